From an optimization exercise on the open Yosys and OpenROAD flow, aimed at small area; shortcuts taken in it are not production practice.
Only simulation tests tie the RTL to the original design; equivalence was not proved.
Runs are listed by start time; runs that overlapped did not see each other's results, and the first one shown may already differ from the original design.
Not every run is shown, and edits may drop behaviour that the tests do not exercise.

$ cat design/flow/design.v
package pong_pkg;
	typedef logic [10:0] coord_t;
	typedef logic [6:0] score_t;
	typedef struct packed
	{
		logic r;
		logic g;
		logic b;
	} rgb_t;
	typedef enum logic [1:0]
	{
		UP_RIGHT   = 2'd0,
		UP_LEFT    = 2'd1,
		DOWN_LEFT  = 2'd2,
		DOWN_RIGHT = 2'd3
	} dir_t;
	typedef struct packed
	{
		coord_t ball_row;
		coord_t ball_col;
		coord_t pad_col;
		logic   boost;
	} snapshot_t;
endpackage
`timescale 1ns/1ps
module raster_timing
(
	input  logic   clk,
	input  logic   rst,
	output pong_pkg::coord_t col,
	output pong_pkg::coord_t row,
	output logic   hsync,
	output logic   vsync,
	output logic   frame_start
);
	localparam pong_pkg::coord_t H_LAST    = pong_pkg::coord_t'(1040 - 1);
	localparam pong_pkg::coord_t V_LAST    = pong_pkg::coord_t'(666 - 1);
	localparam pong_pkg::coord_t HS_START  = pong_pkg::coord_t'(919);
	localparam pong_pkg::coord_t HS_END    = pong_pkg::coord_t'(1039);
	localparam pong_pkg::coord_t VS_START  = pong_pkg::coord_t'(659);
	localparam pong_pkg::coord_t VS_END    = pong_pkg::coord_t'(665);
	localparam pong_pkg::coord_t BLANK_ROW = pong_pkg::coord_t'(623 + 1);
	always_ff @(posedge clk, posedge rst)
	begin
		if (rst)
		begin
			col <= '0;
			row <= '0;
		end
		else if (col == H_LAST)
		begin
			col <= '0;
			if (row == V_LAST)
				row <= '0;
			else
				row <= row + 11'd1;
		end
		else
			col <= col + 11'd1;
	end
	assign hsync = !((col >= HS_START) && (col < HS_END));
	assign vsync = !((row >= VS_START) && (row < VS_END));
	assign frame_start = (row == BLANK_ROW) && (col == '0);
endmodule
`timescale 1ns/1ps
module game_core
#(
	parameter int unsigned step_period = 500000
)
(
	input  logic      clk,
	input  logic      rst,
	input  logic      left,
	input  logic      right,
	input  logic      boost,
	input  logic      snap_ack,
	output logic      snap_req,
	output pong_pkg::snapshot_t snap_data,
	output pong_pkg::score_t    score
);
	localparam int unsigned FAST_LIMIT = (step_period / 100 < 7) ? 7 : step_period / 100;
	localparam pong_pkg::coord_t PAD_MIN    = pong_pkg::coord_t'(104 + 50);
	localparam pong_pkg::coord_t PAD_MAX    = pong_pkg::coord_t'(904 - 50);
	localparam pong_pkg::coord_t TOP_HIT    = pong_pkg::coord_t'((23 + 102) + 10);
	localparam pong_pkg::coord_t LEFT_HIT   = pong_pkg::coord_t'(104 + 10);
	localparam pong_pkg::coord_t RIGHT_HIT  = pong_pkg::coord_t'(904 - 10);
	localparam pong_pkg::coord_t BOTTOM_HIT = pong_pkg::coord_t'((623 - 102) - 10);
	localparam pong_pkg::coord_t CATCH      = pong_pkg::coord_t'(60);
	logic [31:0] step_cnt;
	logic [31:0] limit;
	logic [3:0]  tier;
	logic        step_tick;
	pong_pkg::coord_t ball_row, ball_col, pad_col;
	pong_pkg::dir_t   dir;
	pong_pkg::coord_t row_next, col_next, pad_next, move_step;
	pong_pkg::dir_t   dir_next;
	pong_pkg::score_t score_next;
	logic   miss, up_next, right_next;
	logic   offer, launch;
	assign tier  = (score >= 7'd30) ? 4'd10 : 4'(score / 7'd3);
	always_comb
	begin
		case (tier)
			4'd0:    limit = step_period;
			4'd1:    limit = step_period * 9 / 10;
			4'd2:    limit = step_period * 8 / 10;
			4'd3:    limit = step_period * 7 / 10;
			4'd4:    limit = step_period * 6 / 10;
			4'd5:    limit = step_period * 5 / 10;
			4'd6:    limit = step_period * 4 / 10;
			4'd7:    limit = step_period * 3 / 10;
			4'd8:    limit = step_period * 2 / 10;
			4'd9:    limit = step_period * 1 / 10;
			default: limit = FAST_LIMIT;
		endcase
	end
	assign step_tick = (step_cnt >= limit);
	always_ff @(posedge clk, posedge rst)
	begin
		if (rst)
			step_cnt <= '0;
		else if (step_tick)
			step_cnt <= '0;
		else
			step_cnt <= step_cnt + 32'd1;
	end
	always_comb
	begin
		pad_next = pad_col;
		if (left)
		begin
			if (pad_col > PAD_MIN)
				pad_next = pad_col - pong_pkg::coord_t'(5);
		end
		else if (right)
		begin
			if (pad_col < PAD_MAX)
				pad_next = pad_col + pong_pkg::coord_t'(5);
		end
		dir_next   = dir;
		miss       = 1'b0;
		score_next = score;
		if (ball_row <= TOP_HIT)
		begin
			case (dir)
				pong_pkg::UP_RIGHT: dir_next = pong_pkg::DOWN_RIGHT;
				pong_pkg::UP_LEFT:  dir_next = pong_pkg::DOWN_LEFT;
				default:  dir_next = dir;
			endcase
		end
		else if (ball_col <= LEFT_HIT)
		begin
			case (dir)
				pong_pkg::UP_LEFT:   dir_next = pong_pkg::UP_RIGHT;
				pong_pkg::DOWN_LEFT: dir_next = pong_pkg::DOWN_RIGHT;
				default:   dir_next = dir;
			endcase
		end
		else if (ball_col >= RIGHT_HIT)
		begin
			case (dir)
				pong_pkg::UP_RIGHT:   dir_next = pong_pkg::UP_LEFT;
				pong_pkg::DOWN_RIGHT: dir_next = pong_pkg::DOWN_LEFT;
				default:    dir_next = dir;
			endcase
		end
		else if (ball_row >= BOTTOM_HIT)
		begin
			if ((ball_col + CATCH >= pad_col) && (ball_col <= pad_col + CATCH))
			begin
				case (dir)
					pong_pkg::DOWN_RIGHT: dir_next = pong_pkg::UP_RIGHT;
					pong_pkg::DOWN_LEFT:  dir_next = pong_pkg::UP_LEFT;
					default:    dir_next = dir;
				endcase
				if (score != pong_pkg::score_t'(99))
					score_next = score + 7'd1;
			end
			else
			begin
				miss       = 1'b1;
				score_next = '0;
			end
		end
		up_next    = (dir_next == pong_pkg::UP_RIGHT) || (dir_next == pong_pkg::UP_LEFT);
		right_next = (dir_next == pong_pkg::UP_RIGHT) || (dir_next == pong_pkg::DOWN_RIGHT);
		move_step  = (up_next && boost) ? pong_pkg::coord_t'(5) : 11'd1;
		row_next   = up_next ? ball_row - move_step : ball_row + move_step;
		col_next   = right_next ? ball_col + move_step : ball_col - move_step;
		if (miss)
		begin
			row_next = pong_pkg::coord_t'((23 + 120));
			col_next = ball_col;
		end
	end
	always_ff @(posedge clk, posedge rst)
	begin
		if (rst)
		begin
			ball_row <= pong_pkg::coord_t'((23 + 120));
			ball_col <= pong_pkg::coord_t'((104 + 400));
			pad_col  <= pong_pkg::coord_t'((104 + 400));
			dir      <= pong_pkg::DOWN_RIGHT;
			score    <= '0;
		end
		else if (step_tick)
		begin
			ball_row <= row_next;
			ball_col <= col_next;
			pad_col  <= pad_next;
			dir      <= dir_next;
			score    <= score_next;
		end
	end
	assign launch = offer && !snap_req && !snap_ack;
	always_ff @(posedge clk, posedge rst)
	begin
		if (rst)
		begin
			offer    <= 1'b0;
			snap_req <= 1'b0;
		end
		else
		begin
			offer <= step_tick;
			if (launch)
				snap_req <= 1'b1;
			else if (snap_req && snap_ack)
				snap_req <= 1'b0;
		end
	end
	always_ff @(posedge clk)
	begin
		if (launch)
		begin
			snap_data.ball_row <= ball_row;
			snap_data.ball_col <= ball_col;
			snap_data.pad_col  <= pad_col;
			snap_data.boost    <= boost && ((dir == pong_pkg::UP_RIGHT) || (dir == pong_pkg::UP_LEFT));
		end
	end
endmodule
`timescale 1ns/1ps
module frame_state_buffer
#(
	parameter pong_pkg::snapshot_t init_value = '0
)
(
	input  logic     clk,
	input  logic     rst,
	input  logic     req,
	input  pong_pkg::snapshot_t data,
	input  logic     frame_start,
	output logic     ack,
	output pong_pkg::snapshot_t shown
);
	pong_pkg::snapshot_t pending;
	always_ff @(posedge clk, posedge rst)
	begin
		if (rst)
			ack <= 1'b0;
		else if (req && !ack)
			ack <= 1'b1;
		else if (!req && ack)
			ack <= 1'b0;
	end
	always_ff @(posedge clk, posedge rst)
	begin
		if (rst)
		begin
			pending <= init_value;
			shown   <= init_value;
		end
		else
		begin
			if (req && !ack)
				pending <= data;
			if (frame_start)
				shown <= pending;
		end
	end
endmodule
`timescale 1ns/1ps
module pixel_renderer
(
	input  logic      clk,
	input  logic      rst,
	input  pong_pkg::coord_t    col,
	input  pong_pkg::coord_t    row,
	input  pong_pkg::snapshot_t shown,
	input  pong_pkg::rgb_t      bg,
	input  logic      hsync_in,
	input  logic      vsync_in,
	output pong_pkg::rgb_t      rgb,
	output logic      hsync,
	output logic      vsync
);
	localparam pong_pkg::coord_t HALF_W     = pong_pkg::coord_t'(50);
	localparam pong_pkg::coord_t HALF_H     = pong_pkg::coord_t'(10);
	localparam pong_pkg::coord_t PLAYER_ROW = pong_pkg::coord_t'((23 + 500));
	localparam pong_pkg::coord_t CPU_ROW    = pong_pkg::coord_t'((23 + 100));
	localparam pong_pkg::coord_t F_TOP      = pong_pkg::coord_t'(23);
	localparam pong_pkg::coord_t F_BOTTOM   = pong_pkg::coord_t'(623);
	localparam pong_pkg::coord_t F_LEFT     = pong_pkg::coord_t'(104);
	localparam pong_pkg::coord_t F_RIGHT    = pong_pkg::coord_t'(904);
	logic signed [11:0] d_row, d_col;
	logic [23:0]        sq_row, sq_col;
	logic [24:0]        dist2;
	logic               in_field;
	pong_pkg::rgb_t     colour;
	function automatic logic in_pad(pong_pkg::coord_t c, pong_pkg::coord_t r, pong_pkg::coord_t cc, pong_pkg::coord_t rc);
		in_pad = (c + HALF_W >= cc) && (c <= cc + HALF_W)
			&& (r + HALF_H >= rc) && (r <= rc + HALF_H);
	endfunction
	assign d_row  = $signed({1'b0, row}) - $signed({1'b0, shown.ball_row});
	assign d_col  = $signed({1'b0, col}) - $signed({1'b0, shown.ball_col});
	assign sq_row = 24'(d_row) * 24'(d_row);
	assign sq_col = 24'(d_col) * 24'(d_col);
	assign dist2  = {1'b0, sq_row} + {1'b0, sq_col};
	assign in_field = (col >= F_LEFT) && (col <= F_RIGHT) && (row >= F_TOP) && (row <= F_BOTTOM);
	always_comb
	begin
		if (dist2 < 25'(100))
			colour = shown.boost ? pong_pkg::rgb_t'(3'b110) : pong_pkg::rgb_t'(3'b100);
		else if (in_pad(col, row, shown.pad_col, PLAYER_ROW))
			colour = pong_pkg::rgb_t'(3'b010);
		else if (in_pad(col, row, shown.ball_col, CPU_ROW))
			colour = pong_pkg::rgb_t'(3'b001);
		else if (in_field)
			colour = bg;
		else
			colour = pong_pkg::rgb_t'(3'b000);
	end
	always_ff @(posedge clk, posedge rst)
	begin
		if (rst)
		begin
			rgb   <= pong_pkg::rgb_t'(3'b000);
			hsync <= 1'b1;
			vsync <= 1'b1;
		end
		else
		begin
			rgb   <= colour;
			hsync <= hsync_in;
			vsync <= vsync_in;
		end
	end
endmodule
`timescale 1ns/1ps
module pong_top
(
	input  logic   clk,
	input  logic   rst,
	input  logic   left,
	input  logic   right,
	input  logic   boost,
	input  logic [2:0] bg,
	output logic [2:0] rgb,
	output logic   hsync,
	output logic   vsync,
	output logic [6:0] score
);
	localparam int unsigned step_period = 200;
	localparam pong_pkg::snapshot_t START_SNAP = {
		pong_pkg::coord_t'((23 + 120)),
		pong_pkg::coord_t'((104 + 400)),
		pong_pkg::coord_t'((104 + 400)),
		1'b0
	};
	pong_pkg::coord_t    col, row;
	logic      raw_hsync, raw_vsync, frame_start;
	logic      snap_req, snap_ack;
	pong_pkg::snapshot_t snap_data, shown;
	raster_timing raster_timing_i (
		.clk         (clk),
		.rst         (rst),
		.col         (col),
		.row         (row),
		.hsync       (raw_hsync),
		.vsync       (raw_vsync),
		.frame_start (frame_start)
	);
	game_core #(.step_period(step_period)) game_core_i (
		.clk       (clk),
		.rst       (rst),
		.left      (left),
		.right     (right),
		.boost     (boost),
		.snap_ack  (snap_ack),
		.snap_req  (snap_req),
		.snap_data (snap_data),
		.score     (score)
	);
	frame_state_buffer #(
		.init_value (START_SNAP)
	) frame_state_buffer_i (
		.clk         (clk),
		.rst         (rst),
		.req         (snap_req),
		.data        (snap_data),
		.frame_start (frame_start),
		.ack         (snap_ack),
		.shown       (shown)
	);
	pixel_renderer pixel_renderer_i (
		.clk      (clk),
		.rst      (rst),
		.col      (col),
		.row      (row),
		.shown    (shown),
		.bg       (bg),
		.hsync_in (raw_hsync),
		.vsync_in (raw_vsync),
		.rgb      (rgb),
		.hsync    (hsync),
		.vsync    (vsync)
	);
endmodule
$ cat design/flow/run.sh
#!/bin/bash
# synth_recipe.tcl (not shown) runs the flow's synth.tcl, then flattens the netlist and writes it again
# the make line also repeats each setting of config.mk as NAME=value (left out here)
make -C /OpenROAD-flow-scripts/flow DESIGN_CONFIG=/design/flow/config.mk WORK_HOME=/design/flow/orfs CLKGATE_MAP_FILE= SYNTH_SCRIPT=/design/flow/synth_recipe.tcl finish
$ cat design/flow/config.mk
export PLATFORM = sky130hd
export DESIGN_NAME = pong_top
export DESIGN_NICKNAME = pong_top
export VERILOG_FILES = /design/flow/design.v
export SDC_FILE = /design/flow/constraint.sdc
export NUM_CORES = 4
export LEC_CHECK = 0
export CAP_MARGIN = 20
export CORE_MARGIN = 2
export CORE_UTILIZATION = 40
export SLEW_MARGIN = 20
$ cat design/flow/constraint.sdc
create_clock -name core_clock -period 20.0 [get_ports {clk}]
set_input_delay 4.0000 -clock core_clock [delete_from_list [all_inputs] [get_ports {clk}]]
set_output_delay 4.0000 -clock core_clock [all_outputs]
set_load 0.01 [all_outputs]
==> metrics.csv, run 1 <==
stage;metric;value;unit
floorplanning;die_area;0.0618;sq mm
cts;cts_buffers;24;
cts;clk_pin_slew_worst_paths;0.06;ns
floorplanning;ios;20;
floorplanning;initial_core_util;40.5;%
global_route;grt_overflow_total;0;
outcome;outcome;complete, no violations;
finish;areaGrowthSynthToFinish;8.25;%
routing;drt-initial-drc-count;1148;
sta;hold_viol_final;0;
sta;rsz0062_at_grt;no;
sta;drv_slew;0;
cts;root_buffer;clkbuf_16;
setup_path;setup.worst_path.start_class;flip-flop;
sta;fmax;95.7;MHz
setup_path;cpPeakStageDelay;0.55;ns
synth;ys_ff_latch;206;
floorplanning;core;0.0590;sq mm
cts;htree_levels;1;
global_route;gr-usage-all-layers;18.1;%
synth;synthTopCellsByArea;fa_1, ha_1, dfrtp_1;
cts;clockBufferDepth;3;
routing;num_vias;17800;
setup_path;slowest_stage;fa_1;
setup_path;crit_top_cell;fa_1;
synth;synth_warnings;4;
global_route;grt_pass1_vias;18400;
cts;cts_resized;0;
floorplanning;die_x;249;um
routing;drc;0;
synth;syn-instance-count;2549;
setup_path;cp_max_fo;11;
flow_run;cap_violations;0;
finish;drive_gt1_share;7.49;%
finish;antennaDiodeCount;0;
synth;synth_top_flop_cell;dfrtp_1;
synth;async_reset_ff_share;83.5;%
sta;fin_tns_setup;0;ns
sta;slew_headroom;35.3;%
setup_path;worstSetupPathType;reg -> reg;
setup_path;r2r_cells;39;
cts;cts.sinks;206;
floorplanning;fp-row-count;89;
global_route;grt_max_degree;107;
sta;period_needed;10.44;ns
place;dpl.hpwl;45300;um
setup_path;cp_data_required_time;20.40;ns
routing;wl;55400;um
min_path;whs_path_depth;1;
setup_path;endpoint_kind;flip-flop;
routing;wl_met2;25800;um
cts;worstSkewPairLatency;0.54;ns
synth;synth-edff-count;34;
cts;ctsHoldBuffers;0;
sta;fin_skew;0.0166;ns
synth;yosysTopAreaCell;fa_1;
routing;wl_met1;26300;um
synth;yosysSeqAreaShare;22.5;%
routing;top_layer;met4;
finish;nNetsFinal;3113;
synth;netlist_area;0.0239;sq mm
routing;wl_per_cell;16.5;um
synth;synth_top_area_share;20.8;%
global_route;grt_pass1_wl;93800;um
sta;setup_viol;0;
routing;dr.pass1.iters;6;
sta;min_period_over_period;52.2;%
sta;worst_pin_slew;0.970;ns
floorplanning;die_y;249;um
global_route;grt_antenna_before_repair;0;
cts;cts_setup_buffers;0;
place;portBuffers;19;
min_path;hold_path.class;reg -> reg;
cts;cts_tree;built;
synth;synth_cell_types;88;
routing;wl_met3;2100;um
synth;synth.avg_cell_area;9.39;sq um
routing;antenna_left;0;
place;routabilityCongestion;0.921;
setup_path;crit_arrival;10.85;ns
routing;via_per_inst;5.31;
routing by layer:
metal / up-vias / global-route usage, %
li1: 8629 / -
met1: 8810 / 25.7
met2: 321 / 29.7
met3: 79 / 1.99
met4: 0 / 4.05
met5: - / 0
registers in the layout, summed over array words and instances, names as in the netlist:
| signal | cells |
|---|---|
| frame_state_buffer_i.ack | 1 |
| frame_state_buffer_i.pending | 34 |
| frame_state_buffer_i.shown | 34 |
| game_core_i.ball_col | 11 |
| game_core_i.ball_row | 11 |
| game_core_i.dir | 2 |
| game_core_i.offer | 1 |
| game_core_i.pad_col | 11 |
| game_core_i.score | 7 |
| game_core_i.snap_data | 34 |
| game_core_i.snap_req | 1 |
| game_core_i.step_cnt | 32 |
| pixel_renderer_i.hsync | 1 |
| pixel_renderer_i.rgb | 3 |
| pixel_renderer_i.vsync | 1 |
| raster_timing_i.col | 11 |
| raster_timing_i.row | 11 |
cells by family after synthesis:
kind of cell	synth area share (%)
buffers and inverters	6.75
flip-flops	22.5
other	0.0157
AND/OR/NAND/NOR	14.1
XOR/XNOR	5.60
multiplexers	2.71
adder cells (fa/ha/maj)	35.7
AO/OA/AOI/OAI	12.6
cell usage in the layout (no fill, tap or decap), types with 56 or more instances in the layout:
master	n
a21oi_1	115
dfrtp_1	117
fa_1	249
ha_1	285
inv_1	357
nand2_1	209
nor2_1	184
nor3_1	56
o21ai_0	125
xnor2_1	108
final timing paths:
| kind | endpoint | slack (ns) | startpoint |
|---|---|---|---|
| worst max register to register | pixel_renderer_i.rgb[1] | 9.56 | raster_timing_i.col[0] |
| max in group asynchronous | raster_timing_i.col[3] | 14.50 | rst |
| worst max-delay path | pixel_renderer_i.rgb[1] | 9.56 | raster_timing_i.col[0] |
| min in group asynchronous | game_core_i.step_cnt[20] | 4.07 | rst |
| worst min-delay path | frame_state_buffer_i.pending[30] | 0.47 | game_core_i.snap_data[30] |
| worst min register to register | frame_state_buffer_i.pending[30] | 0.47 | game_core_i.snap_data[30] |
Yosys cell counts (5+ instances only):
library cell and count:
nand3_1 45, a21o_1 29, nor3_1 56, inv_1 358, o31ai_1 7, a21boi_0 10
nor2b_1 27, o2bb2ai_1 5, a211oi_1 14, a221oi_1 5, nor4_1 19, a211o_1 12
nor2_1 184, ha_1 285, fa_1 249, clkinv_1 8, o21ai_1 7, or3_1 12
mux2_2 47, o311a_1 6, nand3b_1 8, clkbuf_1 51, dfstp_2 55, a31oi_1 23
nand2b_1 27, a21oi_1 115, nand4_1 30, o21bai_1 10, and4_1 6, o21a_1 19
nor3b_1 8, o211ai_1 12, o31a_1 6, or2_2 14, dfrtp_1 117, xor2_1 45
inv_2 5, o21ai_0 125, and2_1 27, edfxtp_1 34, and3_1 18, mux2i_1 12
nand2_1 209, xnor2_1 108
layout make-up:
| class | count | area, sq um |
|---|---|---|
| Clock buffer | 31 | 657 |
| Clock inverter | 13 | 176 |
| Fill cell | 5628 | 33100 |
| Inverter | 371 | 1400 |
| Multi-Input combinational cell | 1936 | 17000 |
| Sequential cell | 206 | 5390 |
| Tap cell | 773 | 967 |
| Timing Repair Buffer | 32 | 288 |
worst max-delay path: cells and delay by family, from the launching register on:
| kind | cells | cell delay, ns |
|---|---|---|
| buf+inv | 5 | 0.70 |
| simple gates | 7 | 1.72 |
| mux | 1 | 0.14 |
| flops | 1 | 0.39 |
| fa+ha+maj | 9 | 3.89 |
| compound gates | 16 | 3.32 |
| xor+xnor | 1 | 0.17 |
through the flow:
step	hold slack (ns)	util (%)	worst slack, ns	instance area [sq um]	instances
floorplan	0.440	-	10.85	24000	2571
finish	0.474	43.9	9.56	25900	3362
global placement	0.460	42.5	9.66	25100	3318
detailed placement	0.462	42.5	9.58	25100	3318
CTS	0.474	43.9	9.53	25900	3362
global route	0.491	43.9	8.83	25900	3362
Power of run 1 is not shown: the default activity estimate is doubtful for this run.
==> run 2, diff against run 1 <==
==> design/flow/design.v (replaced) <==
package pong_pkg;
	typedef logic [10:0] coord_t;
	typedef logic [6:0] score_t;
	typedef struct packed
	{
		logic r;
		logic g;
		logic b;
	} rgb_t;
	typedef enum logic [1:0]
	{
		UP_RIGHT   = 2'd0,
		UP_LEFT    = 2'd1,
		DOWN_LEFT  = 2'd2,
		DOWN_RIGHT = 2'd3
	} dir_t;
	typedef struct packed
	{
		coord_t ball_row;
		coord_t ball_col;
		coord_t pad_col;
		logic   boost;
	} snapshot_t;
endpackage
`timescale 1ns/1ps
module pong_top
(
	input  logic   clk,
	input  logic   rst,
	input  logic   left,
	input  logic   right,
	input  logic   boost,
	input  logic [2:0] bg,
	output logic [2:0] rgb,
	output logic   hsync,
	output logic   vsync,
	output logic [6:0] score
);
	function automatic logic [11:0] add12(input logic [11:0] a, input logic [11:0] b, input logic ci);
		logic c;
		c = ci;
		for (int i = 0; i < 12; i++)
		begin
			add12[i] = a[i] ^ b[i] ^ c;
			c = (a[i] & b[i]) | (c & (a[i] ^ b[i]));
		end
	endfunction
	function automatic logic [11:0] inc12(input logic [11:0] a, input logic ci);
		logic c;
		c = ci;
		for (int i = 0; i < 12; i++)
		begin
			inc12[i] = a[i] ^ c;
			c = a[i] & c;
		end
	endfunction
	logic [10:0] hc;
	logic [9:0]  vc;
	logic        h_end, v_end;
	assign h_end = hc[10] & (&hc[3:0]);
	assign v_end = vc[9] & vc[7] & vc[4] & vc[3] & vc[0];
	always_ff @(posedge clk, posedge rst)
	begin
		if (rst)
		begin
			hc <= 11'd1039;
			vc <= 10'd665;
		end
		else if (h_end)
		begin
			hc <= '0;
			vc <= v_end ? 10'd0 : 10'(inc12({2'b0, vc}, 1'b1));
		end
		else
			hc <= 11'(inc12({1'b0, hc}, 1'b1));
	end
	assign hsync = !((hc >= 11'd919) && (hc < 11'd1039));
	assign vsync = !((vc >= 10'd659) && (vc < 10'd665));
	logic [7:0] cnt;
	logic [7:0] limit;
	logic       tick;
	logic [8:0] brow;
	logic [9:0] bcol, pcol;
	logic       up, rt;    
	logic       boost_s;   
	always_comb
	begin
		if      (score < 7'd3)  limit = 8'd200;
		else if (score < 7'd6)  limit = 8'd180;
		else if (score < 7'd9)  limit = 8'd160;
		else if (score < 7'd12) limit = 8'd140;
		else if (score < 7'd15) limit = 8'd120;
		else if (score < 7'd18) limit = 8'd100;
		else if (score < 7'd21) limit = 8'd80;
		else if (score < 7'd24) limit = 8'd60;
		else if (score < 7'd27) limit = 8'd40;
		else if (score < 7'd30) limit = 8'd20;
		else                    limit = 8'd7;
	end
	assign tick = (cnt == limit);
	always_ff @(posedge clk, posedge rst)
	begin
		if (rst)
			cnt <= '0;
		else if (tick)
			cnt <= '0;
		else
			cnt <= 8'(inc12({4'b0, cnt}, 1'b1));
	end
	logic       up_n, rt_n, miss, catch_ok;
	logic [8:0] brow_n;
	logic [9:0] bcol_n, pcol_n;
	logic [6:0] score_n;
	logic        s5;
	logic [11:0] cd;
	assign cd       = add12({2'b0, bcol}, ~{2'b0, pcol}, 1'b1);
	assign catch_ok = $signed(cd) >= -12'sd60 && $signed(cd) <= 12'sd60;
	always_comb
	begin
		pcol_n = pcol;
		if (left ? (pcol > 10'd103) : (right && (pcol < 10'd803)))
			pcol_n = 10'(add12({2'b0, pcol}, {{7{left}}, !left, left, 1'b1}, 1'b0));
		up_n    = up;
		rt_n    = rt;
		miss    = 1'b0;
		score_n = score;
		if (brow <= 9'd126)
			up_n = 1'b0;
		else if (bcol <= 10'd63)
			rt_n = 1'b1;
		else if (bcol >= 10'd843)
			rt_n = 1'b0;
		else if (brow >= 9'd502)
		begin
			if (catch_ok)
			begin
				up_n = 1'b1;
				if (score != 7'd99)
					score_n = 7'(inc12({5'b0, score}, 1'b1));
			end
			else
			begin
				miss    = 1'b1;
				score_n = '0;
			end
		end
		s5     = up_n && boost;
		brow_n = 9'(add12({3'b0, brow}, {{7{up_n}}, up_n && !boost, up_n, 1'b1}, 1'b0));
		bcol_n = 10'(add12({2'b0, bcol}, {{8{!rt_n}}, !(rt_n ^ s5), !rt_n, 1'b1}, 1'b0));
		if (miss)
		begin
			brow_n = 9'd134;
			bcol_n = bcol;
		end
	end
	always_ff @(posedge clk, posedge rst)
	begin
		if (rst)
		begin
			brow  <= 9'd134;
			bcol  <= 10'd453;
			pcol  <= 10'd453;
			up    <= 1'b0;
			rt    <= 1'b1;
			score <= '0;
		end
		else if (tick)
		begin
			brow  <= brow_n;
			bcol  <= bcol_n;
			pcol  <= pcol_n;
			up    <= up_n;
			rt    <= rt_n;
			score <= score_n;
		end
	end
	logic boost_s_n;
	assign boost_s_n = (cnt == 8'd0) ? (boost && up) : boost_s;
	always_ff @(posedge clk)
		boost_s <= boost_s_n;
	logic [8:0] s_brow;
	logic [9:0] s_bcol, s_pcol;
	logic       s_boost;
	logic       swap;
	assign swap = (hc == 11'd1037) && (vc == 10'd623);
	always_ff @(posedge clk, posedge rst)
	begin
		if (rst)
		begin
			s_brow  <= 9'd134;
			s_bcol  <= 10'd453;
			s_pcol  <= 10'd453;
			s_boost <= 1'b0;
		end
		else if (swap)
		begin
			s_brow  <= brow;
			s_bcol  <= bcol;
			s_pcol  <= pcol;
			s_boost <= boost_s_n;
		end
	end
	logic [11:0] eb, ep;
	logic [10:0] fr;
	logic        b_cols, p_cols, f_rows, ball, in_field;
	logic [6:0]  lo, hi;
	logic [2:0]  colour;
	assign eb = add12({1'b0, hc}, ~{2'b0, s_bcol}, 1'b1);   
	assign ep = add12({1'b0, hc}, ~{2'b0, s_pcol}, 1'b1);   
	assign fr = 11'(add12({2'b0, vc}, ~{3'b0, s_brow}, 1'b1));   
	assign b_cols = !eb[11] && (eb[10:0] <= 11'd100);
	assign p_cols = !ep[11] && (ep[10:0] <= 11'd100);
	assign f_rows = !fr[10] && (fr[9:0] <= 10'd18);
	always_comb
	begin
		case (fr[4:0])
			5'd0, 5'd18:  begin lo = 7'd46; hi = 7'd54; end
			5'd1, 5'd17:  begin lo = 7'd45; hi = 7'd55; end
			5'd2, 5'd3, 5'd15, 5'd16:
			              begin lo = 7'd43; hi = 7'd57; end
			5'd4, 5'd14:  begin lo = 7'd42; hi = 7'd58; end
			default:      begin lo = 7'd41; hi = 7'd59; end
		endcase
	end
	assign ball     = f_rows && b_cols && (eb[6:0] >= lo) && (eb[6:0] <= hi);
	assign in_field = (hc >= 11'd103) && (hc <= 11'd903) && (vc >= 10'd23) && (vc <= 10'd623);
	always_comb
	begin
		if (ball)
			colour = s_boost ? 3'b110 : 3'b100;
		else if (p_cols && (vc >= 10'd513) && (vc <= 10'd533))
			colour = 3'b010;
		else if (b_cols && (vc >= 10'd113) && (vc <= 10'd133))
			colour = 3'b001;
		else if (in_field)
			colour = bg;
		else
			colour = 3'b000;
	end
	always_ff @(posedge clk, posedge rst)
	begin
		if (rst)
			rgb <= 3'b000;
		else
			rgb <= colour;
	end
endmodule
==> run 2 against run 1 <==
Compared with the run above: clock skew is 0.0073 ns lower; core utilization is 0.54 points higher; synthesized cell count fell by 73%; worst hold slack better by 0.0069 ns; worst setup slack improved by 1.6 ns; first-iteration DRC count fell by 74%; non-clock buffer count fell by 11; design area shrank 69%; routed wire length decreased by 72%; sequential share of layout area grew 11 points; cell count down 73%; critical path type unchanged; critical endpoint is now bcol[9]; highest routed layer unchanged.
==> metrics.csv, run 2 <==
stage;metric;value;unit
cts;cts.sinks;101;
routing;wl_met1;7120;um
sta;setup_viol;0;
routing;wl_met2;7870;um
synth;synth_compound_gate_area_share;12.8;%
floorplanning;initial_core_util;40.6;%
finish;nNetsFinal;800;
setup_path;r2r_cells;28;
setup_path;endpoint_kind;flip-flop;
global_route;grt_overflow_total;0;
finish;areaGrowthSynthToFinish;9.45;%
global_route;grt_antenna_before_repair;0;
synth;async_reset_ff_share;99.0;%
cts;cts_resized;0;
place;routabilityCongestion;0.813;
routing;dr.pass1.iters;5;
sta;drv_slew;0;
global_route;grt_max_degree;73;
floorplanning;die_y;139;um
cts;worstSkewPairLatency;0.36;ns
routing;wl_per_cell;17.1;um
routing;drc;0;
synth;synth.avg_cell_area;10.7;sq um
cts;cts_tree;built;
routing;wl;15700;um
synth;synth_most_common_cell;inv_1;
floorplanning;die_area;0.0193;sq mm
setup_path;slowest_stage;dfstp_2;
cts;clockBufferDepth;2;
routing;via_per_inst;5.52;
setup_path;crit_arrival;9.06;ns
outcome;outcome;complete, no violations;
place;dpl.hpwl;11900;um
global_route;gr-usage-all-layers;17.5;%
synth;yosys.area_share.simple;14.0;%
setup_path;cp_data_required_time;20.24;ns
finish;final_common_cell;inv_1;
cts;htree_levels;3;
place;portBuffers;19;
sta;rsz0062_at_grt;no;
min_path;hp-start;s_brow[7];
synth;synth-edff-count;0;
sta;fin_tns_setup;0;ns
setup_path;setup.worst_path.start_class;flip-flop;
synth;synthMuxAreaShare;6.01;%
floorplanning;fp-row-count;49;
synth;synth_top_flop_cell;dfrtp_1;
setup_path;crit_top_cell;fa_1;
routing;drt-initial-drc-count;297;
finish;drive_gt1_share;14.9;%
synth;yosysSeqAreaShare;35.4;%
global_route;grt_pass1_vias;5348;
cts;clk_pin_slew_worst_paths;0.08;ns
setup_path;regToRegStartpoint;pcol[0];
synth;synth_xor_area_share;1.57;%
setup_path;cp_max_fo;10;
cts;ctsHoldBuffers;0;
finish;most-common-layout-cells;inv_1, dfrtp_1, fa_1;
finish;largest-register;hc;
synth;yosysTopAreaCell;dfrtp_1;
finish;largest_register_ff_count;11;
floorplanning;die_x;139;um
finish;antennaDiodeCount;0;
cts;cts_setup_buffers;0;
floorplanning;core;0.0179;sq mm
synth;synth_top_area_share;21.7;%
synth;synthTopCellsByCount;inv_1, dfrtp_1, fa_1, ha_1, nand2_1;
sta;min_period_over_period;44.1;%
global_route;grt_pass1_wl;27300;um
floorplanning;ios;20;
routing;top_layer;met4;
cts;cts_buffers;9;
sta;hold_viol_final;0;
sta;period_needed;8.81;ns
synth;synthTopCellsByArea;dfrtp_1, fa_1, dfstp_2;
min_path;whs_path_depth;2;
synth;syn-instance-count;679;
synth;synth_comb_area_leader;adder cells;
setup_path;critPathLaunch;pcol[0];
routing;wl_met3;535;um
cts;root_buffer;clkbuf_16;
setup_path;worstSetupPathType;reg -> reg;
routing;num_vias;5086;
synth;synth_cell_types;74;
setup_path;cpPeakStageDelay;0.57;ns
synth;synth_warnings;1;
synth;synth_fa_ha_area_share;24.2;%
synth;ys_ff_latch;101;
min_path;hold_path.class;reg -> reg;
sta;fmax;113;MHz
sta;fin_skew;0.00928;ns
sta;worst_pin_slew;0.916;ns
sta;slew_headroom;39.0;%
routing;antenna_left;0;
synth;netlist_area;0.00727;sq mm
flow_run;cap_violations;0;
## run 2: changes by cell type after synthesis, moves of 34 or more
| cell | delta |
|---|---|
| inv_1 | -275 |
| ha_1 | -238 |
| fa_1 | -191 |
| nand2_1 | -163 |
| nor2_1 | -162 |
| a21oi_1 | -98 |
| xnor2_1 | -98 |
| o21ai_0 | -83 |
| dfrtp_1 | -54 |
| nor3_1 | -46 |
| xor2_1 | -42 |
| clkbuf_1 | -37 |
| edfxtp_1 | -34 |
## run 2: metrics by stage
stage	area, sq um	util (%)	worst slack [ns]	hold WS (ns)	std cells
detailed placement	7630	42.6	11.14	0.475	905
global placement	7630	42.6	11.35	0.467	905
CTS	7950	44.4	11.13	0.485	921
global route	7950	44.4	10.68	0.501	921
floorplan	7270	-	11.44	0.428	679
finish	7950	44.4	11.19	0.481	921
## run 2: area by class of cell
cell class	count	area [sq um]
Clock buffer	10	229
Clock inverter	6	92.6
Fill cell	1695	9950
Inverter	83	314
Multi-Input combinational cell	471	4260
Sequential cell	101	2570
Tap cell	229	287
Timing Repair Buffer	21	205
## run 2: cells by family (layout without fill, tap and decap cells)
group | after synthesis | in the layout
muxes | 35 | 35
adders and majority gates | 106 | 106
AOI/OAI and AO/OA | 137 | 137
DFF | 101 | 101
and+or+nand+nor | 180 | 180
xor gates and xnor gates | 13 | 13
buffers and inverters | 107 | 120
## run 2: critical path, delay by kind of cell (launching register included)
| family | cells | cell delay (ns) |
|---|---|---|
| AO/OA/AOI/OAI | 2 | 0.55 |
| XOR/XNOR | 3 | 0.48 |
| adder cells (fa/ha/maj) | 17 | 6.30 |
| buffers and inverters | 1 | 0.05 |
| flip-flops | 1 | 0.57 |
| AND/OR/NAND/NOR | 5 | 0.76 |
## run 2: final timing paths
| kind | endpoint | slack, ns |
|---|---|---|
| setup / recovery | bcol[9] | 11.19 |
| hold / removal | s_brow[7] | 0.48 |
| setup reg to reg | bcol[9] | 11.19 |
| hold reg to reg | s_brow[7] | 0.48 |
| max in group asynchronous | hc[6] | 14.78 |
| min in group asynchronous | brow[5] | 3.98 |
## run 2: layer usage
metal	track usage (%)	vias up
met5	0	-
met4	4.73	0
met3	3.35	17
met2	29.5	106
met1	23.2	2579
li1	-	2384
Power of run 2 is not shown: the default activity estimate is doubtful for this run.
==> run 3, diff against run 2 <==
--- a/design/flow/design.v
+++ b/design/flow/design.v
@@ -76,54 +76,78 @@
 	end
 	assign hsync = !((hc >= 11'd919) && (hc < 11'd1039));
 	assign vsync = !((vc >= 10'd659) && (vc < 10'd665));
-	logic [7:0] cnt;
-	logic [7:0] limit;
-	logic       tick;
+	logic [4:0] cl;
+	logic [3:0] ch;
+	logic [3:0] k;
+	logic       tick, lo_wrap;
 	logic [8:0] brow;
 	logic [9:0] bcol, pcol;
 	logic       up, rt;    
 	logic       boost_s;   
 	always_comb
 	begin
-		if      (score < 7'd3)  limit = 8'd200;
-		else if (score < 7'd6)  limit = 8'd180;
-		else if (score < 7'd9)  limit = 8'd160;
-		else if (score < 7'd12) limit = 8'd140;
-		else if (score < 7'd15) limit = 8'd120;
-		else if (score < 7'd18) limit = 8'd100;
-		else if (score < 7'd21) limit = 8'd80;
-		else if (score < 7'd24) limit = 8'd60;
-		else if (score < 7'd27) limit = 8'd40;
-		else if (score < 7'd30) limit = 8'd20;
-		else                    limit = 8'd7;
-	end
-	assign tick = (cnt == limit);
-	always_ff @(posedge clk, posedge rst)
-	begin
-		if (rst)
-			cnt <= '0;
-		else if (tick)
-			cnt <= '0;
-		else
-			cnt <= 8'(inc12({4'b0, cnt}, 1'b1));
-	end
-	logic       up_n, rt_n, miss, catch_ok;
-	logic [8:0] brow_n;
-	logic [9:0] bcol_n, pcol_n;
-	logic [6:0] score_n;
-	logic        s5;
+		case (score[4:0])
+			5'd0: k = 4'd10;
+			5'd1: k = 4'd10;
+			5'd2: k = 4'd10;
+			5'd3: k = 4'd9;
+			5'd4: k = 4'd9;
+			5'd5: k = 4'd9;
+			5'd6: k = 4'd8;
+			5'd7: k = 4'd8;
+			5'd8: k = 4'd8;
+			5'd9: k = 4'd7;
+			5'd10: k = 4'd7;
+			5'd11: k = 4'd7;
+			5'd12: k = 4'd6;
+			5'd13: k = 4'd6;
+			5'd14: k = 4'd6;
+			5'd15: k = 4'd5;
+			5'd16: k = 4'd5;
+			5'd17: k = 4'd5;
+			5'd18: k = 4'd4;
+			5'd19: k = 4'd4;
+			5'd20: k = 4'd4;
+			5'd21: k = 4'd3;
+			5'd22: k = 4'd3;
+			5'd23: k = 4'd3;
+			5'd24: k = 4'd2;
+			5'd25: k = 4'd2;
+			5'd26: k = 4'd2;
+			5'd27: k = 4'd1;
+			5'd28: k = 4'd1;
+			5'd29: k = 4'd1;
+			5'd30: k = 4'd0;
+			5'd31: k = 4'd0;
+		endcase
+		if (score >= 7'd30)
+			k = 4'd0;
+	end
+	assign tick    = (ch == k) && (cl == ((k == 4'd0) ? 5'd7 : 5'd0));
+	assign lo_wrap = (cl == 5'd19);
+	always_ff @(posedge clk, posedge rst)
+	begin
+		if (rst)
+		begin
+			cl <= '0;
+			ch <= '0;
+		end
+		else
+		begin
+			cl <= lo_wrap ? 5'd0 : 5'(inc12({7'b0, cl}, 1'b1)) & {5{!tick}};
+			ch <= 4'(inc12({8'b0, ch}, lo_wrap)) & {4{!tick}};
+		end
+	end
+	logic        miss, hit, up_n, rt_n, s5, en_p, en_b, inc_s;
 	logic [11:0] cd;
-	assign cd       = add12({2'b0, bcol}, ~{2'b0, pcol}, 1'b1);
-	assign catch_ok = $signed(cd) >= -12'sd60 && $signed(cd) <= 12'sd60;
-	always_comb
-	begin
-		pcol_n = pcol;
-		if (left ? (pcol > 10'd103) : (right && (pcol < 10'd803)))
-			pcol_n = 10'(add12({2'b0, pcol}, {{7{left}}, !left, left, 1'b1}, 1'b0));
-		up_n    = up;
-		rt_n    = rt;
-		miss    = 1'b0;
-		score_n = score;
+	assign cd  = add12({2'b0, bcol}, ~{2'b0, pcol}, 1'b1);
+	assign hit = $signed(cd) >= -12'sd60 && $signed(cd) <= 12'sd60;
+	always_comb
+	begin
+		up_n = up;
+		rt_n = rt;
+		miss = 1'b0;
+		inc_s = 1'b0;
 		if (brow <= 9'd126)
 			up_n = 1'b0;
 		else if (bcol <= 10'd63)
@@ -132,27 +156,18 @@
 			rt_n = 1'b0;
 		else if (brow >= 9'd502)
 		begin
-			if (catch_ok)
+			if (hit)
 			begin
-				up_n = 1'b1;
-				if (score != 7'd99)
-					score_n = 7'(inc12({5'b0, score}, 1'b1));
+				up_n  = 1'b1;
+				inc_s = 1'b1;
 			end
 			else
-			begin
-				miss    = 1'b1;
-				score_n = '0;
-			end
-		end
-		s5     = up_n && boost;
-		brow_n = 9'(add12({3'b0, brow}, {{7{up_n}}, up_n && !boost, up_n, 1'b1}, 1'b0));
-		bcol_n = 10'(add12({2'b0, bcol}, {{8{!rt_n}}, !(rt_n ^ s5), !rt_n, 1'b1}, 1'b0));
-		if (miss)
-		begin
-			brow_n = 9'd134;
-			bcol_n = bcol;
-		end
-	end
+				miss = 1'b1;
+		end
+	end
+	assign en_p = tick && (left ? (pcol > 10'd103) : (right && (pcol < 10'd803)));
+	assign en_b = tick && !miss;
+	assign s5   = up_n && boost;
 	always_ff @(posedge clk, posedge rst)
 	begin
 		if (rst)
@@ -164,35 +179,40 @@
 			rt    <= 1'b1;
 			score <= '0;
 		end
-		else if (tick)
-		begin
-			brow  <= brow_n;
-			bcol  <= bcol_n;
-			pcol  <= pcol_n;
-			up    <= up_n;
-			rt    <= rt_n;
-			score <= score_n;
+		else
+		begin
+			pcol <= 10'(add12({2'b0, pcol}, {{7{en_p && left}}, en_p && !left, en_p && left, en_p}, 1'b0));
+			brow <= (tick && miss) ? 9'd134
+				: 9'(add12({3'b0, brow}, {{7{en_b && up_n}}, en_b && up_n && !boost, en_b && up_n, en_b}, 1'b0));
+			bcol <= 10'(add12({2'b0, bcol}, {{8{en_b && !rt_n}}, en_b && !(rt_n ^ s5), en_b && !rt_n, en_b}, 1'b0));
+			score <= (tick && miss) ? 7'd0
+				: 7'(inc12({5'b0, score}, tick && inc_s && (score != 7'd99)));
+			if (tick)
+			begin
+				up <= up_n;
+				rt <= rt_n;
+			end
 		end
 	end
 	logic boost_s_n;
-	assign boost_s_n = (cnt == 8'd0) ? (boost && up) : boost_s;
+	assign boost_s_n = (cl == 5'd0) && (ch == 4'd0) ? (boost && up) : boost_s;
 	always_ff @(posedge clk)
 		boost_s <= boost_s_n;
 	logic [8:0] s_brow;
 	logic [9:0] s_bcol, s_pcol;
 	logic       s_boost;
-	logic       swap;
-	assign swap = (hc == 11'd1037) && (vc == 10'd623);
-	always_ff @(posedge clk, posedge rst)
-	begin
-		if (rst)
-		begin
-			s_brow  <= 9'd134;
-			s_bcol  <= 10'd453;
-			s_pcol  <= 10'd453;
-			s_boost <= 1'b0;
-		end
-		else if (swap)
+	logic       swap, started;
+	assign swap = ((hc == 11'd1037) && (vc == 10'd623)) || !started;
+	always_ff @(posedge clk, posedge rst)
+	begin
+		if (rst)
+			started <= 1'b0;
+		else
+			started <= 1'b1;
+	end
+	always_ff @(posedge clk)
+	begin
+		if (swap)
 		begin
 			s_brow  <= brow;
 			s_bcol  <= bcol;
==> run 3 against run 2 <==
Compared with the run above: still clean on timing, DRC and antenna; routed wire length decreased by 20%; die area down 8.2%; global-route usage is 1.8 points lower; worst setup slack got worse by 0.29 ns; via count is 18% lower; design area is 7.3% lower; cell count down 12%; critical endpoint is now bcol[9]; largest cell class unchanged.
==> metrics.csv, run 3 <==
stage;metric;value;unit
synth;synth_warnings;1;
place;portBuffers;19;
sta;setup_viol;0;
synth;yosysSeqAreaShare;41.4;%
cts;cts_resized;0;
outcome;outcome;complete, no violations;
finish;final_common_cell;inv_1;
synth;synthTopCellsByArea;dfrtp_1, fa_1, edfxtp_1;
floorplanning;ios;20;
sta;min_period_over_period;45.5;%
finish;nFillCells;1512;
finish;fin_area;0.00737;sq mm
synth;netlist_area;0.00666;sq mm
finish;antennaDiodeCount;0;
sta;fmax;110;MHz
setup_path;cpPeakStageDelay;0.69;ns
global_route;grt_overflow_total;0;
finish;drive_gt1_share;10.9;%
cts;root_buffer;clkbuf_16;
setup_path;critPathLaunch;pcol[0];
finish;largest_register_ff_count;11;
finish;most-common-layout-cells;inv_1, fa_1, ha_1;
setup_path;regToRegStartpoint;pcol[0];
routing;wl_per_cell;15.4;um
floorplanning;core;0.0164;sq mm
sta;fin_tns_setup;0;ns
sta;rsz0062_at_grt;no;
setup_path;setup.worst_path.start_class;flip-flop;
setup_path;r2r_setup_slack;10.89;ns
place;place_ws;10.89;ns
cts;cts_setup_buffers;0;
global_route;grt_max_degree;73;
routing;antenna_left;0;
setup_path;r2r-end;bcol[9];
place;routabilityCongestion;0.911;
routing;num_vias;4169;
setup_path;r2r_cells;27;
routing;dr.pass1.iters;4;
cts;clockBufferDepth;2;
synth;synth_top_area_share;18.0;%
floorplanning;die_y;133;um
sta;drv_slew;0;
routing;drt-initial-drc-count;173;
synth;yosysTopAreaCell;dfrtp_1;
setup_path;cp-endpoint;bcol[9];
sta;fin_skew;0.00765;ns
routing;via_per_inst;5.12;
setup_path;crit_top_cell;fa_1;
place;dpl.hpwl;9600;um
synth;synth_most_common_cell;inv_1;
cts;ctsHoldBuffers;0;
finish;nNetsFinal;706;
cts;cts_tree;built;
floorplanning;fp-row-count;47;
global_route;gr-usage-all-layers;15.7;%
min_path;hold_path.class;reg -> reg;
cts;htree_levels;3;
sta;hold_viol_final;0;
floorplanning;die_x;133;um
global_route;grt_pass1_vias;4504;
finish;areaGrowthSynthToFinish;10.7;%
setup_path;endpoint_kind;flip-flop;
synth;ys_ff_latch;103;
sta;period_needed;9.11;ns
floorplanning;initial_core_util;40.6;%
synth;synth_top_flop_cell;dfrtp_1;
finish;largest-register;hc;
setup_path;slowest_stage;or4b_2;
floorplanning;die_area;0.0177;sq mm
cts;worstSkewPairLatency;0.36;ns
sta;worst_pin_slew;0.930;ns
setup_path;cp_data_required_time;20.22;ns
place;placed_area;0.00707;sq mm
global_route;grt_antenna_before_repair;0;
synth;synth_cell_types;69;
synth;syn-instance-count;570;
synth;synth.avg_cell_area;11.7;sq um
routing;wl;12600;um
routing;drc;0;
global_route;grt_pass1_wl;21900;um
cts;cts.sinks;103;
setup_path;crit_arrival;9.33;ns
synth;async_reset_ff_share;69.9;%
sta;whs;0.509;ns
cts;cts_buffers;9;
flow_run;cap_violations;0;
synth;synthTopCellsByCount;inv_1, fa_1, ha_1, dfrtp_1;
synth;synth-edff-count;30;
setup_path;cp_max_fo;5;
sta;finalWorstSetupSlack;10.89;ns
sta;slew_headroom;38.0;%
cts;clk_pin_slew_worst_paths;0.07;ns
setup_path;worstSetupPathType;reg -> reg;
## run 3: changes by cell type after synthesis, moves of 10 or more
cell      previous run  this run
edfxtp_1             0        30
o21ai_0             42        18
nand2_1             46        30
dfrtp_1             63        48
dfstp_2             37        24
mux2_2              17         4
mux2_4              13         0
nand3_1             17         7
## run 3: cell type report
type	instances	area, sq um	area share, %
multi-input cells	378	3550	48.1
flip-flops and latches	103	2750	37.4
inverters	76	285	3.87
well taps	220	275	3.74
clock buffers	9	225	3.06
repair buffers	21	205	2.78
clock inverters	7	77.6	1.05
## run 3: logic make-up (layout without fill, tap and decap cells)
group | count (synthesis) | in the layout | synth area share (%)
other | 1 | 1 | 0.0563
flip-flops | 103 | 103 | 41.4
buffers and inverters | 89 | 113 | 5.45
multiplexers | 7 | 7 | 1.13
AND/OR/NAND/NOR | 162 | 162 | 14.3
adder cells (fa/ha/maj) | 109 | 109 | 27.0
XOR/XNOR | 13 | 13 | 1.71
AO/OA/AOI/OAI | 86 | 86 | 9.01
## run 3: worst max-delay path, delay by kind of cell (launching register included)
family	cells	cell delay [ns]
AOI/OAI and AO/OA	2	0.58
xor gates and xnor gates	3	0.40
adders and majority gates	17	6.29
buffers and inverters	1	0.05
DFF	1	0.56
and+or+nand+nor	4	1.08
## run 3: worst min path at each step
stage,start,end,slack [ns],cells after the start
after global routing,brow[6],s_brow[6],0.53,0
after global placement,brow[6],s_brow[6],0.48,0
final,brow[6],s_brow[6],0.51,0
after detailed placement,brow[6],s_brow[6],0.49,0
after CTS,brow[6],s_brow[6],0.51,0
after floorplan,boost_s,boost_s,0.43,2
## run 3: per-stage QoR
step,utilization [%],instances
2_1_floorplan,-,570
3_3_place_gp,43.1,798
5_1_grt,44.9,814
3_5_place_dp,43.1,798
4_1_cts,44.9,814
6_report,44.9,814
## run 3: routing by layer
layer | track usage (%) | up-vias | wire length, um
met5 | 0 | - | 0
met4 | 4.84 | 0 | 216
met3 | 3.91 | 17 | 449
met2 | 27.3 | 55 | 6350
met1 | 19.3 | 2088 | 5550
li1 | - | 2009 | -
Power of run 3 is not shown: the default activity estimate is doubtful for this run.
==> run 4, diff against run 3 <==
--- a/design/flow/design.v
+++ b/design/flow/design.v
@@ -77,65 +77,29 @@
 	assign hsync = !((hc >= 11'd919) && (hc < 11'd1039));
 	assign vsync = !((vc >= 10'd659) && (vc < 10'd665));
 	logic [4:0] cl;
-	logic [3:0] ch;
-	logic [3:0] k;
-	logic       tick, lo_wrap;
+	logic [5:0] acc;
+	logic       tick, lo_wrap, fast, offer;
+	logic [6:0] score_n;
 	logic [8:0] brow;
 	logic [9:0] bcol, pcol;
 	logic       up, rt;    
 	logic       boost_s;   
-	always_comb
-	begin
-		case (score[4:0])
-			5'd0: k = 4'd10;
-			5'd1: k = 4'd10;
-			5'd2: k = 4'd10;
-			5'd3: k = 4'd9;
-			5'd4: k = 4'd9;
-			5'd5: k = 4'd9;
-			5'd6: k = 4'd8;
-			5'd7: k = 4'd8;
-			5'd8: k = 4'd8;
-			5'd9: k = 4'd7;
-			5'd10: k = 4'd7;
-			5'd11: k = 4'd7;
-			5'd12: k = 4'd6;
-			5'd13: k = 4'd6;
-			5'd14: k = 4'd6;
-			5'd15: k = 4'd5;
-			5'd16: k = 4'd5;
-			5'd17: k = 4'd5;
-			5'd18: k = 4'd4;
-			5'd19: k = 4'd4;
-			5'd20: k = 4'd4;
-			5'd21: k = 4'd3;
-			5'd22: k = 4'd3;
-			5'd23: k = 4'd3;
-			5'd24: k = 4'd2;
-			5'd25: k = 4'd2;
-			5'd26: k = 4'd2;
-			5'd27: k = 4'd1;
-			5'd28: k = 4'd1;
-			5'd29: k = 4'd1;
-			5'd30: k = 4'd0;
-			5'd31: k = 4'd0;
-		endcase
-		if (score >= 7'd30)
-			k = 4'd0;
-	end
-	assign tick    = (ch == k) && (cl == ((k == 4'd0) ? 5'd7 : 5'd0));
+	assign fast    = (score >= 7'd30);
+	assign tick    = fast ? (cl == 5'd7) : ((acc >= 6'd30) && (cl == 5'd0));
 	assign lo_wrap = (cl == 5'd19);
 	always_ff @(posedge clk, posedge rst)
 	begin
 		if (rst)
 		begin
-			cl <= '0;
-			ch <= '0;
-		end
-		else
-		begin
-			cl <= lo_wrap ? 5'd0 : 5'(inc12({7'b0, cl}, 1'b1)) & {5{!tick}};
-			ch <= 4'(inc12({8'b0, ch}, lo_wrap)) & {4{!tick}};
+			cl    <= '0;
+			acc   <= '0;
+			offer <= 1'b1;    
+		end
+		else
+		begin
+			offer <= tick;
+			cl    <= lo_wrap ? 5'd0 : 5'(inc12({7'b0, cl}, 1'b1)) & {5{!tick}};
+			acc   <= tick ? {1'b0, score_n[4:0]} : 6'(add12({6'b0, acc}, {10'b0, lo_wrap, lo_wrap}, 1'b0));
 		end
 	end
 	logic        miss, hit, up_n, rt_n, s5, en_p, en_b, inc_s;
@@ -165,6 +129,8 @@
 				miss = 1'b1;
 		end
 	end
+	assign score_n = (tick && miss) ? 7'd0
+		: 7'(inc12({5'b0, score}, tick && inc_s && (score != 7'd99)));
 	assign en_p = tick && (left ? (pcol > 10'd103) : (right && (pcol < 10'd803)));
 	assign en_b = tick && !miss;
 	assign s5   = up_n && boost;
@@ -185,8 +151,7 @@
 			brow <= (tick && miss) ? 9'd134
 				: 9'(add12({3'b0, brow}, {{7{en_b && up_n}}, en_b && up_n && !boost, en_b && up_n, en_b}, 1'b0));
 			bcol <= 10'(add12({2'b0, bcol}, {{8{en_b && !rt_n}}, en_b && !(rt_n ^ s5), en_b && !rt_n, en_b}, 1'b0));
-			score <= (tick && miss) ? 7'd0
-				: 7'(inc12({5'b0, score}, tick && inc_s && (score != 7'd99)));
+			score <= score_n;
 			if (tick)
 			begin
 				up <= up_n;
@@ -195,7 +160,7 @@
 		end
 	end
 	logic boost_s_n;
-	assign boost_s_n = (cl == 5'd0) && (ch == 4'd0) ? (boost && up) : boost_s;
+	assign boost_s_n = offer ? (boost && up) : boost_s;
 	always_ff @(posedge clk)
 		boost_s <= boost_s_n;
 	logic [8:0] s_brow;
--- a/design/flow/config.mk
+++ b/design/flow/config.mk
@@ -8,4 +8,5 @@
 export CAP_MARGIN = 20
 export CORE_MARGIN = 2
 export CORE_UTILIZATION = 40
+export CTS_BUF_LIST = sky130_fd_sc_hd__clkbuf_8
 export SLEW_MARGIN = 20
==> run 4 against run 3 <==
Compared with the run above: synthesized cell count fell by 3.0%; design area fell by 2.9%; core utilization rose by 0.15 points; register-to-register slack improved by 0.22 ns; worst hold slack got worse by 0.031 ns; fmax rose by 2.5%; highest routed layer unchanged.
==> metrics.csv, run 4 <==
stage;metric;value;unit
setup_path;r2r_setup_slack;11.11;ns
synth;synth-edff-count;30;
setup_path;cp-endpoint;bcol[9];
synth;yosysSeqAreaShare;43.5;%
finish;nFillCells;1501;
finish;final_common_cell;inv_1;
routing;via_per_inst;5.09;
flow_run;cap_violations;0;
floorplanning;die_y;131;um
routing;drc;0;
finish;largest-register;hc;
global_route;grt_pass1_wl;21800;um
floorplanning;ios;20;
setup_path;cpPeakStageDelay;0.57;ns
finish;nNetsFinal;696;
synth;synth_top_flop_cell;dfrtp_1;
floorplanning;core;0.0159;sq mm
setup_path;r2r-end;bcol[9];
synth;synthTopCellsByCount;inv_1, fa_1, ha_1, dfrtp_1, nor2_1;
cts;cts_setup_buffers;0;
place;dpl.hpwl;9410;um
cts;htree_levels;3;
finish;areaGrowthSynthToFinish;10.2;%
routing;num_vias;4065;
cts;root_buffer;clkbuf_8;
setup_path;regToRegStartpoint;pcol[0];
setup_path;slowest_stage;dfstp_2;
cts;cts_buffers;9;
floorplanning;fp-row-count;46;
sta;fin_tns_setup;0;ns
cts;worstSkewPairLatency;0.39;ns
synth;synth_cell_types;64;
global_route;gr-usage-all-layers;15.9;%
cts;ctsHoldBuffers;0;
setup_path;endpoint_kind;flip-flop;
synth;yosysTopAreaCell;dfrtp_1;
synth;synth_warnings;1;
floorplanning;die_x;131;um
cts;cts_tree;built;
place;routabilityCongestion;0.802;
synth;syn-instance-count;553;
cts;cts.sinks;106;
sta;drv_slew;0;
cts;clockBufferDepth;2;
sta;fmax;113;MHz
sta;worst_pin_slew;0.986;ns
setup_path;critPathLaunch;pcol[0];
finish;seq_area;0.00283;sq mm
setup_path;crit_arrival;9.16;ns
finish;most-common-layout-cells;inv_1, fa_1, ha_1;
finish;drive_gt1_share;9.11;%
synth;netlist_area;0.00650;sq mm
outcome;outcome;complete, no violations;
sta;setup_viol;0;
setup_path;cp_max_fo;7;
sta;fin_skew;0.0148;ns
global_route;grt_antenna_before_repair;0;
finish;antennaDiodeCount;0;
routing;drt-initial-drc-count;188;
routing;antenna_left;0;
synth;synth_top_area_share;19.3;%
routing;dr.pass1.iters;4;
routing;wl;12400;um
setup_path;setup.worst_path.start_class;flip-flop;
global_route;grt_pass1_vias;4301;
setup_path;cp_data_required_time;20.27;ns
synth;synthTopCellsByArea;dfrtp_1, fa_1, edfxtp_1;
sta;min_period_over_period;44.4;%
synth;ys_ff_latch;106;
cts;clk_pin_slew_worst_paths;0.10;ns
min_path;hold_path.class;reg -> reg;
routing;wl_per_cell;15.5;um
setup_path;r2r_cells;27;
global_route;grt_max_degree;76;
synth;synth_most_common_cell;inv_1;
finish;multiInputGateArea;0.00334;sq mm
sta;period_needed;8.89;ns
setup_path;worstSetupPathType;reg -> reg;
sta;rsz0062_at_grt;no;
sta;hold_viol_final;0;
synth;async_reset_ff_share;70.8;%
floorplanning;die_area;0.0173;sq mm
synth;synth.avg_cell_area;11.7;sq um
setup_path;crit_top_cell;fa_1;
global_route;grt_overflow_total;0;
sta;slew_headroom;34.3;%
finish;largest_register_ff_count;11;
place;portBuffers;19;
floorplanning;initial_core_util;40.9;%
cts;cts_resized;0;
==> run 4: cell types whose count changed after synthesis, moves of 4 or more <==
cell      before  now
nor2_1        24   34
and2_4         8    0
nand2b_1       9    2
nor2b_1        5   12
a211oi_1       9    3
and3_1         6    1
a21o_1         6    2
and2_1        16   12
xor2_1         5    1
==> run 4: per-stage QoR <==
stage	util, %	cells	hold WS [ns]	cell area [sq um]	worst slack (ns)
after floorplan	-	553	0.439	6500	11.59
after global placement	43.7	782	0.448	6950	11.36
after detailed placement	43.7	782	0.466	6950	11.06
after CTS	45.1	798	0.484	7160	11.08
after global routing	45.1	798	0.500	7160	10.80
final	45.1	798	0.479	7160	11.11
==> run 4: area by class of cell <==
cell class / count / area share (%)
clock buffers: 10 / 1.92
clock inverters: 6 / 1.01
inverters: 80 / 4.20
multi-input cells: 359 / 46.7
flip-flops and latches: 106 / 39.5
well taps: 216 / 3.78
repair buffers: 21 / 2.87
==> run 4: worst min-delay path by stage <==
stage / depth (start not counted) / start / to
floorplan: 2 / rt / rt
global placement: 2 / rt / rt
detailed placement: 1 / cl[0] / cl[0]
CTS: 2 / rt / rt
global route: 2 / rt / rt
finish: 2 / rt / rt
==> run 4: kinds of logic (layout without fill, tap and decap cells) <==
family                     count (synthesis)  in the layout  share of synthesized area (%)
muxes                                      3              3                          0.481
DFF                                      106            106                           43.5
and+or+nand+nor                          154            154                           12.8
xor gates and xnor gates                  10             10                           1.35
buffers and inverters                     88            117                           5.22
adders and majority gates                111            111                           28.2
other                                      1              1                         0.0577
AOI/OAI and AO/OA                         80             80                           8.32
==> run 4: critical path: cells and delay by family (launching register included) <==
family	cells	cell delay [ns]
fa+ha+maj	18	6.73
simple gates	4	0.58
flops	1	0.57
xor+xnor	2	0.32
compound gates	1	0.30
buf+inv	2	0.27
==> run 4: layer usage <==
| metal | global-route usage [%] | vias up | wire [um] |
|---|---|---|---|
| met5 | 0 | - | 0 |
| met4 | 4.95 | 0 | 178 |
| met2 | 26.0 | 69 | 6040 |
| met3 | 3.55 | 11 | 459 |
| met1 | 21.2 | 2037 | 5710 |
| li1 | - | 1948 | - |
Power of run 4 is not shown: the default activity estimate is doubtful for this run.
==> run 5, diff against run 4 <==
--- a/design/flow/design.v
+++ b/design/flow/design.v
@@ -66,13 +66,11 @@
 			hc <= 11'd1039;
 			vc <= 10'd665;
 		end
-		else if (h_end)
-		begin
-			hc <= '0;
-			vc <= v_end ? 10'd0 : 10'(inc12({2'b0, vc}, 1'b1));
-		end
-		else
-			hc <= 11'(inc12({1'b0, hc}, 1'b1));
+		else
+		begin
+			hc <= 11'(inc12({1'b0, hc}, 1'b1)) & {11{!h_end}};
+			vc <= 10'(inc12({2'b0, vc}, h_end)) & {10{!(h_end && v_end)}};
+		end
 	end
 	assign hsync = !((hc >= 11'd919) && (hc < 11'd1039));
 	assign vsync = !((vc >= 10'd659) && (vc < 10'd665));
==> design/flow/flow/run.sh (new file) <==
#!/bin/bash
# Own layout flow: the standard flow (standard synthesis unchanged), with
#  - clock tree synthesis without dummy loads, on clkbuf_8 buffers
#  - input/output port buffers of the smallest size (buf_1)
#  - ABC's buffers removed at floorplan instead of timing-driven upsizing
#  - power recovery (downsizing of cells with slack) after global routing
# Each tool's full output stays in ORFS's own logs under orfs/logs; make's
# output goes to flow_make.log here.
set -euo pipefail
export CTS_ARGS="-sink_clustering_enable -repair_clock_nets -dont_use_dummy_load -buf_list sky130_fd_sc_hd__clkbuf_8"
export BUFFER_PORTS_ARGS="-buffer_cell sky130_fd_sc_hd__buf_1"
export REMOVE_ABC_BUFFERS=1
export RECOVER_POWER=100
bash standard.sh > flow_make.log 2>&1
==> design/flow/standard.sh (new file) <==
#!/bin/bash
# synth_recipe.tcl (not shown) runs the flow's synth.tcl, then flattens the netlist and writes it again
# the make line also repeats each setting of config.mk as NAME=value (left out here)
make -C /OpenROAD-flow-scripts/flow DESIGN_CONFIG=/design/flow/config.mk WORK_HOME=/design/flow/orfs CLKGATE_MAP_FILE= SYNTH_SCRIPT=/design/flow/synth_recipe.tcl "${@:-finish}"
--- a/design/flow/config.mk
+++ b/design/flow/config.mk
@@ -8,5 +8,4 @@
 export CAP_MARGIN = 20
 export CORE_MARGIN = 2
 export CORE_UTILIZATION = 40
-export CTS_BUF_LIST = sky130_fd_sc_hd__clkbuf_8
 export SLEW_MARGIN = 20
removed: design/flow/run.sh
==> run 5 against run 4 <==
Compared with the run above: now fails the layout checks on max-capacitance violations, max-slew violations; register-to-register slack worse by 0.17 ns; worst hold slack better by 0.015 ns; synthesized cell count down 6.1%; worst setup slack worse by 0.17 ns; first-iteration DRC count down 3.7%; design area down 4.8%; via count down 5.6%; non-clock buffer count down 1; clock skew up 0.0062 ns; area after synthesis down 1.4%; routed wire length down 3.0%; critical path type unchanged.
==> metrics.csv, run 5 <==
stage;metric;value;unit
global_route;grt_pass1_vias;4285;
routing;antenna_left;0;
routing;dr.pass1.iters;4;
synth;synth.avg_cell_area;12.3;sq um
cts;clk_pin_slew_worst_paths;0.10;ns
global_route;grt_max_degree;76;
outcome;so_faults;max-capacitance violations, max-slew violations;
finish;final_common_cell;inv_1;
cts;cts_resized;0;
routing;wl_met1;5360;um
place;portBuffers;19;
floorplanning;fp-row-count;46;
cts;cts_tree;built;
synth;syn-instance-count;519;
setup_path;cpPeakStageDelay;0.59;ns
routing;wl_met3;337;um
sta;rsz0062_at_grt;no;
setup_path;cp_data_required_time;20.24;ns
synth;yosysTopAreaCell;dfrtp_1;
min_path;whs_path_depth;1;
synth;synth-edff-count;30;
sta;hold_viol_final;0;
flow_run;cap_violations;1;
synth;async_reset_ff_share;70.8;%
floorplanning;initial_core_util;40.6;%
floorplanning;core;0.0158;sq mm
setup_path;setup.worst_path.start_class;flip-flop;
sta;fmax;110;MHz
setup_path;worstSetupPathType;reg -> reg;
routing;drt-initial-drc-count;181;
setup_path;regToRegStartpoint;pcol[0];
sta;drv_slew;76;
synth;synth_most_common_cell;inv_1;
global_route;grt_overflow_total;0;
synth;synth_top_flop_cell;dfrtp_1;
finish;largest_register_ff_count;11;
finish;areaGrowthSynthToFinish;6.37;%
finish;nNetsFinal;663;
cts;cts.sinks;106;
setup_path;crit_arrival;9.30;ns
setup_path;crit_top_cell;fa_1;
place;routabilityCongestion;0.815;
sta;fin_tns_setup;0;ns
setup_path;cp_max_fo;7;
cts;root_buffer;clkbuf_8;
setup_path;endpoint_kind;flip-flop;
sta;worst_pin_slew;4.06;ns
floorplanning;die_x;131;um
sta;setup_viol;0;
routing;num_vias;3837;
floorplanning;die_area;0.0170;sq mm
sta;period_needed;9.06;ns
min_path;min_to;cl[0];
finish;largest-register;hc;
cts;cts_buffers;9;
synth;ys_ff_latch;106;
floorplanning;die_y;131;um
global_route;gr-usage-all-layers;16.2;%
cts;cts_setup_buffers;0;
sta;slew_headroom;-170;%
synth;synth_warnings;1;
synth;synthTopCellsByCount;inv_1, fa_1, ha_1, dfrtp_1, edfxtp_1;
floorplanning;ios;20;
routing;top_layer;met4;
setup_path;r2r_setup_slack;10.94;ns
min_path;hold_path.class;reg -> reg;
synth;synth_top_area_share;19.5;%
finish;most-common-layout-cells;inv_1, fa_1, ha_1;
cts;clockBufferDepth;2;
cts;htree_levels;3;
setup_path;slowest_stage;dfstp_1;
synth;netlist_area;0.00641;sq mm
finish;drive_gt1_share;4.42;%
routing;wl_per_cell;15.8;um
finish;antennaDiodeCount;0;
sta;fin_skew;0.0210;ns
synth;synthTopCellsByArea;dfrtp_1, fa_1, edfxtp_1;
synth;yosysSeqAreaShare;44.2;%
global_route;grt_antenna_before_repair;0;
routing;wl_met2;6060;um
synth;synth_cell_types;60;
cts;ctsHoldBuffers;0;
routing;drc;0;
setup_path;r2r-end;bcol[9];
place;dpl.hpwl;9220;um
min_path;hp-start;cl[0];
routing;wl;12000;um
outcome;outcome;finished with violations;
global_route;grt_pass1_wl;21100;um
cts;worstSkewPairLatency;0.37;ns
routing;via_per_inst;5.06;
sta;min_period_over_period;45.3;%
setup_path;r2r_cells;26;
-- run 5: kinds of logic (layout without fill, tap and decap cells) --
kind of cell               Yosys count  after routing  share of synthesized area (%)
AOI/OAI and AO/OA                   64             64                           7.17
xor gates and xnor gates            10             10                           1.37
adders and majority gates          110            110                           28.4
buffers and inverters               82            106                           5.49
DFF                                106            106                           44.2
muxes                                3              3                          0.488
other                                1              1                         0.0585
and+or+nand+nor                    143            143                           12.9
-- run 5: how the worst max path moves through the flow --
stage          startpoint  slack, ns      end
2_1_floorplan     pcol[0]      11.52  bcol[9]
3_3_place_gp      pcol[0]      11.28  bcol[9]
3_5_place_dp      pcol[0]      10.97  bcol[9]
4_1_cts           pcol[0]      10.97  bcol[9]
5_1_grt           pcol[0]      10.55  bcol[9]
6_report          pcol[0]      10.94  bcol[9]
-- run 5: cell type report --
class | count | area (sq um)
Clock buffer | 9 | 124
Fill cell | 1488 | 8950
Inverter | 77 | 290
Multi-Input combinational cell | 331 | 3230
Sequential cell | 106 | 2830
Tap cell | 216 | 270
Timing Repair Buffer | 20 | 75.1
-- run 5: per-layer routing --
| metal | global-route usage, % | up-vias |
|---|---|---|
| met2 | 27.9 | 64 |
| li1 | - | 1832 |
| met3 | 3.38 | 15 |
| met4 | 5.88 | 0 |
| met1 | 20.3 | 1926 |
| met5 | 0 | - |
-- run 5: critical path, delay by kind of cell (launching register included) --
| kind | cells | cell delay [ns] |
|---|---|---|
| XOR/XNOR | 2 | 0.32 |
| buffers and inverters | 1 | 0.05 |
| AND/OR/NAND/NOR | 4 | 1.09 |
| adder cells (fa/ha/maj) | 19 | 6.85 |
| flip-flops | 1 | 0.59 |
-- run 5: stage by stage --
| stage | setup slack [ns] | instances | hold slack [ns] | util (%) | cell area (sq um) |
|---|---|---|---|---|---|
| 2_1_floorplan | 11.52 | 514 | 0.440 | - | 6360 |
| 3_3_place_gp | 11.28 | 750 | 0.471 | 42.5 | 6710 |
| 3_5_place_dp | 10.97 | 750 | 0.481 | 42.5 | 6710 |
| 4_1_cts | 10.97 | 759 | 0.496 | 43.3 | 6830 |
| 5_1_grt | 10.55 | 759 | 0.522 | 43.2 | 6820 |
| 6_report | 10.94 | 759 | 0.494 | 43.2 | 6820 |
Power of run 5 is not shown: the default activity estimate is doubtful for this run.
==> run 6, diff against run 5 <==
==> design/flow/run.sh (new file) <==
#!/bin/bash
# synth_recipe.tcl (not shown) runs the flow's synth.tcl, then flattens the netlist and writes it again
# the make line also repeats each setting of config.mk as NAME=value (left out here)
make -C /OpenROAD-flow-scripts/flow DESIGN_CONFIG=/design/flow/config.mk WORK_HOME=/design/flow/orfs CLKGATE_MAP_FILE= SYNTH_SCRIPT=/design/flow/synth_recipe.tcl finish
--- a/design/flow/config.mk
+++ b/design/flow/config.mk
@@ -8,4 +8,5 @@
 export CAP_MARGIN = 20
 export CORE_MARGIN = 2
 export CORE_UTILIZATION = 40
+export CTS_BUF_LIST = sky130_fd_sc_hd__clkbuf_8
 export SLEW_MARGIN = 20
removed: design/flow/flow/run.sh
removed: design/flow/standard.sh
==> run 6 against run 5 <==
Compared with the run above: critical path type unchanged; area after synthesis is the same; routed wire length shrank 0.54%; design area grew 3.0%; cell count grew 0.92%; now clean on timing, DRC and antenna; largest cell class unchanged; sequential cell count is the same; core utilization grew 1.3 points.
==> metrics.csv, run 6 <==
stage;metric;value;unit
outcome;outcome;complete, no violations;
min_path;whs_path_depth;1;
routing;wl;11900;um
cts;worstSkewPairLatency;0.40;ns
setup_path;slowest_stage;dfstp_2;
synth;synth_warnings;1;
sta;setup_viol;0;
floorplanning;fp-row-count;46;
synth;yosys.area_share.simple;12.9;%
synth;synth-edff-count;30;
sta;fmax;111;MHz
sta;worst_pin_slew;0.995;ns
min_path;hp-start;cl[0];
routing;drt-initial-drc-count;237;
place;dpl.hpwl;9100;um
place;routabilityCongestion;0.757;
sta;hold_viol_final;0;
sta;min_period_over_period;45.0;%
cts;root_buffer;clkbuf_8;
sta;slew_headroom;33.1;%
cts;clk_pin_slew_worst_paths;0.11;ns
synth;synth_compound_gate_area_share;7.17;%
cts;cts_tree;built;
setup_path;r2r-end;bcol[9];
routing;top_layer;met4;
setup_path;cp.buffers_inverters;1;
routing;antenna_left;0;
floorplanning;die_y;131;um
floorplanning;initial_core_util;40.6;%
finish;nNetsFinal;663;
setup_path;cp_max_fo;7;
finish;areaGrowthSynthToFinish;9.57;%
finish;most-common-layout-cells;inv_1, fa_1, ha_1;
setup_path;worstSetupPathType;reg -> reg;
floorplanning;die_x;131;um
synth;yosysTopAreaCell;dfrtp_1;
finish;final_common_cell;inv_1;
cts;clockBufferDepth;2;
setup_path;r2r_setup_slack;11.01;ns
setup_path;regToRegStartpoint;pcol[0];
global_route;grt_max_degree;76;
setup_path;endpoint_kind;flip-flop;
cts;cts.sinks;106;
finish;drive_gt1_share;9.27;%
global_route;grt_pass1_wl;21000;um
synth;synth_top_area_share;19.5;%
cts;ctsHoldBuffers;0;
synth;ys_ff_latch;106;
global_route;gr-usage-all-layers;16.1;%
routing;wl_met1;5380;um
floorplanning;die_area;0.0170;sq mm
synth;synthTopCellsByArea;dfrtp_1, fa_1, edfxtp_1;
finish;largest-register;hc;
setup_path;cpPeakStageDelay;0.57;ns
cts;cts_setup_buffers;0;
routing;wl_per_cell;15.6;um
setup_path;crit_top_cell;fa_1;
min_path;min_to;cl[0];
synth;async_reset_ff_share;70.8;%
synth;synth_top_flop_cell;dfrtp_1;
setup_path;setup.worst_path.start_class;flip-flop;
routing;wl_met3;362;um
setup_path;critPathTopFamily;adder cells;
cts;cts_buffers;9;
routing;dr.pass1.iters;4;
flow_run;cap_violations;0;
synth;synth_fa_ha_area_share;28.4;%
finish;largest_register_ff_count;11;
synth;synth.avg_cell_area;12.3;sq um
synth;synthMuxAreaShare;0.488;%
synth;yosysSeqAreaShare;44.2;%
synth;netlist_area;0.00641;sq mm
global_route;grt_overflow_total;0;
min_path;hold_path.class;reg -> reg;
global_route;grt_antenna_before_repair;0;
routing;wl_met2;6040;um
routing;num_vias;3877;
synth;syn-instance-count;519;
sta;period_needed;8.99;ns
setup_path;cp_data_required_time;20.28;ns
cts;cts_resized;0;
setup_path;r2r_cells;26;
floorplanning;ios;20;
finish;antennaDiodeCount;0;
synth;synth_xor_area_share;1.37;%
global_route;grt_pass1_vias;4289;
routing;drc;0;
routing;via_per_inst;5.06;
sta;rsz0062_at_grt;no;
synth;synth_most_common_cell;inv_1;
place;portBuffers;19;
sta;fin_skew;0.0116;ns
setup_path;crit_arrival;9.28;ns
synth;synth_cell_types;60;
floorplanning;core;0.0158;sq mm
synth;synthTopCellsByCount;inv_1, fa_1, ha_1, dfrtp_1, edfxtp_1;
cts;htree_levels;3;
sta;drv_slew;0;
synth;synth_comb_area_leader;adder cells;
sta;fin_tns_setup;0;ns
## run 6: cell types whose count changed in the layout (fill, tap and decap cells not counted), sizes merged
| cell | change |
|---|---|
| clkdlybuf4s50 | +19 |
| buf | -18 |
| inv | +5 |
| clkinv | +2 |
| clkinvlp | -1 |
## run 6: how the worst max path moves through the flow
stage	start	end	cells past startpoint
floorplan	pcol[0]	bcol[9]	26
global placement	pcol[0]	bcol[9]	26
detailed placement	pcol[0]	bcol[9]	26
CTS	pcol[0]	bcol[9]	26
global route	pcol[0]	bcol[9]	26
finish	pcol[0]	bcol[9]	26
## run 6: final cells by class
class,instances,area [sq um]
multi-input combinational,331,3230
tap,216,270
fill,1473,8750
clock buffer,10,138
inverter,77,302
clock inverter,6,55.1
timing repair buffer,20,198
sequential,106,2830
## run 6: logic make-up after synthesis
group                      count (synthesis)
other                                      1
AOI/OAI and AO/OA                         64
DFF                                      106
adders and majority gates                110
and+or+nand+nor                          143
xor gates and xnor gates                  10
muxes                                      3
buffers and inverters                     82
## run 6: metrics by stage
stage                     setup WS (ns)  cell area [sq um]  hold WS, ns  cells  utilization [%]
after global routing              10.55               7020        0.518    766             44.5
after CTS                         10.98               7020        0.505    766             44.5
after global placement            11.28               6830        0.460    750             43.3
final                             11.01               7020        0.500    766             44.5
after detailed placement          10.99               6830        0.484    750             43.3
after floorplan                   11.52               6410        0.438    519                -
## run 6: routing by layer
layer	vias to the layer above	GRT usage (%)
met5	-	0
met4	0	4.69
met3	16	3.83
met2	54	27.7
met1	1966	20.2
li1	1841	-
Power of run 6 is not shown: the default activity estimate is doubtful for this run.
==> run 7, diff against run 6 <==
--- a/design/flow/design.v
+++ b/design/flow/design.v
@@ -83,8 +83,8 @@
 	logic       up, rt;    
 	logic       boost_s;   
 	assign fast    = (score >= 7'd30);
-	assign tick    = fast ? (cl == 5'd7) : ((acc >= 6'd30) && (cl == 5'd0));
-	assign lo_wrap = (cl == 5'd19);
+	assign tick    = fast ? (cl == 5'd18) : ((acc >= 6'd30) && (cl == 5'd0));
+	assign lo_wrap = (cl == 5'd29);
 	always_ff @(posedge clk, posedge rst)
 	begin
 		if (rst)
@@ -96,7 +96,7 @@
 		else
 		begin
 			offer <= tick;
-			cl    <= lo_wrap ? 5'd0 : 5'(inc12({7'b0, cl}, 1'b1)) & {5{!tick}};
+			cl    <= {cl[3:0], cl[4] ~^ cl[2]} & {5{!(tick || lo_wrap)}};
 			acc   <= tick ? {1'b0, score_n[4:0]} : 6'(add12({6'b0, acc}, {10'b0, lo_wrap, lo_wrap}, 1'b0));
 		end
 	end
@@ -112,9 +112,9 @@
 		inc_s = 1'b0;
 		if (brow <= 9'd126)
 			up_n = 1'b0;
-		else if (bcol <= 10'd63)
+		else if (bcol <= 10'd64)
 			rt_n = 1'b1;
-		else if (bcol >= 10'd843)
+		else if (bcol >= 10'd844)
 			rt_n = 1'b0;
 		else if (brow >= 9'd502)
 		begin
@@ -129,7 +129,7 @@
 	end
 	assign score_n = (tick && miss) ? 7'd0
 		: 7'(inc12({5'b0, score}, tick && inc_s && (score != 7'd99)));
-	assign en_p = tick && (left ? (pcol > 10'd103) : (right && (pcol < 10'd803)));
+	assign en_p = tick && (left ? (pcol > 10'd104) : (right && (pcol < 10'd804)));
 	assign en_b = tick && !miss;
 	assign s5   = up_n && boost;
 	always_ff @(posedge clk, posedge rst)
@@ -137,8 +137,8 @@
 		if (rst)
 		begin
 			brow  <= 9'd134;
-			bcol  <= 10'd453;
-			pcol  <= 10'd453;
+			bcol  <= 10'd454;
+			pcol  <= 10'd454;
 			up    <= 1'b0;
 			rt    <= 1'b1;
 			score <= '0;
@@ -187,7 +187,7 @@
 	logic [10:0] fr;
 	logic        b_cols, p_cols, f_rows, ball, in_field;
 	logic [6:0]  lo, hi;
-	logic [2:0]  colour;
+	logic [2:0]  colour, bg_q;
 	assign eb = add12({1'b0, hc}, ~{2'b0, s_bcol}, 1'b1);   
 	assign ep = add12({1'b0, hc}, ~{2'b0, s_pcol}, 1'b1);   
 	assign fr = 11'(add12({2'b0, vc}, ~{3'b0, s_brow}, 1'b1));   
@@ -206,7 +206,7 @@
 		endcase
 	end
 	assign ball     = f_rows && b_cols && (eb[6:0] >= lo) && (eb[6:0] <= hi);
-	assign in_field = (hc >= 11'd103) && (hc <= 11'd903) && (vc >= 10'd23) && (vc <= 10'd623);
+	assign in_field = (hc >= 11'd104) && (hc <= 11'd904) && (vc >= 10'd23) && (vc <= 10'd623);
 	always_comb
 	begin
 		if (ball)
@@ -216,15 +216,11 @@
 		else if (b_cols && (vc >= 10'd113) && (vc <= 10'd133))
 			colour = 3'b001;
 		else if (in_field)
-			colour = bg;
+			colour = bg_q;
 		else
 			colour = 3'b000;
 	end
-	always_ff @(posedge clk, posedge rst)
-	begin
-		if (rst)
-			rgb <= 3'b000;
-		else
-			rgb <= colour;
-	end
+	always_ff @(posedge clk)
+		bg_q <= bg;
+	assign rgb = colour;
 endmodule
==> design/flow/flow/run.sh (new file) <==
#!/bin/bash
# Own layout flow: the standard flow (standard synthesis unchanged), with
#  - clock tree synthesis without dummy loads, on clkbuf_8 buffers
#  - input/output port buffers of the smallest size (buf_1); repair_design
#    still buffers the nets behind them
#  - ABC's buffers removed at floorplan instead of timing-driven upsizing
# Each tool's full output stays in ORFS's own logs under orfs/logs; make's
# output goes to flow_make.log here.
set -euo pipefail
export CTS_ARGS="-sink_clustering_enable -repair_clock_nets -dont_use_dummy_load -buf_list sky130_fd_sc_hd__clkbuf_8"
export BUFFER_PORTS_ARGS="-buffer_cell sky130_fd_sc_hd__buf_1"
export REMOVE_ABC_BUFFERS=1
bash standard.sh > flow_make.log 2>&1
==> design/flow/standard.sh (new file) <==
#!/bin/bash
# synth_recipe.tcl (not shown) runs the flow's synth.tcl, then flattens the netlist and writes it again
# the make line also repeats each setting of config.mk as NAME=value (left out here)
make -C /OpenROAD-flow-scripts/flow DESIGN_CONFIG=/design/flow/config.mk WORK_HOME=/design/flow/orfs CLKGATE_MAP_FILE= SYNTH_SCRIPT=/design/flow/synth_recipe.tcl "${@:-finish}"
--- a/design/flow/config.mk
+++ b/design/flow/config.mk
@@ -8,5 +8,4 @@
 export CAP_MARGIN = 20
 export CORE_MARGIN = 2
 export CORE_UTILIZATION = 40
-export CTS_BUF_LIST = sky130_fd_sc_hd__clkbuf_8
 export SLEW_MARGIN = 20
removed: design/flow/run.sh
==> run 7 against run 6 <==
Compared with the run above: still clean on timing, DRC and antenna; sequential share of layout area up 0.79 points; first-iteration DRC count down 6.8%; area after synthesis down 0.41%; register-to-register slack better by 0.32 ns; worst setup slack worse by 0.57 ns; largest cell class unchanged.
==> metrics.csv, run 7 <==
stage;metric;value;unit
cts;cts_resized;0;
finish;largest_register_ff_count;11;
global_route;grt_pass1_wl;20800;um
synth;synthTopCellsByCount;inv_1, fa_1, dfrtp_1, ha_1, edfxtp_1;
floorplanning;ios;20;
finish;areaGrowthSynthToFinish;7.33;%
synth;synth_warnings;1;
floorplanning;die_x;130;um
cts;htree_levels;3;
floorplanning;initial_core_util;40.6;%
sta;period_needed;9.56;ns
floorplanning;fp-row-count;46;
finish;nNetsFinal;667;
setup_path;setup.worst_path.start_class;flip-flop;
global_route;gr-usage-all-layers;16.1;%
sta;fin_tns_setup;0;ns
routing;wl;12000;um
synth;synth_most_common_cell;inv_1;
cts;worstSkewPairLatency;0.38;ns
outcome;outcome;complete, no violations;
routing;dr.pass1.iters;4;
setup_path;endpoint_kind;output port;
sta;fmax;105;MHz
cts;cts.sinks;106;
floorplanning;core;0.0157;sq mm
sta;rsz0062_at_grt;no;
sta;hold_viol_final;0;
flow_run;cap_violations;0;
synth;ys_ff_latch;106;
setup_path;worstSetupPathType;reg -> out;
synth;async_reset_ff_share;67.9;%
cts;cts_buffers;9;
sta;setup_viol;0;
routing;num_vias;3881;
cts;cts_tree;built;
routing;wl_per_cell;15.7;um
global_route;grt_antenna_before_repair;0;
floorplanning;die_y;130;um
finish;final_common_cell;inv_1;
cts;clk_pin_slew_worst_paths;0.09;ns
floorplanning;die_area;0.0170;sq mm
synth;yosysTopAreaCell;fa_1;
finish;most-common-layout-cells;inv_1, fa_1, ha_1, dfrtp_1, edfxtp_1;
global_route;grt_overflow_total;0;
cts;root_buffer;clkbuf_8;
setup_path;cp_data_required_time;16.00;ns
synth;synth_top_area_share;18.5;%
setup_path;cp_max_fo;7;
synth;synth_top_flop_cell;dfrtp_1;
finish;antennaDiodeCount;0;
routing;drc;0;
synth;synth-edff-count;30;
global_route;grt_max_degree;73;
setup_path;crit_arrival;5.56;ns
cts;ctsHoldBuffers;0;
finish;drive_gt1_share;9.62;%
place;routabilityCongestion;0.780;
synth;synth.avg_cell_area;12.2;sq um
synth;synthTopCellsByArea;fa_1, dfrtp_1, edfxtp_1;
finish;largest-register;hc;
min_path;hold_path.class;reg -> reg;
global_route;grt_pass1_vias;4200;
sta;slew_headroom;38.1;%
synth;synth_cell_types;71;
cts;clockBufferDepth;2;
synth;yosysSeqAreaShare;44.1;%
sta;min_period_over_period;47.8;%
sta;fin_skew;0.0356;ns
synth;netlist_area;0.00638;sq mm
routing;antenna_left;0;
routing;via_per_inst;5.06;
place;dpl.hpwl;9260;um
cts;cts_setup_buffers;0;
sta;worst_pin_slew;0.922;ns
sta;drv_slew;0;
place;portBuffers;19;
synth;syn-instance-count;525;
routing;drt-initial-drc-count;221;
[run 7: kinds of logic after synthesis]
kind of cell             count (synthesis)  synth area share (%)
AND/OR/NAND/NOR                        136                  12.5
multiplexers                             3                 0.510
adder cells (fa/ha/maj)                106                  27.7
AO/OA/AOI/OAI                           70                  8.06
buffers and inverters                   92                  5.55
other                                    1                0.0588
XOR/XNOR                                11                  1.51
flip-flops                             106                  44.1
[run 7: layout make-up]
cell class	instances	area, sq um
fillers	1511	8860
multi-input cells	327	3220
flip-flops and latches	106	2810
inverters	87	327
well taps	216	270
clock buffers	9	124
repair buffers	22	93.8
[run 7: layer usage]
metal | track usage [%] | vias up | routed length [um]
met2 | 27.4 | 56 | 6120
met1 | 20.4 | 1967 | 5310
met4 | 5.00 | 0 | 220
met3 | 4.02 | 19 | 364
met5 | 0 | - | 0
li1 | - | 1839 | -
[run 7: path summary, 6_finish.rpt]
| kind | startpoint | to | slack, ns | cells after the start |
|---|---|---|---|---|
| worst min-delay path | cl[0] | cl[1] | 0.51 | 1 |
| max in group asynchronous | rst | hc[6] | 15.55 | 3 |
| worst max-delay path | hc[0] | rgb[1] | 10.44 | 21 |
| min in group asynchronous | rst | brow[4] | 3.85 | 3 |
| worst max register to register | bcol[0] | bcol[9] | 11.33 | 28 |
| worst min register to register | cl[0] | cl[1] | 0.51 | 1 |
[run 7: through the flow]
stage / hold slack, ns / instances / utilization, % / worst slack, ns / instance area (sq um)
after floorplan: 0.446 / 520 / - / 11.20 / 6350
after global routing: 0.531 / 767 / 43.6 / 10.12 / 6850
after global placement: 0.479 / 758 / 42.8 / 10.91 / 6730
after CTS: 0.515 / 767 / 43.6 / 10.39 / 6850
after detailed placement: 0.491 / 758 / 42.8 / 10.82 / 6730
final: 0.514 / 767 / 43.6 / 10.44 / 6850
[run 7: critical path: stages, from the launching register on]
cell	delay, ns
dfstp_2	0.59
inv_1	0.08
ha_1	0.21
fa_1	0.35
inv_1	0.07
fa_1	0.17
fa_1	0.20
fa_1	0.19
fa_1	0.16
inv_1	0.05
fa_1	0.35
inv_1	0.07
fa_1	0.15
inv_1	0.05
fa_1	0.38
fa_1	0.39
ha_1	0.28
nand4b_1	0.11
or3b_2	0.49
a2111oi_4	0.40
mux2i_1	0.28
buf_1	0.18
Power of run 7 is not shown: the default activity estimate is doubtful for this run.
==> run 8, diff against run 7 <==
--- a/design/flow/design.v
+++ b/design/flow/design.v
@@ -112,9 +112,9 @@
 		inc_s = 1'b0;
 		if (brow <= 9'd126)
 			up_n = 1'b0;
-		else if (bcol <= 10'd64)
+		else if (bcol <= 10'd164)
 			rt_n = 1'b1;
-		else if (bcol >= 10'd844)
+		else if (bcol >= 10'd944)
 			rt_n = 1'b0;
 		else if (brow >= 9'd502)
 		begin
@@ -129,7 +129,7 @@
 	end
 	assign score_n = (tick && miss) ? 7'd0
 		: 7'(inc12({5'b0, score}, tick && inc_s && (score != 7'd99)));
-	assign en_p = tick && (left ? (pcol > 10'd104) : (right && (pcol < 10'd804)));
+	assign en_p = tick && (left ? (pcol > 10'd204) : (right && (pcol < 10'd904)));
 	assign en_b = tick && !miss;
 	assign s5   = up_n && boost;
 	always_ff @(posedge clk, posedge rst)
@@ -137,8 +137,8 @@
 		if (rst)
 		begin
 			brow  <= 9'd134;
-			bcol  <= 10'd454;
-			pcol  <= 10'd454;
+			bcol  <= 10'd554;
+			pcol  <= 10'd554;
 			up    <= 1'b0;
 			rt    <= 1'b1;
 			score <= '0;
@@ -188,8 +188,8 @@
 	logic        b_cols, p_cols, f_rows, ball, in_field;
 	logic [6:0]  lo, hi;
 	logic [2:0]  colour, bg_q;
-	assign eb = add12({1'b0, hc}, ~{2'b0, s_bcol}, 1'b1);   
-	assign ep = add12({1'b0, hc}, ~{2'b0, s_pcol}, 1'b1);   
+	assign eb = add12({2'b0, s_bcol}, ~{1'b0, hc}, 1'b1);   
+	assign ep = add12({2'b0, s_pcol}, ~{1'b0, hc}, 1'b1);   
 	assign fr = 11'(add12({2'b0, vc}, ~{3'b0, s_brow}, 1'b1));   
 	assign b_cols = !eb[11] && (eb[10:0] <= 11'd100);
 	assign p_cols = !ep[11] && (ep[10:0] <= 11'd100);
==> run 8 against run 7 <==
Compared with the run above: worst hold slack worse by 0.019 ns; global-route usage shrank 0.35 points; synthesized cell count is 1.5% higher; first-iteration DRC count is 7.7% higher; area after synthesis decreased by 0.22%; count of clock-buffer cells in the layout did not move; critical path type unchanged; non-clock buffer count decreased by 2; largest cell class unchanged; critical path depth increased by 3.
==> metrics.csv, run 8 <==
stage;metric;value;unit
synth;synth_warnings;1;
finish;largest-register;hc;
routing;antenna_left;0;
sta;min_period_over_period;48.4;%
floorplanning;die_area;0.0169;sq mm
sta;fmax;103;MHz
cts;worstSkewPairLatency;0.39;ns
outcome;outcome;complete, no violations;
synth;yosysSeqAreaShare;44.2;%
setup_path;path_cells;ha_1 -> inv_1 -> fa_1 -> inv_1 -> fa_1 -> inv_1 -> fa_1 -> fa_1 -> fa_1 -> fa_1 -> inv_1 -> fa_1 -> inv_1 -> fa_1 -> inv_1 -> fa_1 -> inv_1 -> ha_1 -> nor2_1 -> nand4_1 -> a2111oi_2 -> a31oi_1 -> a21oi_1 -> buf_1;
global_route;gr-usage-all-layers;15.8;%
cts;clockBufferDepth;2;
finish;nNetsFinal;672;
cts;htree_levels;3;
setup_path;crit_arrival;5.69;ns
synth;synth_top_area_share;19.3;%
sta;drv_slew;0;
synth;netlist_area;0.00637;sq mm
setup_path;endpoint_kind;output port;
synth;synth_most_common_cell;inv_1;
synth;ys_ff_latch;106;
min_path;whs_path_depth;2;
global_route;grt_pass1_vias;4153;
routing;via_per_inst;5.13;
routing;dr.pass1.iters;4;
synth;synth_cell_types;60;
setup_path;r2r-end;bcol[9];
finish;most-common-layout-cells;inv_1, fa_1, dfrtp_1;
sta;fin_tns_setup;0;ns
global_route;use_met3;3.85;%
finish;final_common_cell;inv_1;
sta;hold_viol_final;0;
sta;worst_pin_slew;0.921;ns
place;routabilityCongestion;0.916;
setup_path;cpPeakStageDelay;0.62;ns
floorplanning;die_y;130;um
global_route;grtUsageMet1;20.7;%
sta;slew_headroom;38.6;%
sta;fin_skew;0.0472;ns
finish;drive_gt1_share;7.73;%
synth;syn-instance-count;533;
global_route;grt.met2_usage;25.8;%
setup_path;regToRegStartpoint;bcol[0];
floorplanning;fp-row-count;46;
place;portBuffers;19;
setup_path;critPathTopFamily;adder cells;
setup_path;crit_cells;24;
synth;synth.avg_cell_area;11.9;sq um
setup_path;r2r_setup_slack;11.28;ns
routing;drt-initial-drc-count;238;
finish;largest_register_ff_count;11;
routing;wl;11900;um
floorplanning;initial_core_util;40.5;%
floorplanning;core;0.0157;sq mm
setup_path;slowest_stage;dfstp_2;
routing;wl_per_cell;15.4;um
global_route;grt.busiest_layer;met2;
synth;synthTopCellsByCount;inv_1, fa_1, dfrtp_1, ha_1, edfxtp_1;
flow_run;cap_violations;0;
finish;antennaDiodeCount;0;
global_route;grt_max_degree;73;
setup_path;cp_data_required_time;16.00;ns
sta;rsz0062_at_grt;no;
routing;num_vias;3962;
setup_path;cp-endpoint;rgb[1];
setup_path;r2r_cells;27;
cts;cts_buffers;9;
setup_path;worstSetupPathType;reg -> out;
cts;root_buffer;clkbuf_8;
floorplanning;ios;20;
cts;cts_tree;built;
cts;cts.sinks;106;
sta;period_needed;9.69;ns
synth;async_reset_ff_share;67.9;%
synth;yosysTopAreaCell;dfrtp_1;
synth;synth_top_flop_cell;dfrtp_1;
min_path;hold_path.class;reg -> reg;
routing;drc;0;
cts;clk_pin_slew_worst_paths;0.12;ns
cts;ctsHoldBuffers;0;
floorplanning;die_x;130;um
setup_path;cp_max_fo;8;
setup_path;critPathLaunch;hc[0];
synth;synth-edff-count;30;
global_route;grt_pass1_wl;20600;um
global_route;grt_overflow_total;0;
cts;cts_setup_buffers;0;
place;dpl.hpwl;9310;um
sta;setup_viol;0;
finish;areaGrowthSynthToFinish;7.07;%
setup_path;crit_top_cell;fa_1;
cts;cts_resized;0;
setup_path;setup.worst_path.start_class;flip-flop;
global_route;grt_antenna_before_repair;0;
synth;synthTopCellsByArea;dfrtp_1, fa_1, edfxtp_1;
setup_path;cp.buffers_inverters;8;
[run 8: cell types whose count changed in the layout (fill, tap and decap cells not counted), sizes merged, moves of 6 or more]
cell	previous run	this run
and2	12	24
inv	87	79
nand3	6	13
nor2b	22	12
o211ai	3	9
or4	7	1
[run 8: logic make-up (layout without fill, tap and decap cells)]
logic type               after synthesis  count (layout)  synth area share [%]
multiplexers                           2               2                 0.334
AO/OA/AOI/OAI                         78              78                  8.59
adder cells (fa/ha/maj)              106             106                  27.8
flip-flops                           106             106                  44.2
buffers and inverters                 85             108                  5.05
other                                  1               1                0.0589
XOR/XNOR                              10              10                  1.38
AND/OR/NAND/NOR                      145             145                  12.7
[run 8: layout make-up]
cell class                      instances  area [sq um]
Clock buffer                            9           124
Fill cell                            1471          8890
Inverter                               79           297
Multi-Input combinational cell        342          3240
Sequential cell                       106          2810
Tap cell                              216           270
Timing Repair Buffer                   20          78.8
[run 8: how the worst min path moves through the flow]
stage,from,endpoint,slack (ns)
2_1_floorplan,rt,rt,0.44
3_3_place_gp,rt,rt,0.46
3_5_place_dp,rt,rt,0.47
4_1_cts,rt,rt,0.49
5_1_grt,rt,rt,0.51
6_report,rt,rt,0.49
[run 8: per-stage QoR]
stage / hold slack, ns / util, % / area (sq um) / cells / setup slack (ns)
after global routing: 0.515 / 43.4 / 6820 / 772 / 9.95
after global placement: 0.463 / 42.6 / 6690 / 763 / 10.82
after CTS: 0.494 / 43.4 / 6820 / 772 / 10.23
final: 0.495 / 43.4 / 6820 / 772 / 10.31
after floorplan: 0.445 / - / 6340 / 527 / 11.16
after detailed placement: 0.473 / 42.6 / 6690 / 763 / 10.65
[run 8: worst min-delay path: cells and delay by family, from the launching register on]
| kind | cells | cell delay, ns |
|---|---|---|
| DFF | 1 | 0.40 |
| and+or+nand+nor | 2 | 0.10 |
[run 8: routing by layer]
layer | wire (um) | vias to the layer above
li1 | - | 1880
met1 | 5440 | 1994
met2 | 5730 | 70
met3 | 471 | 18
met4 | 288 | 0
met5 | 0 | -
Power of run 8 is not shown: the default activity estimate is doubtful for this run.
==> run 9, diff against run 8 <==
--- a/design/flow/design.v
+++ b/design/flow/design.v
@@ -68,12 +68,12 @@
 		end
 		else
 		begin
-			hc <= 11'(inc12({1'b0, hc}, 1'b1)) & {11{!h_end}};
-			vc <= 10'(inc12({2'b0, vc}, h_end)) & {10{!(h_end && v_end)}};
-		end
-	end
-	assign hsync = !((hc >= 11'd919) && (hc < 11'd1039));
-	assign vsync = !((vc >= 10'd659) && (vc < 10'd665));
+			hc <= 11'(inc12({1'b0, hc}, 1'b1)) & ~{h_end, 5'b0, h_end, 4'b0};
+			vc <= 10'(inc12({2'b0, vc}, h_end)) & ~({1'b1, 1'b0, 1'b1, 2'b0, 2'b11, 1'b0, 1'b1, 1'b0} & {10{h_end && v_end}});
+		end
+	end
+	assign hsync = !((hc >= 11'd919) && !h_end);
+	assign vsync = !((vc >= 10'd659) && !v_end);
 	logic [4:0] cl;
 	logic [5:0] acc;
 	logic       tick, lo_wrap, fast, offer;
@@ -83,8 +83,8 @@
 	logic       up, rt;    
 	logic       boost_s;   
 	assign fast    = (score >= 7'd30);
-	assign tick    = fast ? (cl == 5'd18) : ((acc >= 6'd30) && (cl == 5'd0));
-	assign lo_wrap = (cl == 5'd29);
+	assign tick    = fast ? (cl[4] && cl[1]) : ((acc >= 6'd30) && (cl[3:0] == 4'd0));
+	assign lo_wrap = (cl[3:0] == 4'd13);
 	always_ff @(posedge clk, posedge rst)
 	begin
 		if (rst)
@@ -116,7 +116,7 @@
 			rt_n = 1'b1;
 		else if (bcol >= 10'd944)
 			rt_n = 1'b0;
-		else if (brow >= 9'd502)
+		else if ((brow[8:4] == 5'b11111) && brow[2] && brow[1])    
 		begin
 			if (hit)
 			begin
@@ -128,8 +128,9 @@
 		end
 	end
 	assign score_n = (tick && miss) ? 7'd0
-		: 7'(inc12({5'b0, score}, tick && inc_s && (score != 7'd99)));
-	assign en_p = tick && (left ? (pcol > 10'd204) : (right && (pcol < 10'd904)));
+		: 7'(inc12({5'b0, score}, tick && inc_s && !(score[6] && score[5] && score[1] && score[0])));
+	assign en_p = tick && (left ? !((pcol[9:8] == 2'b00) && (pcol[5:4] == 2'b00))
+		: (right && !(pcol[9] && pcol[8] && pcol[7] && !pcol[0])));
 	assign en_b = tick && !miss;
 	assign s5   = up_n && boost;
 	always_ff @(posedge clk, posedge rst)
@@ -165,7 +166,8 @@
 	logic [9:0] s_bcol, s_pcol;
 	logic       s_boost;
 	logic       swap, started;
-	assign swap = ((hc == 11'd1037) && (vc == 10'd623)) || !started;
+	assign swap = (hc[10] && (hc[3:0] == 4'b1101)
+		&& vc[9] && vc[6] && vc[5] && !vc[4] && (vc[3:0] == 4'b1111)) || !started;
 	always_ff @(posedge clk, posedge rst)
 	begin
 		if (rst)
==> run 9 against run 8 <==
Compared with the run above: routed wire length is 4.8% lower; critical endpoint unchanged; critical path depth shrank 1; sequential cell count is the same; cell count decreased by 7.3%; design area shrank 3.1%; register-to-register slack lost 0.11 ns; die area down 3.0%; via count shrank 8.0%; synthesized cell count is 5.8% lower; critical path type unchanged; worst setup slack improved by 0.13 ns; global-route usage shrank 0.29 points.
==> metrics.csv, run 9 <==
stage;metric;value;unit
setup_path;endpoint_kind;output port;
cts;cts_tree;built;
cts;clk_pin_slew_worst_paths;0.10;ns
synth;synth-edff-count;30;
global_route;grt_max_degree;73;
sta;whs;0.502;ns
sta;fmax;105;MHz
synth;yosysSeqAreaShare;45.6;%
flow_run;cap_violations;0;
floorplanning;fp-row-count;45;
setup_path;slowest_stage;dfstp_2;
routing;wl;11400;um
synth;async_reset_ff_share;67.9;%
setup_path;crit_arrival;5.56;ns
setup_path;path_cells;ha_1 -> fa_1 -> inv_1 -> fa_1 -> fa_1 -> fa_1 -> fa_1 -> inv_1 -> fa_1 -> inv_1 -> fa_1 -> inv_1 -> fa_1 -> fa_1 -> inv_1 -> ha_1 -> nor2_1 -> nand4_1 -> nor2_1 -> nand3_1 -> a221oi_1 -> mux2i_1 -> buf_1;
global_route;use_met3;3.96;%
synth;synth_top_area_share;19.9;%
routing;drt-initial-drc-count;223;
synth;ys_ff_latch;106;
place;portBuffers;19;
finish;antennaDiodeCount;0;
setup_path;cpPeakStageDelay;0.61;ns
setup_path;r2r_cells;28;
setup_path;cp_data_required_time;16.00;ns
routing;via_per_inst;5.09;
sta;min_period_over_period;47.8;%
min_path;whs_path_depth;0;
floorplanning;initial_core_util;40.7;%
sta;worst_pin_slew;0.953;ns
synth;syn-instance-count;502;
finish;largest_register_ff_count;11;
sta;hold_viol_final;0;
place;routabilityCongestion;0.897;
routing;num_vias;3646;
finish;most-common-layout-cells;inv_1, fa_1, dfrtp_1;
floorplanning;die_x;128;um
sta;fin_tns_setup;0;ns
setup_path;worstSetupPathType;reg -> out;
setup_path;cp_max_fo;7;
sta;rsz0062_at_grt;no;
cts;ctsHoldBuffers;0;
routing;drc;0;
sta;fin_skew;0.0199;ns
floorplanning;die_area;0.0164;sq mm
finish;nNetsFinal;644;
floorplanning;die_y;128;um
synth;netlist_area;0.00617;sq mm
synth;yosysTopAreaCell;dfrtp_1;
finish;drive_gt1_share;8.14;%
synth;synth_warnings;1;
setup_path;cp.buffers_inverters;6;
global_route;grt_antenna_before_repair;0;
synth;synth_most_common_cell;inv_1;
synth;synth.avg_cell_area;12.3;sq um
min_path;hold_path.class;reg -> reg;
synth;synth_top_flop_cell;dfrtp_1;
cts;worstSkewPairLatency;0.38;ns
setup_path;critPathTopFamily;adder cells;
sta;period_needed;9.56;ns
global_route;grt_pass1_wl;19600;um
global_route;grt_pass1_vias;3847;
sta;setup_viol;0;
cts;cts_resized;0;
cts;htree_levels;3;
setup_path;crit_cells;23;
finish;final_core_util;43.6;%
outcome;outcome;complete, no violations;
global_route;grt.busiest_layer;met2;
synth;synth_cell_types;58;
global_route;grt.met2_usage;25.4;%
routing;dr.pass1.iters;4;
synth;synthTopCellsByCount;inv_1, fa_1, dfrtp_1, ha_1;
cts;root_buffer;clkbuf_8;
cts;cts.sinks;106;
cts;clockBufferDepth;2;
finish;largest-register;hc;
cts;cts_buffers;9;
synth;synthTopCellsByArea;dfrtp_1, fa_1, edfxtp_1;
sta;slew_headroom;36.2;%
finish;areaGrowthSynthToFinish;7.08;%
finish;final_common_cell;inv_1;
floorplanning;ios;20;
setup_path;crit_top_cell;fa_1;
sta;drv_slew;0;
global_route;grtUsageMet1;20.2;%
cts;cts_setup_buffers;0;
global_route;gr-usage-all-layers;15.5;%
place;dpl.hpwl;8850;um
global_route;grt_overflow_total;0;
floorplanning;core;0.0151;sq mm
routing;antenna_left;0;
routing;wl_per_cell;15.9;um
setup_path;setup.worst_path.start_class;flip-flop;
[run 9: cell count changes in the layout (fill, tap and decap cells not counted), moves of 6 or more]
cell and delta:
and2_1 -11, inv_1 +6, o211ai_1 -7, nor2b_1 -7
a21oi_1 -6, and3_1 +7
[run 9: worst register-to-register path, delay by kind of cell (launching register included)]
kind / cells / cell delay [ns]
xor gates and xnor gates: 2 / 0.34
and+or+nand+nor: 2 / 0.15
DFF: 1 / 0.43
adders and majority gates: 19 / 6.88
buffers and inverters: 3 / 0.31
AOI/OAI and AO/OA: 2 / 0.65
[run 9: kinds of logic after synthesis]
kind of cell / count (synthesis) / synth area share, %
flops: 106 / 45.6
buf+inv: 90 / 5.50
mux: 2 / 0.406
fa+ha+maj: 106 / 28.7
other cells: 1 / 0.0608
simple gates: 119 / 10.1
compound gates: 67 / 8.11
xor+xnor: 11 / 1.56
[run 9: metal layers]
layer | routed length (um) | up-vias
met5 | 0 | -
met4 | 215 | 0
met3 | 397 | 19
met2 | 5590 | 63
met1 | 5150 | 1825
li1 | - | 1739
[run 9: area by class of cell]
type / count / area [sq um]
inverter: 86 / 323
sequential: 106 / 2810
timing repair buffer: 21 / 86.3
multi-input combinational: 306 / 3030
fill: 1398 / 8540
tap: 188 / 235
clock buffer: 9 / 124
[run 9: stage by stage]
step / area (sq um) / setup WS, ns / std cells
6_report: 6610 / 10.44 / 716
5_1_grt: 6610 / 10.16 / 716
4_1_cts: 6610 / 10.44 / 716
3_5_place_dp: 6480 / 10.88 / 707
3_3_place_gp: 6480 / 10.96 / 707
2_1_floorplan: 6150 / 11.21 / 498
[run 9: final timing paths]
check	startpoint	to	slack, ns
max in group asynchronous	rst	cl[1]	15.53
min	brow[0]	s_brow[0]	0.50
max reg2reg	bcol[0]	bcol[9]	11.17
min in group asynchronous	rst	brow[3]	3.87
min reg2reg	brow[0]	s_brow[0]	0.50
max	hc[0]	rgb[1]	10.44
Power of run 9 is not shown: the default activity estimate is doubtful for this run.
==> run 10, diff against run 9 <==
--- a/design/flow/design.v
+++ b/design/flow/design.v
@@ -110,7 +110,7 @@
 		rt_n = rt;
 		miss = 1'b0;
 		inc_s = 1'b0;
-		if (brow <= 9'd126)
+		if (!brow[8] && !brow[7] && !(&brow[6:0]))    
 			up_n = 1'b0;
 		else if (bcol <= 10'd164)
 			rt_n = 1'b1;
@@ -173,7 +173,7 @@
 		if (rst)
 			started <= 1'b0;
 		else
-			started <= 1'b1;
+			started <= started || h_end;
 	end
 	always_ff @(posedge clk)
 	begin
==> design/flow/flow/run.sh (replaced) <==
#!/bin/bash
# Own layout flow: the standard flow (standard synthesis unchanged), with
#  - the combinational logic re-mapped for area by OpenROAD's restructure
#    at the end of floorplanning (flow/restructure.tcl); registers untouched
#  - clock tree synthesis without dummy loads, on clkbuf_8 buffers
#  - input/output port buffers of the smallest size (buf_1); repair_design
#    still buffers the nets behind them
#  - ABC's buffers removed at floorplan instead of timing-driven upsizing
# Each tool's full output stays in ORFS's own logs under orfs/logs (the
# restructure ABC runs too); make's output goes to flow_make.log here.
set -euo pipefail
export CTS_ARGS="-sink_clustering_enable -repair_clock_nets -dont_use_dummy_load -buf_list sky130_fd_sc_hd__clkbuf_8"
export BUFFER_PORTS_ARGS="-buffer_cell sky130_fd_sc_hd__buf_1"
export REMOVE_ABC_BUFFERS=1
export POST_FLOORPLAN_TCL="$(pwd)/flow/restructure.tcl"
bash standard.sh > flow_make.log 2>&1
==> design/flow/flow/restructure.tcl (new file) <==
# Area-driven re-mapping of the combinational logic with OpenROAD's
# restructure (ABC), one pass; the registers are left as synthesis made them.
# ABC gets a copy of the library without the platform's don't-use cells, and
# constant nets get their tie cells back afterwards.
set rs_dir [file join $::env(OBJECTS_DIR) restructure_work]
file mkdir $rs_dir
set rs_lib [file join $rs_dir usable.lib]
set in [open [lindex $::env(LIB_FILES) 0] r]
set out [open $rs_lib w]
set skip 0
while {[gets $in line] >= 0} {
  if {!$skip && [regexp {^    cell \("([^"]+)"\)} $line -> name]} {
    foreach p $::env(DONT_USE_CELLS) {
      if {[string match $p $name]} { set skip 1; break }
    }
  }
  if {$skip} {
    if {[string match "    \}*" $line]} { set skip 0 }
    continue
  }
  puts $out $line
}
close $in
close $out
set rs_libname [get_name [get_property [lindex [get_lib_cell sky130_fd_sc_hd__conb_1] 0] library]]
set ::rs_tielo $rs_libname/sky130_fd_sc_hd__conb_1/LO
set ::rs_tiehi $rs_libname/sky130_fd_sc_hd__conb_1/HI
puts "tie ports $::rs_tielo $::rs_tiehi"
puts "Design area before restructure: [rsz::design_area]"
foreach pass {1} {
  restructure -target area -liberty_file $rs_lib \
    -tielo_port $::rs_tielo -tiehi_port $::rs_tiehi \
    -work_dir $rs_dir -abc_logfile [file join $::env(LOG_DIR) restructure_abc_$pass.log]
  puts "Design area after restructure pass $pass: [rsz::design_area]"
}
# constant drivers
foreach net [[ord::get_db_block] getNets] {
  set drv 0
  foreach it [$net getITerms] { if {[$it isOutputSignal]} { incr drv } }
  foreach bt [$net getBTerms] { if {[$bt getIoType] == "INPUT"} { incr drv } }
  if {!$drv && [llength [$net getITerms]] && [$net getSigType] == "SIGNAL"} {
    puts "restructure left net [$net getName] without a driver"
  }
}
==> run 10 against run 9 <==
Compared with the run above: still clean; count of clock-buffer cells in the layout did not move; non-clock buffer count did not move; sequential share of layout area up 1.1 points; global-route usage up 1.7 points; sequential cell count unchanged; cell count rose by 33%; clock skew increased by 0.011 ns; area after synthesis up 0.32%; first-iteration DRC count is 49% higher; fmax up 1.5%; largest cell class is now flip-flops and latches; critical path depth grew 5; highest routed layer unchanged.
==> metrics.csv, run 10 <==
stage;metric;value;unit
outcome;outcome;complete, no violations;
global_route;grt_max_degree;73;
cts;ctsHoldBuffers;0;
synth;netlist_area;0.00619;sq mm
global_route;grt_pass1_wl;22600;um
setup_path;cpPeakStageDelay;0.55;ns
global_route;grt_overflow_total;0;
synth;synth.avg_cell_area;12.4;sq um
sta;finalWorstSetupSlack;10.58;ns
setup_path;crit_top_cell;nor2_1;
sta;drv_slew;0;
cts;cts_setup_buffers;0;
setup_path;cp_data_required_time;16.00;ns
synth;yosysTopAreaCell;dfrtp_1;
routing;drc;0;
synth;synth_top_area_share;19.8;%
finish;most-common-layout-cells;nor2_1, clkinv_1, o21ai_0;
place;routabilityCongestion;0.899;
global_route;grt_pass1_vias;4787;
sta;fin_tns_setup;0;ns
cts;htree_levels;3;
sta;hold_viol_final;0;
routing;via_per_inst;5.47;
cts;clockBufferDepth;2;
finish;drive_gt1_share;4.70;%
place;dp.cells;945;
sta;rsz0062_at_grt;no;
floorplanning;fp-row-count;45;
setup_path;slowest_stage;dfstp_2;
finish;layout.cells.non_filler;954;
flow_run;cap_violations;0;
global_route;gr-usage-all-layers;17.2;%
routing;drt-initial-drc-count;332;
cts;cts_resized;0;
setup_path;cp_max_fo;7;
synth;synth_most_common_cell;inv_1;
setup_path;endpoint_kind;output port;
routing;antenna_left;0;
synth;synth-edff-count;30;
floorplanning;die_x;128;um
sta;period_needed;9.42;ns
synth;ys_ff_latch;106;
min_path;hold_path.class;reg -> reg;
finish;areaGrowthSynthToFinish;4.00;%
floorplanning;die_area;0.0165;sq mm
setup_path;setup.worst_path.start_class;flip-flop;
synth;synth_warnings;1;
floorplanning;die_y;128;um
sta;fmax;106;MHz
routing;wl;13400;um
global_route;grt_antenna_before_repair;0;
sta;fin_skew;0.0304;ns
synth;synthTopCellsByArea;dfrtp_1, fa_1, edfxtp_1;
floorplanning;core;0.0151;sq mm
sta;setup_viol;0;
sta;slew_headroom;38.9;%
sta;min_period_over_period;47.1;%
place;place_ws;11.08;ns
finish;largest_register_ff_count;11;
finish;nFillCells;1508;
synth;yosysSeqAreaShare;45.4;%
finish;final_common_cell;nor2_1;
setup_path;crit_arrival;5.42;ns
synth;synthTopCellsByCount;inv_1, fa_1, dfrtp_1, ha_1, edfxtp_1;
synth;syn-instance-count;501;
floorplanning;ios;20;
synth;async_reset_ff_share;67.9;%
cts;root_buffer;clkbuf_8;
routing;wl_per_cell;14.1;um
synth;synth_cell_types;62;
cts;worstSkewPairLatency;0.38;ns
cts;cts_buffers;9;
finish;fin_area;0.00644;sq mm
finish;nNetsFinal;776;
place;placed_area;0.00631;sq mm
routing;dr.pass1.iters;5;
synth;synth_top_flop_cell;dfrtp_1;
sta;worst_pin_slew;0.916;ns
cts;cts.sinks;106;
finish;largest-register;hc;
floorplanning;initial_core_util;40.9;%
setup_path;worstSetupPathType;reg -> out;
cts;clk_pin_slew_worst_paths;0.09;ns
routing;num_vias;5220;
finish;antennaDiodeCount;0;
cts;cts_tree;built;
place;dpl.hpwl;10100;um
place;portBuffers;19;
[run 10: layer usage]
metal | vias to the layer above | GRT usage [%] | part of all wire (%)
met5 | - | 0 | 0
met4 | 0 | 5.95 | 2.4
met3 | 28 | 3.83 | 3.9
met2 | 108 | 28.9 | 47
met1 | 2400 | 22.0 | 47
li1 | 2684 | - | -
[run 10: layout make-up]
| type | count | area, sq um | share of cell area [%] |
|---|---|---|---|
| multi-input combinational | 530 | 2800 | 43.6 |
| timing repair buffer | 21 | 86.3 | 1.34 |
| sequential | 106 | 2810 | 43.7 |
| clock buffer | 9 | 124 | 1.92 |
| tap | 188 | 235 | 3.65 |
| inverter | 100 | 375 | 5.83 |
[run 10: final timing paths]
path | startpoint | end | slack, ns | cells after the start
max reg2reg | bcol[1] | bcol[9] | 12.54 | 35
min reg2reg | acc[5] | acc[5] | 0.46 | 1
max | vc[0] | rgb[2] | 10.58 | 28
min | acc[5] | acc[5] | 0.46 | 1
min in group asynchronous | rst | brow[0] | 3.88 | 3
max in group asynchronous | rst | hc[4] | 15.53 | 3
[run 10: critical path: cells and delay by family, from the launching register on]
kind                   cells  cell delay (ns)
DFF                        1             0.55
AOI/OAI and AO/OA         15             3.10
and+or+nand+nor            8             0.64
buffers and inverters      5             0.75
[run 10: through the flow]
stage / util [%] / hold WS, ns
after global placement: 41.7 / 0.448
after global routing: 42.5 / 0.506
after floorplan: - / 0.434
after CTS: 42.5 / 0.463
final: 42.5 / 0.460
after detailed placement: 41.7 / 0.450
[run 10: kinds of logic after synthesis]
kind of cell | synth area share, %
and+or+nand+nor | 10.6
adders and majority gates | 28.6
xor gates and xnor gates | 1.56
buffers and inverters | 5.60
DFF | 45.4
muxes | 0.526
AOI/OAI and AO/OA | 7.66
Power of run 10 is not shown: the default activity estimate is doubtful for this run.

re-timing with driven ports:
Ports are ideal in the flow. The routed layouts listed here were re-timed in OpenROAD.
Step 1 (the two cells are an assumption about what drives the block):
set clk [get_ports {clk}]
set_driving_cell -lib_cell sky130_fd_sc_hd__clkbuf_16 $clk
set_driving_cell -lib_cell sky130_fd_sc_hd__buf_2 [delete_from_list [all_inputs] $clk]
Step 2, shift: input delay + t, output delay - t, t = (earliest + latest rising clock arrival at the registers) / 2. This alone moves slack from input paths to output paths.
a / b / c = ideal / step 1 / step 2; a / b = the first two.
run	shift t [ns]	slack for setup (ns)	worst slew at a driven data input, ns	pins driven straight from the clock port
run 1	0.578	9.556 / 9.556 / 9.556	0.04	1
run 2	0.396	11.187 / 11.187 / 11.187	0.03	1
run 3	0.395	10.893 / 10.893 / 10.893	0.04	1
run 4	0.414	11.114 / 11.114 / 11.114	0.04	1
run 5	0.400	10.942 / 10.942 / 10.942	0.03	1
run 6	0.424	11.007 / 11.007 / 11.007	0.04	1
run 7	0.406	10.436 / 10.396 / 10.802	0.04	1
run 8	0.404	10.313 / 10.275 / 10.680	0.03	1
run 9	0.401	10.439 / 10.405 / 10.806	0.04	1
run 10	0.402	10.584 / 10.548 / 10.951	0.03	1
